This design comes from an exercise in tuning for a short achievable clock period and few clock cycles on the open sky130 flow, not from production work.
RTL that was checked went through simulation tests only; none was proved equivalent to the original.
Runs are listed by start time; runs that overlapped did not see each other's results, and the first one shown may already differ from the original design.
Not every run is shown, and edits may drop behaviour that the tests do not exercise.
Only the layout flow was run in runs 3, 4, 6 and 7; the RTL was not checked for function there.
Power figures rest on the tool's default switching activity, not on a simulated workload.

`design/flow/config.mk`:
```
export PLATFORM = sky130hd
export DESIGN_NAME = dcache_ctrl
export DESIGN_NICKNAME = dcache_ctrl
export VERILOG_FILES = /design/flow/design.v
export SDC_FILE = /design/flow/constraint.sdc
export NUM_CORES = 4
export LEC_CHECK = 0
export CAP_MARGIN = 20
export CORE_MARGIN = 2
export CORE_UTILIZATION = 40
export PLACE_DENSITY = 0.6
export SLEW_MARGIN = 20
```
`design/flow/constraint.sdc`:
```
create_clock -name core_clock -period 7.0 [get_ports {clk_i}]
set_input_delay 1.4000 -clock core_clock [delete_from_list [all_inputs] [get_ports {clk_i}]]
set_output_delay 1.4000 -clock core_clock [all_outputs]
set_load 0.01 [all_outputs]
```
`design/flow/design.v`:
```
`timescale 1ns/1ps
module dcache_ctrl #(
    parameter int INDEX_BITS = 4
) (
    input  logic         clk_i,
    input  logic         rst_i,
    input  logic         cpu_req_i,
    input  logic         cpu_we_i,
    input  logic [31:0]  cpu_addr_i,
    input  logic [31:0]  cpu_data_i,
    output logic [31:0]  cpu_data_o,
    output logic         cpu_stall_o,
    output logic         mem_req_o,
    output logic         mem_we_o,
    output logic [31:0]  mem_addr_o,
    output logic [127:0] mem_data_o,
    input  logic [127:0] mem_data_i,
    input  logic         mem_ack_i
);
    localparam int LINES    = 1 << INDEX_BITS;
    localparam int TAG_BITS = 28 - INDEX_BITS;
    logic [LINES-1:0]      r_valid;
    logic [LINES-1:0]      r_dirty;
    logic [TAG_BITS-1:0]   r_tag  [LINES];
    logic [127:0]          r_data [LINES];
    logic [INDEX_BITS-1:0] w_index;
    logic [TAG_BITS-1:0]   w_tag;
    logic [1:0]            w_word;
    logic [LINES-1:0]      w_match;
    logic                  w_hit;
    logic                  w_victim_dirty;
    logic                  w_wb_done;
    logic                  w_fill_done;
    logic                  w_store_hit;
    logic [127:0]          w_fill_line;
    logic                  w_unused;
    assign w_word   = cpu_addr_i[3:2];
    assign w_index  = cpu_addr_i[INDEX_BITS+3:4];
    assign w_tag    = cpu_addr_i[31:INDEX_BITS+4];
    assign w_unused = ^cpu_addr_i[1:0];
    always_comb begin
        for (int i = 0; i < LINES; i++) begin
            w_match[i] = r_valid[i] && (r_tag[i] == w_tag);
        end
    end
    assign w_hit          = w_match[w_index];
    assign w_victim_dirty = r_valid[w_index] && r_dirty[w_index];
    assign mem_req_o   = cpu_req_i && !w_hit;
    assign mem_we_o    = w_victim_dirty;
    assign mem_addr_o  = w_victim_dirty ? {r_tag[w_index], w_index, 4'b0000}
                                        : {w_tag, w_index, 4'b0000};
    assign mem_data_o  = r_data[w_index];
    assign w_wb_done   = cpu_req_i && mem_ack_i && w_victim_dirty;
    assign w_fill_done = cpu_req_i && mem_ack_i && !w_victim_dirty;
    assign w_store_hit = cpu_req_i && w_hit && cpu_we_i;
    assign cpu_stall_o = cpu_req_i && !w_hit && !(mem_ack_i && !w_victim_dirty);
    assign cpu_data_o  = mem_ack_i ? mem_data_i[{w_word, 5'b00000} +: 32]
                                   : r_data[w_index][{w_word, 5'b00000} +: 32];
    always_comb begin
        w_fill_line = mem_data_i;
        if (cpu_we_i) w_fill_line[{w_word, 5'b00000} +: 32] = cpu_data_i;
    end
    always_ff @(posedge clk_i or posedge rst_i) begin
        if (rst_i) begin
            r_valid <= '0;
            r_dirty <= '0;
        end else if (w_fill_done) begin
            r_valid[w_index] <= 1'b1;
            r_dirty[w_index] <= cpu_we_i;
        end else if (w_wb_done) begin
            r_dirty[w_index] <= 1'b0;
        end else if (w_store_hit) begin
            r_dirty[w_index] <= 1'b1;
        end
    end
    always_ff @(posedge clk_i) begin
        if (w_fill_done) begin
            r_data[w_index] <= w_fill_line;
            r_tag[w_index]  <= w_tag;
        end else if (w_store_hit) begin
            r_data[w_index][{w_word, 5'b00000} +: 32] <= cpu_data_i;
        end
    end
endmodule
```
`design/flow/run.sh`:
```
#!/bin/bash
# synth_recipe.tcl (not shown) runs the flow's synth.tcl, then flattens the netlist and writes it again
# the make line also repeats each setting of config.mk as NAME=value (left out here)
make -C /OpenROAD-flow-scripts/flow DESIGN_CONFIG=/design/flow/config.mk WORK_HOME=/design/flow/orfs CLKGATE_MAP_FILE= SYNTH_SCRIPT=/design/flow/synth_recipe.tcl finish
```
==> flow_summary.yaml, run 1 <==
run_status:
  run_status: "complete, no violations"
placed_design:
  hpwlAfterDp_um: 192000
  place.gp.congestion: 0.879
  port-buffer-count: 385
grt:
  grtUsageMet2_pct: 36.8
  grt_usage_pct: 23.4
  grt_max_degree: 69
  grtUsageMet3_pct: 6.53
  grt_pass1_vias: 52500
  grt_overflow: 0
  busiest_layer: "met2"
  grt_first_pass_wirelength_um: 419000
  met1_usage_pct: 31.6
  antenna_found_initial: 41
detailed_routing:
  drt-total-wl_um: 305000
  drc: 0
  wl_per_cell_um: 34.7
  via_per_inst: 5.98
  ant_nets: 0
  first_pass_iters: 5
  drt_iter0_markers: 6441
  via_count: 52700
yosys:
  netlist_instances: 4661
  synth.most_common_cell: "edfxtp_1"
  synth.avg_cell_area_um2: 21.8
  ys_top_cells_by_area: "edfxtp_1 (72%), mux4_2 (18%), xnor2_1 (2.8%)"
  yosys.area.top_type: "edfxtp_1"
  synth_cell_types: 57
  netlist_area_um2: 102000
  synth_common_cells: "edfxtp_1 (2432), mux4_2 (825), xnor2_1 (323), nand2_1 (149), clkbuf_1 (140)"
  ys_seq_area_share_pct: 72.7
  ys_warn_count: 1
  yosysTopAreaCellShare_pct: 71.9
  ys_ff_latch: 2464
  synth_ff_type: "edfxtp_1"
  synth_enable_flop_cells: 2432
  async_flop_share_pct: 1.30
power_and_ir_drop:
  p_comb_share_pct: 8.7
  power_density_nw_per_um2: 274
  p_int_w: 0.0253
  p_clk_share_pct: 40.7
  power.leakage_nw: 37.2
  vdd_ir_drop_max_mv: 0.234
  pwr-share-seq_pct: 50.6
  switching_share_pct: 22.7
  p_sw_w: 0.00744
critical_path:
  critPathKind: "in2out"
  crit_end: "cpu_data_o[22]"
  critPathLaunch: "cpu_addr_i[4]"
  rrSetupSlack_ps: 2250
  critPathRequiredTime_ps: 5600
  r2r_start: "r_tag[10][8]$_DFFE_PP_"
  critPathLaunchType: "input port"
  worstReg2RegEnd: "r_data[0][14]$_DFFE_PP_"
  reg2regPathDepth: 14
  crit_path_end_kind: "output port"
  cp.arrival_ps: 5100
  crit_fanout: 50
cells_and_area:
  post_route_cells_drive_above_1_share_pct: 28.3
  final-seq-area_um2: 73800
  final_core_util_pct: 47.2
  finish.net_count: 5466
  nFillCells: 20800
  area_growth_pct: 17.6
  multi_input_area_um2: 26800
sta:
  fmax_mhz: 154
  tightest_slew_ps: 1170
  min_period_ps: 6500
  finalMaxSlewViolations: 0
  slew_headroom_pct: 21.9
  finalHoldViolCount: 0
  fin_setup_tns_ps: 0
  setup_viol: 0
  finalCritPeriodShare_pct: 92.9
  skew_ps: 103
  rsz0062_at_grt: "no"
clocking:
  ctsHoldBuffers: 0
  cts_max_path_buffers: 4
  clk_latency_ps: 940
  cts_root_buffer: "clkbuf_16"
  h-tree-depth: 5
  clkTransAtPathRegs_ps: 60
  cts_setup_buffers: 0
  cts_resized: 0
  cts_made_buffers: 278
  clock_sinks: 2464
  tritoncts: "built"
floorplanning:
  die_h_um: 508
  die_w_um: 508
  fp-row-count: 185
  num_io_pins: 392
  initial_core_util_pct: 40.1
  dieArea_um2: 258000
  core_um2: 253000
flow_run:
  drv_cap: 0
min_path:
  hp-class: "reg2reg"
## stage by stage
step / std cells / power, W / hold slack, ps / cell area (um2) / worst slack (ps)
2_1_floorplan: 4664 / 0.0183 / 441 / 102000 / 1460
3_3_place_gp: 8344 / 0.0197 / 472 / 111000 / 504
3_5_place_dp: 8344 / 0.0197 / 485 / 111000 / 514
4_1_cts: 8797 / 0.0329 / 499 / 119000 / 520
5_1_grt: 8798 / 0.0336 / 543 / 120000 / 382
6_report: 8809 / 0.0327 / 500 / 120000 / 495
## registers in the layout, indices dropped and copies added, names as in the netlist
register,count
r_dirty,16
r_data,2048
r_tag,384
r_valid,16
## per-layer routing
layer	wire, um	vias up
met2	145000	2595
met1	120000	28700
met4	9920	22
li1	-	20800
met3	30200	473
met5	116	-
## layout by cell type, fill, tap and decap left out, types with 5 or more instances in the layout
| master | synthesis | final |
|---|---|---|
| mux4_2 | 825 | 825 |
| o21ai_0 | 26 | 26 |
| nor3_1 | 18 | 18 |
| buf_12 | 0 | 81 |
| bufinv_16 | 0 | 8 |
| diode_2 | 0 | 12 |
| nand2_1 | 149 | 147 |
| nor2_4 | 0 | 64 |
| dfrtp_1 | 32 | 32 |
| clkinv_2 | 0 | 28 |
| a21o_1 | 15 | 15 |
| inv_6 | 0 | 6 |
| clkbuf_16 | 0 | 284 |
| nor2_1 | 91 | 11 |
| xnor2_1 | 323 | 323 |
| edfxtp_1 | 2432 | 2432 |
| nor2_2 | 0 | 16 |
| buf_4 | 27 | 146 |
| a22o_1 | 126 | 126 |
| and3_1 | 5 | 5 |
| clkdlybuf4s50_1 | 0 | 364 |
| mux2_2 | 25 | 25 |
| buf_2 | 66 | 15 |
| ha_1 | 11 | 11 |
| nor4_1 | 28 | 28 |
| nand3_1 | 41 | 41 |
| a21oi_1 | 11 | 7 |
| clkbuf_1 | 140 | 64 |
| nor2b_1 | 5 | 5 |
| clkinv_1 | 1 | 55 |
| nand4_1 | 70 | 70 |
| clkinvlp_4 | 0 | 5 |
| xor2_1 | 61 | 61 |
| a2bb2oi_1 | 8 | 8 |
| inv_1 | 8 | 8 |
## how the worst min path moves through the flow
| stage | slack, ps | startpoint | endpoint | cells after the start |
|---|---|---|---|---|
| after global routing | 540 | r_valid[0]$_DFFE_PP0P_ | r_valid[0]$_DFFE_PP0P_ | 1 |
| after global placement | 470 | r_valid[4]$_DFFE_PP0P_ | r_valid[4]$_DFFE_PP0P_ | 1 |
| after floorplan | 440 | r_valid[10]$_DFFE_PP0P_ | r_valid[10]$_DFFE_PP0P_ | 1 |
| after detailed placement | 490 | r_valid[0]$_DFFE_PP0P_ | r_valid[0]$_DFFE_PP0P_ | 1 |
| after CTS | 500 | r_valid[0]$_DFFE_PP0P_ | r_valid[0]$_DFFE_PP0P_ | 1 |
| final | 500 | r_valid[0]$_DFFE_PP0P_ | r_valid[0]$_DFFE_PP0P_ | 1 |
## power by group through the flow
stage	logic, W	clock network, W	registers [W]
detailed placement	0.00285	0	0.0169
finish	0.00286	0.0133	0.0165
global route	0.00297	0.0140	0.0165
floorplan	0.00146	0	0.0168
global placement	0.00282	0	0.0168
CTS	0.00286	0.0135	0.0165
## area by class of cell
type,count,area share [%]
tap,3366,3.52
clock buffer,348,6.15
inverter,9,0.0283
multi-input combinational,1894,22.4
sequential,2464,61.8
clock inverter,105,0.618
timing repair buffer,611,5.44
antenna,12,0.0251
## worst max-delay path: stages
cell	delay, ps
buf_8	400
buf_12	430
mux4_2	570
mux4_2	620
mux4_2	580
nand2_1	150
nand2_1	280
clkdlybuf4s50_1	580
## cells by family after synthesis
logic type               share of synthesized area (%)
adder cells (fa/ha/maj)                          0.135
buffers and inverters                             1.53
AO/OA/AOI/OAI                                     1.69
flip-flops                                        72.7
multiplexers                                      18.7
AND/OR/NAND/NOR                                   2.00
other                                          0.00369
XOR/XNOR                                          3.31
Testbench counts, summed over its fixed seeds: cycles 177,591.
==> inputs of run 2 (changes only) <==
--- a/design/flow/config.mk
+++ b/design/flow/config.mk
@@ -11,2 +11,4 @@
 export PLACE_DENSITY = 0.6
+export SETUP_SLACK_MARGIN = 2.5
 export SLEW_MARGIN = 20
+export TNS_END_PERCENT = 5
==> flow_summary.yaml, run 2 <==
run_status:
  run_status: "complete, no violations"
critical_path:
  r2r_start: "r_tag[6][18]$_DFFE_PP_"
  crit_path_end_kind: "output port"
  reg2regPathDepth: 14
  crit_fanout: 8
  critPathKind: "in2out"
  cp.arrival_ps: 4380
  critPathLaunch: "cpu_addr_i[4]"
  crit_end: "cpu_data_o[19]"
  critPathRequiredTime_ps: 5600
  worstReg2RegEnd: "r_data[11][53]$_DFFE_PP_"
  rrSetupSlack_ps: 2570
  critPathLaunchType: "input port"
grt:
  grt_usage_pct: 23.9
  grt_first_pass_wirelength_um: 428000
  busiest_layer: "met2"
  grt_overflow: 0
  met1_usage_pct: 33.4
  grt_max_degree: 48
  grtUsageMet2_pct: 36.8
  antenna_found_initial: 18
  grt_pass1_vias: 53400
  grtUsageMet3_pct: 4.80
yosys:
  synth_enable_flop_cells: 2432
  synth.avg_cell_area_um2: 21.8
  synth_common_cells: "edfxtp_1 (2432), mux4_2 (825), xnor2_1 (323), nand2_1 (149), clkbuf_1 (140)"
  yosysTopAreaCellShare_pct: 71.9
  async_flop_share_pct: 1.30
  ys_top_cells_by_area: "edfxtp_1 (72%), mux4_2 (18%), xnor2_1 (2.8%)"
  ys_seq_area_share_pct: 72.7
  ys_warn_count: 1
  ys_ff_latch: 2464
  synth.most_common_cell: "edfxtp_1"
  netlist_instances: 4661
  yosys.area.top_type: "edfxtp_1"
  netlist_area_um2: 102000
  synth_ff_type: "edfxtp_1"
  synth_cell_types: 57
power_and_ir_drop:
  power_density_nw_per_um2: 266
  p_comb_share_pct: 10.1
  p_sw_w: 0.00775
  power.leakage_nw: 41.4
  p_clk_share_pct: 41.1
  p_int_w: 0.0262
  switching_share_pct: 22.9
  pwr-share-seq_pct: 48.8
  vdd_ir_drop_max_mv: 0.214
  power_w: 0.0339
clocking:
  clock_sinks: 2464
  ctsHoldBuffers: 0
  clk_latency_ps: 970
  tritoncts: "built"
  h-tree-depth: 5
  clkTransAtPathRegs_ps: 60
  cts_max_path_buffers: 4
  cts_root_buffer: "clkbuf_16"
  cts_made_buffers: 278
sta:
  setup_viol: 0
  fmax_mhz: 173
  slew_headroom_pct: 23.7
  finalHoldViolCount: 0
  skew_ps: 124
  min_period_ps: 5780
  fin_setup_tns_ps: 0
  tightest_slew_ps: 1140
  finalCritPeriodShare_pct: 82.5
  finalMaxSlewViolations: 0
  rsz0062_at_grt: "yes"
detailed_routing:
  ant_nets: 0
  via_per_inst: 6.01
  drt_iter0_markers: 7427
  drc: 0
  via_count: 55100
  first_pass_iters: 5
  wl_per_cell_um: 34.4
  drt-total-wl_um: 315000
cells_and_area:
  final-seq-area_um2: 73800
  final_area_um2: 128000
  largest_register_ffs: 2048
  final_core_util_pct: 50.3
  post_route_cells_drive_above_1_share_pct: 37.9
  area_growth_pct: 25.5
  top_regs: "r_data: 2048 flops, r_tag: 384 flops"
  final_common_cell: "edfxtp_1"
  largest_register: "r_data"
  nFillCells: 20000
  layout_common_cells: "edfxtp_1 (2432), mux4_2 (825), clkbuf_16 (296)"
  multi_input_area_um2: 28000
  finish.net_count: 5801
floorplanning:
  dieArea_um2: 258000
  num_io_pins: 392
  core_um2: 253000
  initial_core_util_pct: 40.1
  die_h_um: 508
  fp-row-count: 185
  die_w_um: 508
placed_design:
  place.gp.congestion: 0.934
  placed_cell_area_um2: 112000
  port-buffer-count: 385
  hpwlAfterDp_um: 188000
min_path:
  hp-class: "reg2reg"
flow_run:
  drv_cap: 0
==> run 2: changes by cell type in the layout (fill, tap and decap cells not counted), moves of 29 or more <==
cell and delta:
buf_6 +192, clkdlybuf4s50_1 -156, buf_16 +75, buf_12 +69
xnor2_1 -67, nand2_1 -61, nand2_2 +50, xnor2_2 +50
bufbuf_16 +29
==> run 2: layout make-up <==
| class | count | area share (%) |
|---|---|---|
| sequential | 2464 | 57.9 |
| multi-input combinational | 1894 | 21.9 |
| timing repair buffer | 946 | 10.1 |
| clock buffer | 328 | 5.71 |
| tap | 3366 | 3.30 |
| clock inverter | 148 | 0.995 |
| inverter | 9 | 0.0324 |
| antenna | 10 | 0.0196 |
==> run 2: power by group through the flow <==
stage               clock, W  combinational (W)  sequential [W]
finish                0.0139            0.00343          0.0166
global placement           0            0.00283          0.0169
floorplan                  0            0.00155          0.0168
CTS                   0.0141            0.00329          0.0166
global route          0.0147            0.00355          0.0166
detailed placement         0            0.00286          0.0169
==> run 2: kinds of logic (layout without fill, tap and decap cells) <==
family	count (synthesis)	count (layout)	synth area share (%)
muxes	857	857	18.7
and+or+nand+nor	426	426	2.00
other	1	14	0.00369
adders and majority gates	11	11	0.135
xor gates and xnor gates	384	384	3.31
buffers and inverters	306	1431	1.53
DFF	2464	2464	72.7
AOI/OAI and AO/OA	212	212	1.69
==> run 2: stage by stage <==
| stage | hold WS (ps) | cells | setup WS (ps) |
|---|---|---|---|
| 2_1_floorplan | 441 | 4664 | 2020 |
| 5_1_grt | 521 | 9163 | 1260 |
| 3_3_place_gp | 489 | 8339 | 423 |
| 6_report | 508 | 9165 | 1220 |
| 4_1_cts | 511 | 9061 | 1280 |
| 3_5_place_dp | 497 | 8339 | 407 |
==> run 2: worst min path at each step <==
stage                       startpoint                 endpoint  slack, ps  cells past startpoint
2_1_floorplan  r_valid[10]$_DFFE_PP0P_  r_valid[10]$_DFFE_PP0P_        440                      1
3_3_place_gp    r_valid[0]$_DFFE_PP0P_   r_valid[0]$_DFFE_PP0P_        490                      1
3_5_place_dp    r_valid[0]$_DFFE_PP0P_   r_valid[0]$_DFFE_PP0P_        500                      1
4_1_cts         r_valid[0]$_DFFE_PP0P_   r_valid[0]$_DFFE_PP0P_        510                      1
5_1_grt         r_valid[0]$_DFFE_PP0P_   r_valid[0]$_DFFE_PP0P_        520                      1
6_report        r_valid[0]$_DFFE_PP0P_   r_valid[0]$_DFFE_PP0P_        510                      1
==> run 2: worst max-delay path, cell delays in order <==
cell and delay [ps]:
buf_16 130, buf_12 160, buf_16 170, buf_12 130, buf_12 100, buf_16 120
mux4_2 500, mux4_2 580, mux4_2 640, nand2_2 130, nand2_4 100, buf_6 140
==> run 2: timing repair <==
action,4_1_cts,5_1_grt
setup endpoints to repair,4280,2615
setup buffers,175,80
gates cloned,71,13
pin swaps,53,38
gates resized for setup,812,275
==> run 2: layer usage <==
| metal | part of all wire [%] | up-vias |
|---|---|---|
| met3 | 9.7 | 477 |
| met4 | 4.5 | 2 |
| met5 | 0.0041 | - |
| met1 | 40 | 29800 |
| met2 | 46 | 3155 |
| li1 | - | 21600 |
==> inputs of run 3 (changes only) <==
--- a/design/flow/design.v
+++ b/design/flow/design.v
@@ -40,14 +40,31 @@
     assign w_unused = ^cpu_addr_i[1:0];
+    logic [LINES-1:0]      w_sel;
+    logic [3:0]            w_wsel;
+    logic [TAG_BITS-1:0]   w_victim_tag;
+    logic [127:0]          w_line;
+    logic [31:0]           w_rword;
     always_comb begin
+        for (int i = 0; i < LINES; i++) w_sel[i] = (w_index == i);
+        for (int w = 0; w < 4; w++) w_wsel[w] = (w_word == w);
+    end
+    always_comb begin
+        w_hit          = 1'b0;
+        w_victim_dirty = 1'b0;
+        w_victim_tag   = '0;
+        w_line         = '0;
+        w_rword        = '0;
         for (int i = 0; i < LINES; i++) begin
-            w_match[i] = r_valid[i] && (r_tag[i] == w_tag);
+            w_match[i]     = r_valid[i] && (r_tag[i] == w_tag);
+            w_hit          = w_hit | (w_sel[i] & w_match[i]);
+            w_victim_dirty = w_victim_dirty | (w_sel[i] & r_valid[i] & r_dirty[i]);
+            w_victim_tag   = w_victim_tag | ({TAG_BITS{w_sel[i]}} & r_tag[i]);
+            w_line         = w_line | ({128{w_sel[i]}} & r_data[i]);
+            for (int w = 0; w < 4; w++)
+                w_rword = w_rword | ({32{w_sel[i] & w_wsel[w]}} & r_data[i][32*w +: 32]);
         end
     end
-    assign w_hit          = w_match[w_index];
-    assign w_victim_dirty = r_valid[w_index] && r_dirty[w_index];
     assign mem_req_o   = cpu_req_i && !w_hit;
     assign mem_we_o    = w_victim_dirty;
-    assign mem_addr_o  = w_victim_dirty ? {r_tag[w_index], w_index, 4'b0000}
-                                        : {w_tag, w_index, 4'b0000};
-    assign mem_data_o  = r_data[w_index];
+    assign mem_addr_o  = {w_victim_dirty ? w_victim_tag : w_tag, w_index, 4'b0000};
+    assign mem_data_o  = w_line;
     assign w_wb_done   = cpu_req_i && mem_ack_i && w_victim_dirty;
@@ -56,4 +73,3 @@
     assign cpu_stall_o = cpu_req_i && !w_hit && !(mem_ack_i && !w_victim_dirty);
-    assign cpu_data_o  = mem_ack_i ? mem_data_i[{w_word, 5'b00000} +: 32]
-                                   : r_data[w_index][{w_word, 5'b00000} +: 32];
+    assign cpu_data_o  = mem_ack_i ? mem_data_i[{w_word, 5'b00000} +: 32] : w_rword;
     always_comb begin
==> flow_summary.yaml, run 3 <==
min_path:
  hold_start: "r_valid[10]$_DFFE_PP0P_"
  hold_end: "r_valid[10]$_DFFE_PP0P_"
  hold-path-cell-count: 1
  hp-class: "reg2reg"
floorplanning:
  num_io_pins: 392
  die_w_um: 504
  dieArea_um2: 254000
  fp-row-count: 183
  die_h_um: 504
  initial_core_util_pct: 40.2
  core_um2: 249000
clocking:
  cts_max_path_buffers: 4
  cts_made_buffers: 274
  cts_root_buffer: "clkbuf_16"
  h-tree-depth: 5
  clock_sinks: 2464
  clkTransAtPathRegs_ps: 60
  clk_latency_ps: 980
  tritoncts: "built"
yosys:
  synth_enable_flop_cells: 2432
  async_flop_share_pct: 1.30
  netlist_instances: 6119
  netlist_area_um2: 100000
  synth_cell_types: 63
  synth_ff_type: "edfxtp_1"
  synth_common_cells: "edfxtp_1 (2432), a22o_1 (454), a221oi_1 (435), xor2_1 (384), nand2_1 (332)"
  ys_warn_count: 1
  ys_ff_latch: 2464
  ys_top_cells_by_area: "edfxtp_1 (73%), a22o_1 (4.0%), a221oi_1 (3.8%)"
  ys_seq_area_share_pct: 73.8
  synth.avg_cell_area_um2: 16.4
  yosysTopAreaCellShare_pct: 73.0
  yosys.area.top_type: "edfxtp_1"
  synth.most_common_cell: "edfxtp_1"
critical_path:
  worstReg2RegEnd: "r_data[8][116]$_DFFE_PP_"
  critPathKind: "in2out"
  critPathRequiredTime_ps: 5600
  crit_path_end_kind: "output port"
  reg2regPathDepth: 13
  cp.arrival_ps: 4460
  rrSetupSlack_ps: 2540
  r2r_start: "r_tag[11][11]$_DFFE_PP_"
  crit_fanout: 6
  critPathLaunchType: "input port"
sta:
  setup_viol: 0
  finalMaxSlewViolations: 0
  tightest_slew_ps: 1370
  finalHoldViolCount: 0
  fmax_mhz: 171
  slew_headroom_pct: 8.75
  min_period_ps: 5860
  skew_ps: 116
  rsz0062_at_grt: "yes"
  finalCritPeriodShare_pct: 83.7
cells_and_area:
  post_route_cells_drive_above_1_share_pct: 30.0
  nFillCells: 19900
  final-seq-area_um2: 73800
  layout_common_cells: "edfxtp_1 (2432), buf_4 (686), a22o_1 (447)"
  area_growth_pct: 30.9
  multi_input_area_um2: 28100
  largest_register: "r_data"
  top_regs: "r_data: 2048 flops, r_tag: 384 flops"
  largest_register_ffs: 2048
  final_area_um2: 131000
  final_core_util_pct: 52.7
  fin_cells: 10900
  finish.net_count: 7632
  final_common_cell: "edfxtp_1"
detailed_routing:
  drc: 0
  ant_nets: 0
  wl_per_cell_um: 41.0
  via_count: 73000
  drt_iter0_markers: 12700
  drt-total-wl_um: 449000
  first_pass_iters: 9
  via_per_inst: 6.67
power_and_ir_drop:
  power_density_nw_per_um2: 263
  p_sw_w: 0.00841
  power_w: 0.0345
  p_comb_share_pct: 11.8
  power.leakage_nw: 43.2
  vdd_ir_drop_max_mv: 0.207
  p_clk_share_pct: 40.0
  pwr-share-seq_pct: 48.2
  p_int_w: 0.0261
  switching_share_pct: 24.4
flow_run:
  drv_cap: 0
placed_design:
  placed_cell_area_um2: 112000
  hpwlAfterDp_um: 272000
  place.gp.congestion: 0.995
  dpl.cell_count: 9925
  port-buffer-count: 385
grt:
  antenna_found_initial: 20
  grt_usage_pct: 33.0
  grt_pass1_vias: 65700
  grt_max_degree: 37
  grt_first_pass_wirelength_um: 574000
  grt_overflow: 0
run_status:
  run_status: "complete, no violations"
[run 3: changes by cell type after synthesis, moves of 130 or more]
cell,previous run,this run
a221oi_1,4,435
a22o_1,126,454
a22oi_1,2,278
clkbuf_1,140,287
mux2i_1,3,136
mux4_2,825,32
nand2_1,149,332
nand4_1,70,200
nor2_1,91,226
xnor2_1,323,1
xor2_1,61,384
[run 3: per-stage QoR]
step / setup TNS, ps / hold WS, ps / setup WS, ps
floorplan: 0 / 433 / 2200
global placement: -511 / 442 / -287
detailed placement: -578 / 449 / -302
CTS: 0 / 462 / 1250
global route: 0 / 474 / 1320
finish: 0 / 464 / 1140
[run 3: per-layer routing]
| layer | wire, um | global-route usage [%] | vias to the layer above |
|---|---|---|---|
| li1 | - | - | 27900 |
| met1 | 152000 | 41.1 | 37200 |
| met2 | 201000 | 50.5 | 6483 |
| met3 | 57300 | 8.36 | 1382 |
| met4 | 38900 | 22.9 | 10 |
| met5 | 69 | 0 | - |
[run 3: worst max-delay path: stages]
cell,delay (ps)
buf_12,130
ha_4,200
buf_6,120
and3b_4,230
buf_12,170
buf_16,140
a22o_4,250
a221oi_4,190
nand4_1,490
buf_4,340
a222oi_1,320
a31oi_2,220
buf_2,230
[run 3: cell families after synthesis]
family          share of synthesized area [%]
flops                                    73.8
mux                                      2.16
other cells                           0.00375
xor+xnor                                 3.37
buf+inv                                  2.40
simple gates                             5.18
fa+ha+maj                               0.163
compound gates                           12.9
[run 3: final cells by class]
type / instances / share of cell area, %
timing repair buffer: 1509 / 12.5
clock inverter: 134 / 0.918
tap: 3330 / 3.18
sequential: 2464 / 56.4
multi-input combinational: 3156 / 21.5
antenna: 15 / 0.0287
inverter: 17 / 0.0650
clock buffer: 320 / 5.42
[run 3: what timing repair did]
item                                     CTS  global route
endpoints found under the hold margin      0             0
gates resized for setup                  500           859
pin swaps                                148           262
cloned                                    29            27
hold buffers                               0             0
endpoints found under the setup margin  4682          4287
setup buffers                            240           251
[run 3: power by group through the flow]
stage,logic [W],clock network [W],registers [W]
after floorplan,0.00133,0,0.0169
after global placement,0.00319,0,0.0169
after detailed placement,0.00321,0,0.0169
after CTS,0.00356,0.0138,0.0166
after global routing,0.00409,0.0143,0.0166
final,0.00405,0.0138,0.0166
[run 3: worst max path at each step]
stage                        startpoint        endpoint  slack (ps)  cells past startpoint
after floorplan           cpu_addr_i[4]  cpu_data_o[10]        2200                     12
after global placement    cpu_addr_i[4]  cpu_data_o[26]        -290                     12
after detailed placement  cpu_addr_i[4]  cpu_data_o[26]        -300                     12
after CTS                 cpu_addr_i[5]  cpu_data_o[30]        1250                     13
after global routing      cpu_addr_i[4]  cpu_data_o[30]        1320                     13
final                     cpu_addr_i[4]  cpu_data_o[30]        1140                     13
==> inputs of run 4 (changes only) <==
--- a/design/flow/design.v
+++ b/design/flow/design.v
@@ -1,2 +1,44 @@
 `timescale 1ns/1ps
+module dcache_dec16 (
+    input  logic [3:0]  idx_i,
+    output logic [15:0] sel_o
+);
+    always_comb for (int i = 0; i < 16; i++) sel_o[i] = (idx_i == i);
+endmodule
+module dcache_dec64 (
+    input  logic [3:0]  idx_i,
+    input  logic [1:0]  word_i,
+    input  logic        ack_i,
+    output logic [63:0] sel_o,
+    output logic [3:0]  msel_o
+);
+    always_comb begin
+        for (int i = 0; i < 16; i++)
+            for (int w = 0; w < 4; w++)
+                sel_o[4*i+w] = !ack_i && (idx_i == i) && (word_i == w);
+        for (int w = 0; w < 4; w++) msel_o[w] = ack_i && (word_i == w);
+    end
+endmodule
+module dcache_aoN #(
+    parameter int N = 16
+) (
+    input  logic [N-1:0] sel_i,
+    input  logic [N-1:0] d_i,
+    output logic         y_o
+);
+    assign y_o = |(sel_i & d_i);
+endmodule
+module dcache_hit (
+    input  logic [15:0]     sel_i,
+    input  logic [15:0]     valid_i,
+    input  logic [16*24-1:0] tags_i,
+    input  logic [23:0]     tag_i,
+    output logic            hit_o
+);
+    always_comb begin
+        hit_o = 1'b0;
+        for (int i = 0; i < 16; i++)
+            hit_o = hit_o | (sel_i[i] && valid_i[i] && (tags_i[24*i +: 24] == tag_i));
+    end
+endmodule
 module dcache_ctrl #(
@@ -28,3 +70,2 @@
     logic [1:0]            w_word;
-    logic [LINES-1:0]      w_match;
     logic                  w_hit;
@@ -36,2 +77,9 @@
     logic                  w_unused;
+    logic [LINES-1:0]      w_sel;
+    logic [4*LINES-1:0]    w_rsel;
+    logic [3:0]            w_msel;
+    logic [LINES-1:0]      w_vd;
+    logic [LINES*TAG_BITS-1:0] w_tags;
+    logic [TAG_BITS-1:0]   w_victim_tag;
+    logic [127:0]          w_line;
     assign w_word   = cpu_addr_i[3:2];
@@ -40,26 +88,33 @@
     assign w_unused = ^cpu_addr_i[1:0];
-    logic [LINES-1:0]      w_sel;
-    logic [3:0]            w_wsel;
-    logic [TAG_BITS-1:0]   w_victim_tag;
-    logic [127:0]          w_line;
-    logic [31:0]           w_rword;
     always_comb begin
-        for (int i = 0; i < LINES; i++) w_sel[i] = (w_index == i);
-        for (int w = 0; w < 4; w++) w_wsel[w] = (w_word == w);
+        for (int i = 0; i < LINES; i++) begin
+            w_vd[i] = r_valid[i] & r_dirty[i];
+            w_tags[TAG_BITS*i +: TAG_BITS] = r_tag[i];
+        end
     end
-    always_comb begin
-        w_hit          = 1'b0;
-        w_victim_dirty = 1'b0;
-        w_victim_tag   = '0;
-        w_line         = '0;
-        w_rword        = '0;
-        for (int i = 0; i < LINES; i++) begin
-            w_match[i]     = r_valid[i] && (r_tag[i] == w_tag);
-            w_hit          = w_hit | (w_sel[i] & w_match[i]);
-            w_victim_dirty = w_victim_dirty | (w_sel[i] & r_valid[i] & r_dirty[i]);
-            w_victim_tag   = w_victim_tag | ({TAG_BITS{w_sel[i]}} & r_tag[i]);
-            w_line         = w_line | ({128{w_sel[i]}} & r_data[i]);
-            for (int w = 0; w < 4; w++)
-                w_rword = w_rword | ({32{w_sel[i] & w_wsel[w]}} & r_data[i][32*w +: 32]);
+    dcache_dec16 u_dec16 (.idx_i(w_index), .sel_o(w_sel));
+    dcache_dec64 u_dec64 (.idx_i(w_index), .word_i(w_word), .ack_i(mem_ack_i),
+                          .sel_o(w_rsel), .msel_o(w_msel));
+    dcache_hit u_hit (.sel_i(w_sel), .valid_i(r_valid), .tags_i(w_tags), .tag_i(w_tag),
+                      .hit_o(w_hit));
+    dcache_aoN #(.N(LINES)) u_vd (.sel_i(w_sel), .d_i(w_vd), .y_o(w_victim_dirty));
+    for (genvar k = 0; k < TAG_BITS; k++) begin : g_vtag
+        logic [LINES-1:0] col;
+        always_comb for (int i = 0; i < LINES; i++) col[i] = r_tag[i][k];
+        dcache_aoN #(.N(LINES)) u_ao (.sel_i(w_sel), .d_i(col), .y_o(w_victim_tag[k]));
+    end
+    for (genvar k = 0; k < 128; k++) begin : g_line
+        logic [LINES-1:0] col;
+        always_comb for (int i = 0; i < LINES; i++) col[i] = r_data[i][k];
+        dcache_aoN #(.N(LINES)) u_ao (.sel_i(w_sel), .d_i(col), .y_o(w_line[k]));
+    end
+    for (genvar b = 0; b < 32; b++) begin : g_rd
+        logic [4*LINES+3:0] col;
+        always_comb begin
+            for (int i = 0; i < LINES; i++)
+                for (int w = 0; w < 4; w++) col[4*i+w] = r_data[i][32*w+b];
+            for (int w = 0; w < 4; w++) col[4*LINES+w] = mem_data_i[32*w+b];
         end
+        dcache_aoN #(.N(4*LINES+4)) u_ao (.sel_i({w_msel, w_rsel}), .d_i(col),
+                                          .y_o(cpu_data_o[b]));
     end
@@ -73,3 +128,2 @@
     assign cpu_stall_o = cpu_req_i && !w_hit && !(mem_ack_i && !w_victim_dirty);
-    assign cpu_data_o  = mem_ack_i ? mem_data_i[{w_word, 5'b00000} +: 32] : w_rword;
     always_comb begin
--- a/design/flow/config.mk
+++ b/design/flow/config.mk
@@ -13,2 +13,3 @@
 export SLEW_MARGIN = 20
+export SYNTH_HIERARCHICAL = 1
 export TNS_END_PERCENT = 5
==> flow_summary.yaml, run 4 <==
yosys:
  synthSimpleGateAreaFrac_pct: 4.43
  yosysTopAreaCellShare_pct: 66.2
  yosys.area.top_type: "edfxtp_1"
  synth_mux_area_share_pct: 0.263
  netlist_area_um2: 110000
  synth_xor_area_share_pct: 3.06
  synth-compound-area-share_pct: 24.3
  ys_warn_count: 10
  ys_top_cells_by_area: "edfxtp_1 (66%), a221oi_2 (11%), a22o_1 (9.4%)"
  synth.avg_cell_area_um2: 17.3
  synth_common_cells: "edfxtp_1 (2432), a22o_1 (1183), a221oi_2 (804), nand4_1 (337), a221oi_1 (256)"
  synth.most_common_cell: "edfxtp_1"
  synth_adder_area_share_pct: 0.159
  synth_enable_flop_cells: 2432
  synth_cell_types: 72
  synth_ff_type: "edfxtp_1"
  ys_seq_area_share_pct: 66.9
  synth_comb_area_leader: "compound AO/OA/AOI/OAI gates"
  ys_ff_latch: 2464
  netlist_instances: 6372
  async_flop_share_pct: 1.30
clocking:
  tritoncts: "built"
  cts_made_buffers: 278
  h-tree-depth: 5
  cts_root_buffer: "clkbuf_16"
  clock_sinks: 2464
  clkTransAtPathRegs_ps: 60
  clk_latency_ps: 980
  cts_max_path_buffers: 4
critical_path:
  critPathRequiredTime_ps: 5600
  max_stage_delay_ps: 500
  crit_chain: "buf_8, buf_12, or3_4, buf_6, buf_8, nor2_4, buf_12, buf_12, a22o_1, a221oi_2, nand4_1, nor3_2, nand4_1, buf_2"
  critPathKind: "in2out"
  cp_slowest_cell: "nand4_1"
  cp.arrival_ps: 4150
  crit_family: "simple AND/OR/NAND/NOR gates"
  crit_path_end_kind: "output port"
  cp_common_cell: "buf_12"
  critPathBufInv: 7
  critPathLaunchType: "input port"
  crit_fanout: 10
cells_and_area:
  multi_input_area_um2: 39300
  layout_common_cells: "edfxtp_1 (2432), a22o_1 (1141), a221oi_2 (792)"
  area_growth_pct: 34.4
  largest_register: "r_data"
  final_common_cell: "edfxtp_1"
  top_regs: "r_data: 2048 flops, r_tag: 384 flops"
  nFillCells: 21700
  finish.net_count: 8428
  final-seq-area_um2: 73800
  largest_register_ffs: 2048
  post_route_cells_drive_above_1_share_pct: 37.6
floorplanning:
  initial_core_util_pct: 40.3
  core_um2: 274000
  fp-row-count: 192
  num_io_pins: 392
  die_w_um: 529
  dieArea_um2: 280000
  die_h_um: 529
sta:
  skew_ps: 70.5
  finalMaxSlewViolations: 0
  setup_ws_ps: 1450
  tightest_slew_ps: 1300
  rsz0062_at_grt: "yes"
  setup_viol: 0
  finalCritPeriodShare_pct: 79.3
  fin_setup_tns_ps: 0
  slew_headroom_pct: 12.3
  min_period_ps: 5550
  fmax_mhz: 180
  finalHoldViolCount: 0
grt:
  antenna_found_initial: 67
  grt_overflow: 0
  grt_usage_pct: 45.4
  grt_pass1_vias: 86800
  grt_max_degree: 56
  grt_first_pass_wirelength_um: 836000
detailed_routing:
  via_per_inst: 7.87
  drt_iter0_markers: 19200
  first_pass_iters: 9
  ant_nets: 0
  drc: 0
  wl_per_cell_um: 54.5
  via_count: 95900
  drt-total-wl_um: 664000
run_status:
  run_status: "complete, no violations"
power_and_ir_drop:
  power_density_nw_per_um2: 239
  vdd_ir_drop_max_mv: 0.215
  power_w: 0.0355
  power.leakage_nw: 49.0
min_path:
  hp-class: "reg2reg"
placed_design:
  place_ws_ps: 216
  hpwlAfterDp_um: 381000
  place.gp.congestion: 0.993
  port-buffer-count: 385
flow_run:
  drv_cap: 0
[run 4: cell types whose count changed after synthesis, sizes merged, moves of 51 or more]
cell,previous run,this run
clkbuf,287,10
xnor2,1,145
nand4,200,339
a22o,454,1183
a22oi,278,195
xor2,384,241
nor4,124,73
mux2i,136,2
buf,204,113
a221oi,435,1060
a31o,140,5
nand2,332,29
[run 4: cells by family (layout without fill, tap and decap cells)]
group | count (synthesis) | in the layout
adder cells (fa/ha/maj) | 14 | 14
flip-flops | 2464 | 2464
multiplexers | 26 | 26
XOR/XNOR | 386 | 386
AO/OA/AOI/OAI | 2504 | 2505
other | 1 | 71
buffers and inverters | 132 | 2187
AND/OR/NAND/NOR | 845 | 846
[run 4: report_power, final]
group | switching (W) | internal, W
clock | 0.00643 | 0.00854
sequential | 0.000201 | 0.0165
combinational | 0.00235 | 0.00143
[run 4: final timing paths]
path | from | endpoint | slack, ps | cells past startpoint
setup / recovery | cpu_addr_i[7] | cpu_data_o[7] | 1450 | 14
hold reg to reg | r_dirty[5]$_DFFE_PP0P_ | r_dirty[5]$_DFFE_PP0P_ | 480 | 1
setup reg to reg | r_tag[2][4]$_DFFE_PP_ | r_data[11][11]$_DFFE_PP_ | 2540 | 15
hold / removal | r_dirty[5]$_DFFE_PP0P_ | r_dirty[5]$_DFFE_PP0P_ | 480 | 1
max in group asynchronous | rst_i | r_dirty[0]$_DFFE_PP0P_ | 5770 | 3
min in group asynchronous | rst_i | r_valid[11]$_DFFE_PP0P_ | 890 | 3
[run 4: modules after synthesis, one instance, submodules excluded, excerpt]
module | area (um2) | cells inside | copies in the design | flops+latches
dcache_dec16 | 277 | 20 | 1 | 0
dcache_dec64 | 573 | 102 | 1 | 0
dcache_hit | 4800 | 581 | 1 | 0
dcache_ctrl | 77200 | 2948 | 1 | 2464
[run 4: through the flow]
stage / cells / area, um2 / hold slack [ps] / util (%)
after floorplan: 6375 / 111000 / 441 / -
after global placement: 10900 / 127000 / 467 / 46.2
after detailed placement: 11000 / 127000 / 473 / 46.3
after CTS: 11900 / 145000 / 486 / 52.7
after global routing: 12100 / 148000 / 496 / 54.1
final: 12200 / 148000 / 482 / 54.1
[run 4: layout make-up]
type                            count  share of cell area [%]
Multi-Input combinational cell   3781                    26.5
Timing Repair Buffer             1683                    14.5
Antenna cell                       67                   0.113
Clock inverter                    151                    1.09
Sequential cell                  2464                    49.8
Inverter                            9                  0.0228
Tap cell                         3686                    3.11
Clock buffer                      344                    4.94
[run 4: timing repair]
item / CTS / global route
pin swaps: 363 / 326
cloned: 80 / 18
setup buffers: 374 / 196
resized for setup: 1321 / 365
endpoints found under the setup margin: 4283 / 4243
hold buffers: 0 / 0
[run 4: routing by layer]
metal | vias up | global-route usage (%) | part of all wire [%]
met5 | - | 0.797 | 0.16
met4 | 59 | 37.7 | 11
met3 | 3577 | 23.4 | 17
met2 | 11600 | 61.3 | 39
met1 | 47700 | 53.0 | 32
li1 | 33000 | - | -
==> inputs of run 5 (changes only) <==
==> design/flow/design.v: back to that of run 1 <==
--- a/design/flow/config.mk
+++ b/design/flow/config.mk
@@ -9,7 +9,6 @@
 export CORE_MARGIN = 2
-export CORE_UTILIZATION = 40
-export PLACE_DENSITY = 0.6
+export CORE_UTILIZATION = 65
+export PLACE_DENSITY = 0.75
 export SETUP_SLACK_MARGIN = 2.5
 export SLEW_MARGIN = 20
-export SYNTH_HIERARCHICAL = 1
 export TNS_END_PERCENT = 5
==> flow_summary.yaml, run 5 <==
run_status:
  run_status: "complete, no violations"
cells_and_area:
  final_area_um2: 125000
  top_regs: "r_data: 2048 flops, r_tag: 384 flops"
  final_common_cell: "edfxtp_1"
  largest_register_ffs: 2048
  area_growth_pct: 22.9
  largest_register: "r_data"
  fin_cells: 7911
  layout_common_cells: "edfxtp_1 (2432), mux4_2 (825), buf_4 (283)"
  post_route_cells_drive_above_1_share_pct: 37.7
  finish.net_count: 5849
yosys:
  synth-compound-area-share_pct: 1.69
  netlist_instances: 4661
  ys_top_cells_by_area: "edfxtp_1 (72%), mux4_2 (18%), xnor2_1 (2.8%)"
  synth_ff_type: "edfxtp_1"
  ys_seq_area_share_pct: 72.7
  synth_adder_area_share_pct: 0.135
  synth_mux_area_share_pct: 18.7
  netlist_area_um2: 102000
  synth_xor_area_share_pct: 3.31
  synth_common_cells: "edfxtp_1 (2432), mux4_2 (825), xnor2_1 (323), nand2_1 (149), clkbuf_1 (140)"
  ys_ff_latch: 2464
  async_flop_share_pct: 1.30
  ys_warn_count: 1
  synth.avg_cell_area_um2: 21.8
  synth_enable_flop_cells: 2432
  synth_cell_types: 57
  yosysTopAreaCellShare_pct: 71.9
  yosys.area.top_type: "edfxtp_1"
  synth.most_common_cell: "edfxtp_1"
  synthSimpleGateAreaFrac_pct: 2.00
  synth_comb_area_leader: "multiplexers"
clocking:
  h-tree-depth: 4
  clk_latency_ps: 890
  cts_max_path_buffers: 3
  ctsHoldBuffers: 0
  clkTransAtPathRegs_ps: 60
  cts_made_buffers: 233
  tritoncts: "built"
  clock_sinks: 2464
  cts_root_buffer: "clkbuf_16"
sta:
  min_period_ps: 5540
  finalHoldViolCount: 0
  finalCritPeriodShare_pct: 79.2
  tightest_slew_ps: 1180
  skew_ps: 62.5
  setup_viol: 0
  slew_headroom_pct: 21.2
  rsz0062_at_grt: "yes"
  fmax_mhz: 180
  fin_setup_tns_ps: 0
  finalMaxSlewViolations: 0
  hold_slack_ps: 512
min_path:
  hold-path-cell-count: 1
  hold_end: "r_valid[3]$_DFFE_PP0P_"
  hp-class: "reg2reg"
  hold_start: "r_valid[3]$_DFFE_PP0P_"
critical_path:
  cp.arrival_ps: 4140
  crit_family: "multiplexers"
  crit_fanout: 7
  critPathKind: "in2out"
  crit_chain: "buf_16, buf_16, buf_8, buf_4, mux4_2, mux4_2, mux4_2, nand2_2, nand2_4, buf_6"
  r2r_start: "r_tag[10][6]$_DFFE_PP_"
  worstReg2RegEnd: "r_data[3][61]$_DFFE_PP_"
  crit_path_end_kind: "output port"
  cp_common_cell: "mux4_2"
  rrSetupSlack_ps: 2560
  critPathRequiredTime_ps: 5600
  critPathBufInv: 5
  critPathLaunchType: "input port"
  max_stage_delay_ps: 680
  cp_slowest_cell: "mux4_2"
  reg2regPathDepth: 14
floorplanning:
  initial_core_util_pct: 65.3
  fp-row-count: 145
  die_w_um: 399
  core_um2: 156000
  dieArea_um2: 160000
  die_h_um: 399
  num_io_pins: 392
detailed_routing:
  first_pass_iters: 7
  drt-total-wl_um: 343000
  ant_nets: 0
  drt_iter0_markers: 11100
  via_count: 59400
  via_per_inst: 7.51
  drc: 0
  wl_per_cell_um: 43.4
placed_design:
  hpwlAfterDp_um: 179000
  port-buffer-count: 385
  dpl.cell_count: 7061
  placed_cell_area_um2: 110000
  place.gp.congestion: 0.973
grt:
  grtUsageMet2_pct: 63.9
  grt_max_degree: 74
  grt_first_pass_wirelength_um: 461000
  grt_overflow: 0
  antenna_found_initial: 14
  grt_usage_pct: 42.9
  grtUsageMet3_pct: 12.2
  grt_pass1_vias: 57700
  met1_usage_pct: 56.5
  busiest_layer: "met2"
power_and_ir_drop:
  power_density_nw_per_um2: 262
  vdd_ir_drop_max_mv: 0.221
  power_w: 0.0327
  power.leakage_nw: 40.9
flow_run:
  drv_cap: 0
## run 5: logic make-up after synthesis
kind of cell / count (synthesis)
flops: 2464
mux: 857
xor+xnor: 384
other cells: 1
compound gates: 212
simple gates: 426
fa+ha+maj: 11
buf+inv: 306
## run 5: worst max path at each step
stage / startpoint / end / slack (ps) / depth (start not counted)
2_1_floorplan: cpu_addr_i[4] / cpu_data_o[11] / 2020 / 9
3_3_place_gp: cpu_addr_i[14] / cpu_stall_o / 460 / 11
3_5_place_dp: cpu_addr_i[14] / cpu_stall_o / 440 / 11
4_1_cts: cpu_addr_i[4] / cpu_data_o[27] / 1570 / 10
5_1_grt: cpu_addr_i[4] / cpu_data_o[4] / 1460 / 12
6_report: cpu_addr_i[4] / cpu_data_o[22] / 1460 / 10
## run 5: per-layer routing
metal,part of all wire (%),vias to the layer above
li1,-,21700
met1,31,30300
met2,46,6239
met3,14,1133
met4,8.1,10
met5,0.066,-
## run 5: metrics by stage
| step | worst slack, ps | util [%] |
|---|---|---|
| after global placement | 460 | 70.9 |
| after floorplan | 2020 | - |
| final | 1460 | 80.2 |
| after global routing | 1460 | 80.2 |
| after detailed placement | 435 | 70.9 |
| after CTS | 1570 | 79.6 |
## run 5: report_power, final
group	internal, W	switching (W)	leakage, nW
Sequential	0.0165	0.0000854	22.4
Clock	0.00688	0.00574	3.63
Combinational	0.00157	0.00198	14.9
## run 5: cell type report
type                            count  area, um2
Clock buffer                      285       6030
Multi-Input combinational cell   1894      27800
Tap cell                         2058       2570
Antenna cell                       14       35.0
Sequential cell                  2464      73800
Inverter                            9       40.0
Timing Repair Buffer             1039      13200
Fill cell                        7319      30800
Clock inverter                    148       1410
## run 5: what timing repair did
action                                  4_1_cts  5_1_grt
endpoints found under the setup margin     4291     1529
setup buffers                               279       51
cloned                                       66        5
gates resized for setup                     904      110
pin swaps                                    64       28
hold endpoints to repair                      0        0
Testbench counts for the RTL of run 5, summed over its fixed seeds: cycles 177,591.
==> inputs of run 6 (changes only) <==
--- a/design/flow/design.v
+++ b/design/flow/design.v
@@ -21,2 +21,4 @@
     localparam int TAG_BITS = 28 - INDEX_BITS;
+    typedef enum logic [1:0] {S_IDLE, S_HIT, S_WRITEBACK, S_ALLOCATE} state_t;
+    state_t                r_state;
     logic [LINES-1:0]      r_valid;
@@ -25,2 +27,6 @@
     logic [127:0]          r_data [LINES];
+    logic                  r_lb_valid;
+    logic [27:0]           r_lb_line;
+    logic [127:0]          r_lb_data;
+    logic [TAG_BITS-1:0]   r_victim_tag;
     logic [INDEX_BITS-1:0] w_index;
@@ -28,3 +34,4 @@
     logic [1:0]            w_word;
-    logic [LINES-1:0]      w_match;
+    logic                  w_fast_hit;
+    logic                  w_lookup;
     logic                  w_hit;
@@ -40,20 +47,18 @@
     assign w_unused = ^cpu_addr_i[1:0];
-    always_comb begin
-        for (int i = 0; i < LINES; i++) begin
-            w_match[i] = r_valid[i] && (r_tag[i] == w_tag);
-        end
-    end
-    assign w_hit          = w_match[w_index];
+    assign w_fast_hit     = r_lb_valid && (r_lb_line == cpu_addr_i[31:4]);
+    assign w_lookup       = (r_state == S_IDLE) && cpu_req_i && !w_fast_hit;
+    assign w_hit          = r_valid[w_index] && (r_tag[w_index] == w_tag);
     assign w_victim_dirty = r_valid[w_index] && r_dirty[w_index];
-    assign mem_req_o   = cpu_req_i && !w_hit;
-    assign mem_we_o    = w_victim_dirty;
-    assign mem_addr_o  = w_victim_dirty ? {r_tag[w_index], w_index, 4'b0000}
-                                        : {w_tag, w_index, 4'b0000};
-    assign mem_data_o  = r_data[w_index];
-    assign w_wb_done   = cpu_req_i && mem_ack_i && w_victim_dirty;
-    assign w_fill_done = cpu_req_i && mem_ack_i && !w_victim_dirty;
-    assign w_store_hit = cpu_req_i && w_hit && cpu_we_i;
-    assign cpu_stall_o = cpu_req_i && !w_hit && !(mem_ack_i && !w_victim_dirty);
+    assign w_wb_done   = (r_state == S_WRITEBACK) && mem_ack_i;
+    assign w_fill_done = (r_state == S_ALLOCATE) && mem_ack_i;
+    assign w_store_hit = cpu_req_i && cpu_we_i &&
+                         (((r_state == S_IDLE) && w_fast_hit) || (r_state == S_HIT));
+    assign cpu_stall_o = cpu_req_i && !(((r_state == S_IDLE) && w_fast_hit) ||
+                                        (r_state == S_HIT) || w_fill_done);
     assign cpu_data_o  = mem_ack_i ? mem_data_i[{w_word, 5'b00000} +: 32]
-                                   : r_data[w_index][{w_word, 5'b00000} +: 32];
+                                   : r_lb_data[{w_word, 5'b00000} +: 32];
+    assign mem_req_o   = (r_state == S_WRITEBACK) || (r_state == S_ALLOCATE);
+    assign mem_we_o    = (r_state == S_WRITEBACK);
+    assign mem_addr_o  = {(r_state == S_WRITEBACK) ? r_victim_tag : w_tag, w_index, 4'b0000};
+    assign mem_data_o  = r_lb_data;
     always_comb begin
@@ -61,2 +66,22 @@
         if (cpu_we_i) w_fill_line[{w_word, 5'b00000} +: 32] = cpu_data_i;
+    end
+    always_ff @(posedge clk_i or posedge rst_i) begin
+        if (rst_i) begin
+            r_state    <= S_IDLE;
+            r_lb_valid <= 1'b0;
+        end else begin
+            case (r_state)
+                S_IDLE: if (w_lookup) begin
+                    r_lb_valid <= w_hit;
+                    r_state    <= w_hit ? S_HIT : (w_victim_dirty ? S_WRITEBACK : S_ALLOCATE);
+                end
+                S_HIT:       r_state <= S_IDLE;
+                S_WRITEBACK: if (mem_ack_i) r_state <= S_ALLOCATE;
+                S_ALLOCATE:  if (mem_ack_i) begin
+                    r_lb_valid <= 1'b1;
+                    r_state    <= S_IDLE;
+                end
+                default:     r_state <= S_IDLE;
+            endcase
+        end
     end
@@ -83,2 +108,13 @@
     end
+    always_ff @(posedge clk_i) begin
+        if (w_lookup) begin
+            r_lb_line    <= cpu_addr_i[31:4];
+            r_lb_data    <= r_data[w_index];
+            r_victim_tag <= r_tag[w_index];
+        end else if (w_fill_done) begin
+            r_lb_data    <= w_fill_line;
+        end else if (w_store_hit) begin
+            r_lb_data[{w_word, 5'b00000} +: 32] <= cpu_data_i;
+        end
+    end
 endmodule
--- a/design/flow/config.mk
+++ b/design/flow/config.mk
@@ -11,3 +11,3 @@
 export PLACE_DENSITY = 0.75
-export SETUP_SLACK_MARGIN = 2.5
+export SETUP_SLACK_MARGIN = 3.0
 export SLEW_MARGIN = 20
==> flow_summary.yaml, run 6 <==
floorplanning:
  die_w_um: 413
  die_h_um: 413
  num_io_pins: 392
  initial_core_util_pct: 65.3
  fp-row-count: 150
  core_um2: 167000
  dieArea_um2: 171000
placed_design:
  place.gp.congestion: 0.981
  dpl.cell_count: 7931
  port-buffer-count: 385
  hpwlAfterDp_um: 197000
grt:
  grt_usage_pct: 41.1
  met1_usage_pct: 54.5
  grt_max_degree: 190
  grtUsageMet2_pct: 60.5
  busiest_layer: "met2"
  grtUsageMet3_pct: 15.5
  grt_overflow: 0
  antenna_found_initial: 34
  grt_first_pass_wirelength_um: 480000
  grt_pass1_vias: 62400
critical_path:
  critPathRequiredTime_ps: 5600
  crit_fanout: 2
  crit_path_end_kind: "output port"
  critPathKind: "in2out"
  cp.arrival_ps: 3160
  critPathLaunchType: "input port"
yosys:
  ys_ff_latch: 2647
  synth.most_common_cell: "edfxtp_1"
  ys_top_cells_by_area: "edfxtp_1 (72%), mux4_2 (16%), nand2_1 (1.5%)"
  ys_warn_count: 1
  yosysTopAreaCellShare_pct: 72.1
  async_flop_share_pct: 1.32
  ys_seq_area_share_pct: 72.9
  synth_cell_types: 71
  synth_common_cells: "edfxtp_1 (2612), mux4_2 (773), nand2_1 (437), clkbuf_1 (255), a221oi_1 (182)"
  netlist_area_um2: 109000
  netlist_instances: 5466
  yosys.area.top_type: "edfxtp_1"
  synth.avg_cell_area_um2: 19.9
  synth_ff_type: "edfxtp_1"
  synth_enable_flop_cells: 2612
sta:
  finalCritPeriodShare_pct: 65.2
  fin_setup_tns_ps: 0
  slew_headroom_pct: 20.4
  min_period_ps: 4560
  tightest_slew_ps: 1190
  finalHoldViolCount: 0
  rsz0062_at_grt: "yes"
  setup_viol: 0
  finalMaxSlewViolations: 0
  skew_ps: 54.0
  fmax_mhz: 219
cells_and_area:
  post_route_cells_drive_above_1_share_pct: 28.7
  layout_common_cells: "edfxtp_1 (2612), mux4_2 (773), nand2_1 (411)"
  area_growth_pct: 17.3
  fin_cells: 8529
  final_core_util_pct: 76.6
  finish.net_count: 6326
  largest_register_ffs: 2048
  largest_register: "r_data"
  top_regs: "r_data: 2048 flops, r_tag: 384 flops, r_lb_data: 128 flops"
  final_common_cell: "edfxtp_1"
detailed_routing:
  drt-total-wl_um: 352000
  wl_per_cell_um: 41.3
  via_count: 65000
  drt_iter0_markers: 12300
  via_per_inst: 7.63
  drc: 0
  ant_nets: 0
  first_pass_iters: 9
run_status:
  run_status: "complete, no violations"
power_and_ir_drop:
  power.leakage_nw: 42.3
  power_density_nw_per_um2: 309
  vdd_ir_drop_max_mv: 0.269
min_path:
  hp-class: "reg2reg"
clocking:
  cts_max_path_buffers: 4
  tritoncts: "built"
  h-tree-depth: 5
  clk_latency_ps: 950
  ctsHoldBuffers: 0
  clkTransAtPathRegs_ps: 60
  cts_made_buffers: 279
  clock_sinks: 2647
  cts_root_buffer: "clkbuf_16"
flow_run:
  drv_cap: 0
## run 6: changes by cell type after synthesis, sizes merged, moves of 81 or more
| cell | previous run | this run |
|---|---|---|
| o21ai | 26 | 161 |
| a221oi | 4 | 182 |
| a22o | 126 | 4 |
| mux2i | 6 | 89 |
| clkbuf | 140 | 256 |
| nand2 | 149 | 437 |
| edfxtp | 2432 | 2612 |
| xnor2 | 323 | 28 |
| o31ai | 1 | 82 |
## run 6: logic make-up (layout without fill, tap and decap cells)
kind of cell / Yosys count / in the layout / share of synthesized area [%]
buffers and inverters: 417 / 1255 / 1.63
adder cells (fa/ha/maj): 9 / 9 / 0.103
AO/OA/AOI/OAI: 717 / 717 / 4.72
flip-flops: 2647 / 2647 / 72.9
multiplexers: 907 / 907 / 17.5
other: 1 / 21 / 0.00345
AND/OR/NAND/NOR: 722 / 723 / 2.83
XOR/XNOR: 46 / 46 / 0.377
## run 6: layout make-up
class	instances	area, um2
clock inverters	127	951
clock buffers	342	7410
inverters	27	125
diodes	17	42.5
well taps	2204	2760
multi-input cells	2406	29000
flip-flops and latches	2647	79300
fillers	8816	39000
repair buffers	759	8010
## run 6: worst paths after layout
path	startpoint	to	slack, ps	cells after the start
hold / removal	r_valid[14]$_DFFE_PP0P_	r_valid[14]$_DFFE_PP0P_	450	1
setup reg to reg	r_lb_line[14]$_DFFE_PP_	r_data[6][43]$_DFFE_PP_	2840	9
setup / recovery	cpu_addr_i[18]	cpu_stall_o	2440	8
min in group asynchronous	rst_i	r_valid[14]$_DFFE_PP0P_	920	3
hold reg to reg	r_valid[14]$_DFFE_PP0P_	r_valid[14]$_DFFE_PP0P_	450	1
max in group asynchronous	rst_i	r_state[0]$_DFFE_PP0P_	5700	3
## run 6: worst max-delay path, cell delays in order
cell     delay, ps
buf_8          100
buf_12         130
xnor2_4        140
nand4_1        200
nor4_4         490
a41oi_4        230
o211a_1        320
buf_2          160
## run 6: what timing repair did
action                                  CTS  global route
gates resized for setup                 258           265
setup buffers                            27            46
endpoints found under the hold margin     0             0
setup endpoints to repair              4752          1559
pin swaps                                17            19
cloned                                   28             8
## run 6: report_power, final
group / leakage (nW) / switching, W / internal [W] / total [W]
Combinational: 14.1 / 0.00351 / 0.00254 / 0.00605
Sequential: 24.1 / 0.000920 / 0.0185 / 0.0194
Clock: 4.10 / 0.00601 / 0.00799 / 0.0140
Total: 42.3 / 0.0104 / 0.0290 / 0.0395
## run 6: layer usage
metal,vias up,share of wire [%]
met4,32,6.1
met2,6240,45
met3,1192,16
li1,24300,-
met1,33300,33
met5,-,0.071
## run 6: stage by stage
stage	area [um2]	worst slack, ps	total power, W	hold slack, ps
after detailed placement	117000	883	0.0251	440
after global placement	117000	959	0.0250	432
after CTS	126000	2470	0.0390	453
after global routing	128000	2460	0.0402	464
final	128000	2440	0.0395	450
after floorplan	110000	2620	0.0222	423
==> inputs of run 7 (changes only) <==
--- a/design/flow/design.v
+++ b/design/flow/design.v
@@ -1,2 +1,20 @@
 `timescale 1ns/1ps
+module dcache_xnor2 (input logic a, input logic b, output logic y);
+    assign y = ~(a ^ b);
+endmodule
+module dcache_nand4 (input logic a, input logic b, input logic c, input logic d,
+                     output logic y);
+    assign y = ~(a & b & c & d);
+endmodule
+module dcache_nor2 (input logic a, input logic b, output logic y);
+    assign y = ~(a | b);
+endmodule
+module dcache_a41oi (input logic a1, input logic a2, input logic a3, input logic a4,
+                     input logic b1, output logic y);
+    assign y = ~((a1 & a2 & a3 & a4) | b1);
+endmodule
+module dcache_a22oi (input logic a1, input logic a2, input logic b1, input logic b2,
+                     output logic y);
+    assign y = ~((a1 & a2) | (b1 & b2));
+endmodule
 module dcache_ctrl #(
@@ -47,3 +65,22 @@
     assign w_unused = ^cpu_addr_i[1:0];
-    assign w_fast_hit     = r_lb_valid && (r_lb_line == cpu_addr_i[31:4]);
+    logic [27:0]           w_eq;
+    logic [6:0]            w_grp_ne;
+    logic [3:0]            w_pair_eq;
+    logic                  w_not_done;
+    logic                  r_no_fast;
+    for (genvar k = 0; k < 28; k++) begin : g_eq
+        dcache_xnor2 u_x (.a(cpu_addr_i[4+k]), .b(r_lb_line[k]), .y(w_eq[k]));
+    end
+    for (genvar j = 0; j < 7; j++) begin : g_grp
+        dcache_nand4 u_n (.a(w_eq[4*j]), .b(w_eq[4*j+1]), .c(w_eq[4*j+2]), .d(w_eq[4*j+3]),
+                          .y(w_grp_ne[j]));
+    end
+    for (genvar m = 0; m < 3; m++) begin : g_pair
+        dcache_nor2 u_o (.a(w_grp_ne[2*m]), .b(w_grp_ne[2*m+1]), .y(w_pair_eq[m]));
+    end
+    dcache_nor2 u_o3 (.a(w_grp_ne[6]), .b(r_no_fast), .y(w_pair_eq[3]));
+    assign w_fast_hit = &w_pair_eq;
+    assign w_not_done = cpu_req_i && (r_state != S_HIT) && !((r_state == S_ALLOCATE) && mem_ack_i);
+    dcache_a41oi u_stall (.a1(w_pair_eq[0]), .a2(w_pair_eq[1]), .a3(w_pair_eq[2]),
+                          .a4(w_pair_eq[3]), .b1(!w_not_done), .y(cpu_stall_o));
     assign w_lookup       = (r_state == S_IDLE) && cpu_req_i && !w_fast_hit;
@@ -54,7 +91,19 @@
     assign w_store_hit = cpu_req_i && cpu_we_i &&
-                         (((r_state == S_IDLE) && w_fast_hit) || (r_state == S_HIT));
-    assign cpu_stall_o = cpu_req_i && !(((r_state == S_IDLE) && w_fast_hit) ||
-                                        (r_state == S_HIT) || w_fill_done);
-    assign cpu_data_o  = mem_ack_i ? mem_data_i[{w_word, 5'b00000} +: 32]
-                                   : r_lb_data[{w_word, 5'b00000} +: 32];
+                         (w_fast_hit || (r_state == S_HIT));
+    logic [3:0] w_sel_lb;
+    logic [3:0] w_sel_mem;
+    always_comb begin
+        for (int w = 0; w < 4; w++) begin
+            w_sel_lb[w]  = !mem_ack_i && (w_word == w);
+            w_sel_mem[w] = mem_ack_i && (w_word == w);
+        end
+    end
+    for (genvar b = 0; b < 32; b++) begin : g_rd
+        logic [3:0] t;
+        for (genvar w = 0; w < 4; w++) begin : g_w
+            dcache_a22oi u_t (.a1(w_sel_lb[w]), .a2(r_lb_data[32*w+b]),
+                              .b1(w_sel_mem[w]), .b2(mem_data_i[32*w+b]), .y(t[w]));
+        end
+        dcache_nand4 u_o (.a(t[0]), .b(t[1]), .c(t[2]), .d(t[3]), .y(cpu_data_o[b]));
+    end
     assign mem_req_o   = (r_state == S_WRITEBACK) || (r_state == S_ALLOCATE);
@@ -86,2 +135,25 @@
         end
+    end
+    logic w_next_idle;
+    logic w_next_lb_valid;
+    always_comb begin
+        w_next_idle     = 1'b0;
+        w_next_lb_valid = r_lb_valid;
+        case (r_state)
+            S_IDLE: begin
+                w_next_idle = !w_lookup;
+                if (w_lookup) w_next_lb_valid = w_hit;
+            end
+            S_HIT:       w_next_idle = 1'b1;
+            S_WRITEBACK: w_next_idle = 1'b0;
+            S_ALLOCATE:  begin
+                w_next_idle = mem_ack_i;
+                if (mem_ack_i) w_next_lb_valid = 1'b1;
+            end
+            default:     w_next_idle = 1'b1;
+        endcase
+    end
+    always_ff @(posedge clk_i or posedge rst_i) begin
+        if (rst_i) r_no_fast <= 1'b1;
+        else       r_no_fast <= !(w_next_idle && w_next_lb_valid);
     end
--- a/design/flow/config.mk
+++ b/design/flow/config.mk
@@ -13,2 +13,3 @@
 export SLEW_MARGIN = 20
+export SYNTH_HIERARCHICAL = 1
 export TNS_END_PERCENT = 5
==> flow_summary.yaml, run 7 <==
detailed_routing:
  drt_iter0_markers: 12000
  first_pass_iters: 11
  via_per_inst: 7.55
  drc: 0
  via_count: 66000
  wl_per_cell_um: 41.1
  ant_nets: 0
  drt-total-wl_um: 359000
floorplanning:
  die_h_um: 414
  num_io_pins: 392
  die_w_um: 414
  core_um2: 167000
  dieArea_um2: 171000
  initial_core_util_pct: 65.4
  fp-row-count: 150
power_and_ir_drop:
  power.leakage_nw: 41.6
  p_clk_share_pct: 35.2
  power_density_nw_per_um2: 314
  p_sw_w: 0.0110
  vdd_ir_drop_max_mv: 0.318
  p_comb_share_pct: 16.2
  switching_share_pct: 27.3
  p_int_w: 0.0294
  pwr-share-seq_pct: 48.6
min_path:
  hold-path-cell-count: 1
  hp-class: "reg2reg"
sta:
  finalMaxSlewViolations: 0
  hold_slack_ps: 449
  fmax_mhz: 210
  rsz0062_at_grt: "yes"
  min_period_ps: 4760
  slew_headroom_pct: 21.8
  finalHoldViolCount: 0
  skew_ps: 46.5
  finalCritPeriodShare_pct: 68.0
  fin_setup_tns_ps: 0
  tightest_slew_ps: 1170
  setup_viol: 0
clocking:
  cts_max_path_buffers: 4
  tritoncts: "built"
  clock_sinks: 2648
  clk_latency_ps: 960
  cts_root_buffer: "clkbuf_16"
  h-tree-depth: 5
  cts_made_buffers: 282
  clkTransAtPathRegs_ps: 60
critical_path:
  critPathLaunchType: "input port"
  critPathBufInv: 5
  crit_path_end_kind: "output port"
  critPathKind: "in2out"
  cp_slowest_cell: "a22oi_2"
  cp_common_cell: "buf_6"
  crit_chain: "buf_16, ha_4, nor2b_4, buf_6, buf_6, buf_4, a22oi_2, nand4_1, buf_2"
  max_stage_delay_ps: 510
  crit_family: "buffers and inverters"
  crit_fanout: 6
  reg2regPathDepth: 11
  critPathRequiredTime_ps: 5600
  cp_num_cells: 9
  rrSetupSlack_ps: 2940
  cp.arrival_ps: 3360
yosys:
  yosys.area.top_type: "edfxtp_1"
  synth_cell_types: 63
  synth_common_cells: "edfxtp_1 (2612), mux4_2 (746), nand2_1 (332), clkbuf_1 (228), o21ai_0 (199)"
  ys_ff_latch: 2648
  synth.avg_cell_area_um2: 19.6
  netlist_area_um2: 109000
  netlist_instances: 5578
  synth.most_common_cell: "edfxtp_1"
  ys_seq_area_share_pct: 72.7
  ys_warn_count: 7
  synth_ff_type: "edfxtp_1"
  async_flop_share_pct: 1.36
  synth_enable_flop_cells: 2612
  ys_top_cells_by_area: "edfxtp_1 (72%), mux4_2 (15%), a22oi_2 (1.5%)"
  yosysTopAreaCellShare_pct: 71.8
cells_and_area:
  largest_register: "r_data"
  top_regs: "r_data: 2048 flops, r_tag: 384 flops, r_lb_data: 128 flops"
  largest_register_ffs: 2048
  finish.net_count: 6521
  post_route_cells_drive_above_1_share_pct: 29.8
  layout_common_cells: "edfxtp_1 (2612), mux4_2 (746), nand2_1 (329)"
  final_common_cell: "edfxtp_1"
  area_growth_pct: 17.9
run_status:
  run_status: "complete, no violations"
grt:
  grt_pass1_vias: 63400
  grt_max_degree: 147
  grt_overflow: 0
  antenna_found_initial: 51
  grt_usage_pct: 42.3
  grt_first_pass_wirelength_um: 491000
placed_design:
  port-buffer-count: 385
  hpwlAfterDp_um: 208000
  place.gp.congestion: 1.00
flow_run:
  drv_cap: 0
==> run 7: changes by cell type after synthesis, moves of 99 or more <==
cell	before	now
o22ai_1	45	164
a22oi_2	0	128
nand2_1	437	332
inv_1	21	120
a221oi_1	182	72
==> run 7: repair_timing <==
| item | 4_1_cts | 5_1_grt |
|---|---|---|
| setup endpoints to repair | 4275 | 767 |
| hold buffers | 0 | 0 |
| setup buffers | 75 | 38 |
| gates cloned | 35 | 2 |
| pin swaps | 97 | 64 |
| resized for setup | 458 | 44 |
==> run 7: final timing paths <==
check / startpoint / end
max: cpu_addr_i[2] / cpu_data_o[10]
min: r_valid[10]$_DFFE_PP0P_ / r_valid[10]$_DFFE_PP0P_
max reg2reg: r_lb_line[6]$_DFFE_PP_ / r_data[3][6]$_DFFE_PP_
min reg2reg: r_valid[10]$_DFFE_PP0P_ / r_valid[10]$_DFFE_PP0P_
max in group asynchronous: rst_i / r_state[0]$_DFFE_PP0P_
min in group asynchronous: rst_i / r_state[1]$_DFFE_PP0P_
==> run 7: layer usage <==
metal	global-route usage (%)	part of all wire, %	vias to the layer above
li1	-	-	24800
met1	53.0	32	33500
met2	61.7	45	6170
met3	17.4	15	1527
met4	26.8	8.2	38
met5	0.480	0.14	-
==> run 7: per-module statistics from Yosys, one instance, submodules excluded <==
module,flip-flops and latches,area (um2)
dcache_nor2,0,3.75
dcache_ctrl,2648,107000
dcache_a41oi,0,16.3
dcache_nand4,0,6.26
dcache_a22oi,0,12.5
dcache_xnor2,0,8.76
==> run 7: area by class of cell <==
| cell class | count | area [um2] |
|---|---|---|
| Clock inverter | 124 | 1010 |
| Inverter | 124 | 517 |
| Timing Repair Buffer | 805 | 8260 |
| Antenna cell | 45 | 113 |
| Tap cell | 2204 | 2760 |
| Timing Repair inverter | 2 | 17.5 |
| Multi-Input combinational cell | 2444 | 29100 |
| Fill cell | 8898 | 38300 |
| Clock buffer | 351 | 7550 |
| Sequential cell | 2648 | 79300 |
==> run 7: cells by family (layout without fill, tap and decap cells) <==
family | after synthesis | count (layout) | synth area share, %
flip-flops | 2648 | 2648 | 72.7
AO/OA/AOI/OAI | 876 | 876 | 5.95
multiplexers | 838 | 838 | 16.3
AND/OR/NAND/NOR | 651 | 653 | 2.56
buffers and inverters | 491 | 1406 | 1.88
XOR/XNOR | 56 | 56 | 0.449
adder cells (fa/ha/maj) | 17 | 17 | 0.195
other | 1 | 49 | 0.00344
==> run 7: power by group through the flow <==
stage	Combinational, W	Sequential (W)	Clock (W)
floorplan	0.00287	0.0195	0
global placement	0.00583	0.0198	0
detailed placement	0.00595	0.0198	0
CTS	0.00618	0.0195	0.0143
global route	0.00671	0.0196	0.0148
finish	0.00654	0.0196	0.0142
==> run 7: metrics by stage <==
stage	std cells	util, %	worst slack (ps)	total power, W	cell area, um2
final	8747	77.0	2240	0.0404	129000
after global routing	8719	77.0	2280	0.0411	129000
after CTS	8660	76.6	2510	0.0399	128000
after detailed placement	8075	70.1	840	0.0257	117000
after global placement	8075	70.1	907	0.0256	117000
after floorplan	5581	-	2300	0.0224	109000

[what the ideal ports hide]
Ports are ideal in the flow. The routed layouts listed here were re-timed in OpenROAD.
Step 1 sets driving cells, clkbuf_16 on the clock port and buf_2 on the other inputs (assumed; they add their load-dependent delay and slew).
Step 2 also shifts input and output timing later by t, the mid clock arrival at the registers, as if the neighbouring blocks saw the same clock.
Three values: ideal, step 1, step 2; two values: the first two.
| run | t (ns) | slack for setup (ns) | worst setup path after step 2 | worst slew at a driven data input, ns | cell pins on the clock port's net |
|---|---|---|---|---|---|
| run 1 | 0.973 | 0.495 / 0.441 / 0.441 | input to output | 0.22 | 1 |
| run 2 | 1.005 | 1.224 / 0.919 / 0.874 | input to register | 0.43 | 1 |
| run 3 | 1.022 | 1.138 / 1.084 / 1.014 | input to register | 0.09 | 1 |
| run 4 | 1.043 | 1.449 / 1.354 / 1.067 | input to register | 0.27 | 1 |
| run 5 | 0.940 | 1.455 / 0.957 / 0.570 | input to register | 0.58 | 1 |
| run 6 | 1.021 | 2.438 / 2.303 / 1.608 | input to register | 0.30 | 1 |
| run 7 | 1.026 | 2.238 / 2.010 / 1.623 | input to register | 0.29 | 1 |
After both steps every run listed still meets setup and hold. For run 5, which loses most, drivers alone change the setup slack by -0.498 ns; drivers and shift together by -0.885 ns.
